Context: an optimization exercise on an open-source flow, tuned for small area, a short achievable clock period and few clock cycles per item. The choices shown serve that exercise and are no tape-out recipe.
The RTL was checked by simulation tests, not by an equivalence proof against the original design.
The runs stand in the order in which they began. Some may have run side by side, so a run need not build on the results above it, and the first need not be the original design.
The series may have gaps, and a smaller design here may also do less where the tests do not look.
Power figures rest on the tool's default switching activity, not on a simulated workload.

<file path="design/flow/design.v">
`timescale 1ns / 1ps
package fit_pkg;
	localparam int HISTORY_DEPTH_DEF = 64;
	localparam logic [1:0] CFG_PERIOD   = 2'd0;
	localparam logic [1:0] CFG_STEP     = 2'd1;
	localparam logic [1:0] CFG_PAGE_LEN = 2'd2;
	localparam logic [3:0] PAGE_LEN_RST = 4'd5;
	typedef enum logic [1:0] {
		KIND_NONE   = 2'd0,
		KIND_FLIGHT = 2'd1,
		KIND_GAP    = 2'd2
	} kind_t;
	typedef struct packed {
		logic [31:0]       period;
		logic signed [1:0] step;
		logic [3:0]        page_len;
	} cfg_t;
	typedef struct packed {
		logic rd_en;
		logic fl_we;
		logic gp_we;
		logic rd_zero;
		logic rd_bypass;
	} hist_ctl_t;
endpackage
`timescale 1ns / 1ps
module fit_cfg_regs
(
	input  logic        clk,
	input  logic        arst_n,
	input  logic        cfg_we,
	input  logic [1:0]  cfg_index,
	input  logic [31:0] cfg_data,
	output fit_pkg::cfg_t        cfg
);
	fit_pkg::cfg_t cfg_q;
	always_ff @(posedge clk or negedge arst_n) begin
		if (!arst_n) begin
			cfg_q.period   <= '0;
			cfg_q.step     <= '0;
			cfg_q.page_len <= fit_pkg::PAGE_LEN_RST;
		end else if (cfg_we) begin
			case (cfg_index)
				fit_pkg::CFG_PERIOD:   cfg_q.period   <= cfg_data;
				fit_pkg::CFG_STEP:     cfg_q.step     <= cfg_data[1:0];
				fit_pkg::CFG_PAGE_LEN: cfg_q.page_len <= cfg_data[3:0];
				default:      ;
			endcase
		end
	end
	assign cfg = cfg_q;
endmodule
`timescale 1ns / 1ps
module fit_history
#(
	parameter int HISTORY_DEPTH = fit_pkg::HISTORY_DEPTH_DEF,
	localparam int IW = $clog2(HISTORY_DEPTH)
) (
	input  logic          clk,
	input  logic          arst_n,
	input  fit_pkg::hist_ctl_t     ctl,
	input  logic [IW-1:0] fl_waddr,
	input  logic [IW-1:0] gp_waddr,
	input  logic [31:0]   wdata,
	input  logic [IW-1:0] raddr,
	output logic [31:0]   read_data
);
	logic [31:0] flight_mem [HISTORY_DEPTH];
	logic [31:0] gap_mem [HISTORY_DEPTH];
	logic [31:0] mem_rd_q;
	logic [31:0] byp_data_q;
	logic        zero_q;
	logic        byp_q;
	always_ff @(posedge clk) begin
		if (ctl.fl_we) begin
			flight_mem[fl_waddr] <= wdata;
		end
		if (ctl.gp_we) begin
			gap_mem[gp_waddr] <= wdata;
		end
	end
	always_ff @(posedge clk) begin
		if (ctl.rd_en) begin
			mem_rd_q   <= flight_mem[raddr];
			byp_data_q <= wdata;
		end
	end
	always_ff @(posedge clk or negedge arst_n) begin
		if (!arst_n) begin
			zero_q <= 1'b1;
			byp_q  <= 1'b0;
		end else if (ctl.rd_en) begin
			zero_q <= ctl.rd_zero;
			byp_q  <= ctl.rd_bypass;
		end
	end
	assign read_data = zero_q ? 32'd0 : (byp_q ? byp_data_q : mem_rd_q);
endmodule
`timescale 1ns / 1ps
module fit_pass
#(
	parameter int HISTORY_DEPTH = fit_pkg::HISTORY_DEPTH_DEF,
	localparam int IW = $clog2(HISTORY_DEPTH),
	localparam int CW = $clog2(HISTORY_DEPTH + 1)
) (
	input  logic          clk,
	input  logic          arst_n,
	input  logic          adv,
	input  fit_pkg::cfg_t          cfg,
	input  logic [31:0]   raw_time_ms,
	input  logic          press_timer,
	input  logic          press_aux,
	input  logic [IW-1:0] read_index,
	output logic [31:0]   corrected_time,
	output logic          running,
	output logic [CW-1:0] flight_total,
	output logic [CW-1:0] gap_total,
	output logic [CW-1:0] page_start,
	output logic [31:0]   round_begin,
	output logic [31:0]   recorded_ms,
	output logic [1:0]    recorded_kind,
	output logic          store_full,
	output fit_pkg::hist_ctl_t     hist_ctl,
	output logic [IW-1:0] fl_waddr,
	output logic [IW-1:0] gp_waddr,
	output logic [31:0]   wdata,
	output logic [IW-1:0] raddr
);
	localparam int PW = (CW > 4) ? CW : 4;
	localparam logic [CW-1:0] DEPTH_C = CW'(HISTORY_DEPTH);
	logic [31:0]   drift_q, last_corr_q, last_press_q, round_begin_q;
	logic          running_q;
	logic [CW-1:0] fcount_q, gcount_q, page_q;
	logic [31:0]   now_q, rec_ms_q;
	fit_pkg::kind_t         kind_q;
	logic          full_q;
	logic [31:0]   now, span, drift_n, last_corr_n, round_n, rec_ms_n;
	logic          running_n, full_n, fl_we, gp_we;
	logic [CW-1:0] fcount_n, gcount_n, page_n;
	logic [PW-1:0] page_ext, plen_ext;
	fit_pkg::kind_t         kind_n;
	assign now  = raw_time_ms + drift_q;
	assign span = now - last_press_q;
	always_comb begin
		drift_n     = drift_q;
		last_corr_n = last_corr_q;
		if ((cfg.period != 32'd0) && ((now - last_corr_q) > cfg.period)) begin
			drift_n     = drift_q + {{30{cfg.step[1]}}, cfg.step};
			last_corr_n = now;
		end
	end
	always_comb begin
		running_n = running_q;
		fcount_n  = fcount_q;
		gcount_n  = gcount_q;
		page_n    = page_q;
		round_n   = round_begin_q;
		rec_ms_n  = 32'd0;
		kind_n    = fit_pkg::KIND_NONE;
		full_n    = 1'b0;
		fl_we     = 1'b0;
		gp_we     = 1'b0;
		page_ext  = '0;
		plen_ext  = '0;
		if (press_timer) begin
			if (!running_q) begin
				running_n = 1'b1;
				if (fcount_q != '0) begin
					if (gcount_q < DEPTH_C) begin
						gp_we    = 1'b1;
						gcount_n = gcount_q + 1'b1;
						rec_ms_n = span;
						kind_n   = fit_pkg::KIND_GAP;
					end else begin
						full_n = 1'b1;
					end
				end
				if (round_begin_q == 32'd0) begin
					round_n = now;
				end
			end else begin
				running_n = 1'b0;
				if (fcount_q < DEPTH_C) begin
					fl_we    = 1'b1;
					fcount_n = fcount_q + 1'b1;
					if (page_q == fcount_q) begin
						page_n = fcount_q + 1'b1;
					end
					rec_ms_n = span;
					kind_n   = fit_pkg::KIND_FLIGHT;
				end else begin
					full_n = 1'b1;
				end
			end
		end
		if (press_aux) begin
			if (!running_n && (round_n == 32'd0)) begin
				round_n = now;
			end else if (fcount_n > CW'(1)) begin
				page_ext = PW'(page_n);
				plen_ext = PW'(cfg.page_len);
				if (plen_ext > page_ext) begin
					page_n = fcount_n;
				end else begin
					page_n = CW'(page_ext - plen_ext);
				end
			end
		end
	end
	always_ff @(posedge clk or negedge arst_n) begin
		if (!arst_n) begin
			drift_q       <= '0;
			last_corr_q   <= '0;
			last_press_q  <= '0;
			round_begin_q <= '0;
			running_q     <= 1'b0;
			fcount_q      <= '0;
			gcount_q      <= '0;
			page_q        <= '0;
		end else if (adv) begin
			drift_q       <= drift_n;
			last_corr_q   <= last_corr_n;
			round_begin_q <= round_n;
			running_q     <= running_n;
			fcount_q      <= fcount_n;
			gcount_q      <= gcount_n;
			page_q        <= page_n;
			if (press_timer) begin
				last_press_q <= now;
			end
		end
	end
	always_ff @(posedge clk) begin
		if (adv) begin
			now_q    <= now;
			rec_ms_q <= rec_ms_n;
			kind_q   <= kind_n;
			full_q   <= full_n;
		end
	end
	always_comb begin
		hist_ctl.rd_en     = adv;
		hist_ctl.fl_we     = adv && fl_we;
		hist_ctl.gp_we     = adv && gp_we;
		hist_ctl.rd_zero   = !(CW'(read_index) < fcount_n);
		hist_ctl.rd_bypass = fl_we && (CW'(read_index) == fcount_q);
	end
	assign fl_waddr = fcount_q[IW-1:0];
	assign gp_waddr = gcount_q[IW-1:0];
	assign wdata    = span;
	assign raddr    = read_index;
	assign corrected_time = now_q;
	assign running        = running_q;
	assign flight_total   = fcount_q;
	assign gap_total      = gcount_q;
	assign page_start     = page_q;
	assign round_begin    = round_begin_q;
	assign recorded_ms    = rec_ms_q;
	assign recorded_kind  = kind_q;
	assign store_full     = full_q;
endmodule
`timescale 1ns / 1ps
module flight_interval_timer_core
#(
	parameter int HISTORY_DEPTH = fit_pkg::HISTORY_DEPTH_DEF,
	localparam int IW = $clog2(HISTORY_DEPTH),
	localparam int CW = $clog2(HISTORY_DEPTH + 1)
) (
	input  logic          clk,
	input  logic          arst_n,
	input  logic          in_valid,
	output logic          in_stall,
	input  logic [31:0]   raw_time_ms,
	input  logic          press_timer,
	input  logic          press_aux,
	input  logic [IW-1:0] read_index,
	output logic          out_valid,
	input  logic          out_stall,
	output logic [31:0]   corrected_time,
	output logic          running,
	output logic [CW-1:0] flight_total,
	output logic [CW-1:0] gap_total,
	output logic [CW-1:0] page_start,
	output logic [31:0]   round_begin,
	output logic [31:0]   recorded_ms,
	output logic [1:0]    recorded_kind,
	output logic          store_full,
	output logic [31:0]   read_flight_ms,
	input  logic          cfg_we,
	input  logic [1:0]    cfg_index,
	input  logic [31:0]   cfg_data
);
	fit_pkg::cfg_t          cfg;
	fit_pkg::hist_ctl_t     hist_ctl;
	logic [IW-1:0] fl_waddr, gp_waddr, raddr;
	logic [31:0]   wdata;
	logic          vld_s1;
	logic [31:0]   raw_s1;
	logic          ptimer_s1, paux_s1;
	logic [IW-1:0] ridx_s1;
	logic          out_valid_q;
	logic          adv, accept;
	assign adv      = vld_s1 && (!out_valid_q || !out_stall);
	assign in_stall = vld_s1 && !adv;
	assign accept   = in_valid && !in_stall;
	always_ff @(posedge clk or negedge arst_n) begin
		if (!arst_n) begin
			vld_s1 <= 1'b0;
		end else if (accept) begin
			vld_s1 <= 1'b1;
		end else if (adv) begin
			vld_s1 <= 1'b0;
		end
	end
	always_ff @(posedge clk) begin
		if (accept) begin
			raw_s1    <= raw_time_ms;
			ptimer_s1 <= press_timer;
			paux_s1   <= press_aux;
			ridx_s1   <= read_index;
		end
	end
	always_ff @(posedge clk or negedge arst_n) begin
		if (!arst_n) begin
			out_valid_q <= 1'b0;
		end else if (adv) begin
			out_valid_q <= 1'b1;
		end else if (!out_stall) begin
			out_valid_q <= 1'b0;
		end
	end
	assign out_valid = out_valid_q;
	fit_cfg_regs u_cfg (
		.clk       (clk),
		.arst_n    (arst_n),
		.cfg_we    (cfg_we),
		.cfg_index (cfg_index),
		.cfg_data  (cfg_data),
		.cfg       (cfg)
	);
	fit_pass #(
		.HISTORY_DEPTH (HISTORY_DEPTH)
	) u_pass (
		.clk            (clk),
		.arst_n         (arst_n),
		.adv            (adv),
		.cfg            (cfg),
		.raw_time_ms    (raw_s1),
		.press_timer    (ptimer_s1),
		.press_aux      (paux_s1),
		.read_index     (ridx_s1),
		.corrected_time (corrected_time),
		.running        (running),
		.flight_total   (flight_total),
		.gap_total      (gap_total),
		.page_start     (page_start),
		.round_begin    (round_begin),
		.recorded_ms    (recorded_ms),
		.recorded_kind  (recorded_kind),
		.store_full     (store_full),
		.hist_ctl       (hist_ctl),
		.fl_waddr       (fl_waddr),
		.gp_waddr       (gp_waddr),
		.wdata          (wdata),
		.raddr          (raddr)
	);
	fit_history #(
		.HISTORY_DEPTH (HISTORY_DEPTH)
	) u_history (
		.clk       (clk),
		.arst_n    (arst_n),
		.ctl       (hist_ctl),
		.fl_waddr  (fl_waddr),
		.gp_waddr  (gp_waddr),
		.wdata     (wdata),
		.raddr     (raddr),
		.read_data (read_flight_ms)
	);
endmodule
</file>
<file path="design/flow/run.sh">
#!/bin/bash
# synth_recipe.tcl (not shown) runs the flow's synth.tcl, then flattens the netlist and writes it again
# the make line also repeats each setting of config.mk as NAME=value (left out here)
make -C /OpenROAD-flow-scripts/flow DESIGN_CONFIG=/design/flow/config.mk WORK_HOME=/design/flow/orfs CLKGATE_MAP_FILE= SYNTH_SCRIPT=/design/flow/synth_recipe.tcl finish
</file>
<file path="design/flow/config.mk">
export PLATFORM = sky130hd
export DESIGN_NAME = flight_interval_timer_core
export DESIGN_NICKNAME = flight_interval_timer_core
export VERILOG_FILES = /design/flow/design.v
export SDC_FILE = /design/flow/constraint.sdc
export NUM_CORES = 4
export LEC_CHECK = 0
export CAP_MARGIN = 20
export CORE_MARGIN = 2
export CORE_UTILIZATION = 40
export SLEW_MARGIN = 20
</file>
<file path="design/flow/constraint.sdc">
create_clock -name core_clock -period 7.0 [get_ports {clk}]
set_input_delay 1.4000 -clock core_clock [delete_from_list [all_inputs] [get_ports {clk}]]
set_output_delay 1.4000 -clock core_clock [all_outputs]
set_load 0.01 [all_outputs]
</file>
==> impl_metrics.yaml, run 1 <==
status:
  status: "complete, no violations"
drt:
  vias: 51696
  routed_via_density: 5.68
  drt_iter0_drc: 5548
  wirelength_mm: 270
  drtAntennaViolNets: 0
  drc_errors: 0
  routedWlPerCell_um: 29.7
  drt_first_pass_iters: 5
job:
  drv_cap: 0
die:
  die_h_um: 502
  die-area_um2: 252000
  boundaryPins: 234
  core_area_um2: 246000
  placementRows: 182
  die_w_um: 502
  start_util_pct: 40.2
logic_synthesis:
  synth-seq-area-share_pct: 72.1
  synth_area_um2: 99100
  ys.flop_type: "edfxtp_1"
  yosys.area.top_type_share_pct: 67.3
  synth.distinct_cells: 82
  avgSynthCellArea_um2: 19.6
  synthTopCellsByArea: "edfxtp_1 67%, mux4_2 15%, dfrtp_1 4.8%"
  synth_edf_count: 2219
  yosys.area.top_type: "edfxtp_1"
  synthCells: 5055
  async_flop_share_pct: 7.96
  ys_ff_latch: 2411
  synth_nets: 5309
  synth_warnings: 4
setup_path:
  reg2reg_from: "u_pass.drift_q[0]"
  reg2reg_to: "u_pass.drift_q[28]"
  crit_type: "register to register"
  crit_required_ps: 7790
  cp_slowest_cell: "or4b_1"
  cp_max_fo: 13
  endpoint_kind: "register"
  cp_slowest_stage_delay_ps: 500
  setup.worst_path.start: "u_pass.drift_q[0]"
  worstSetupStartpointType: "register"
  cp_common_cell: "a21o_1"
  crit_arrival_ps: 7470
  r2r_setup_slack_ps: 320
  r2r_cells: 30
sta:
  tightest_slew_ps: 1160
  post-route-period-util_pct: 95.5
  finClkSkew_ps: 82.3
  setup-violations-final: 0
  slew_headroom_pct: 22.7
  finalSetupTns_ps: 0
  hold_viol_final: 0
  finalMaxSlewViolations: 0
  min_period_ps: 6680
  fin_hold_ws_ps: 483
  rsz0062_at_grt: "false"
  fmax_mhz: 150
cts:
  clk_pin_slew_worst_paths_ps: 60
  cts_tree: "built"
  htree_levels: 4
  postCtsHoldBufs: 0
  cts_buffer_depth: 3
  root_buffer: "clkbuf_16"
  cts_sinks: 2411
  cts_buffers: 239
  clock_latency_ps: 890
cells_and_area:
  nets: 5824
  area_growth_pct: 17.3
  instances_no_fill: 9100
  fin_area_um2: 116000
  drive_above_1_share_pct: 26.1
global_route:
  grt_pass1_wl_mm: 385
  track_usage_pct: 21.4
  grt_remaining_overflow: 0
  grt_max_degree: 123
  grt_pass1_vias: 52245
  antenna_found_initial: 15
placed_design:
  post_dp_cell_area_um2: 108000
  hpwl_mm: 163
  port_buffers: 233
  place_congestion: 0.882
  place_inst: 8637
hold_path:
  worstHoldStart: "u_pass.round_begin_q[25]"
  holdPathEnd: "u_pass.round_begin_q[25]"
  min_path_cells: 1
  hp-class: "register to register"
what timing repair did:
action                                  4_1_cts  5_1_grt
gates resized for setup                       6       17
setup buffers                                 3        0
endpoints found under the setup margin       61       64
cloned                                        1        0
pin swaps                                     3        7
kinds of logic (layout without fill, tap and decap cells):
kind of cell	Yosys count	in the layout	synth area share (%)
AOI/OAI and AO/OA	538	538	3.51
DFF	2411	2411	72.1
xor gates and xnor gates	143	143	1.26
and+or+nand+nor	629	630	3.04
buffers and inverters	375	1096	1.48
muxes	784	784	16.3
adders and majority gates	175	175	2.25
other	0	11	0
sequential cells by signal (all words and copies together) (netlist names), 32 cells and up:
register / cells
u_history.mem_rd_q: 32
u_cfg.cfg_q: 38
u_pass.rec_ms_q: 32
u_pass.drift_q: 32
u_history.byp_data_q: 32
u_pass.round_begin_q: 32
u_history.flight_mem: 2048
u_pass.last_press_q: 32
u_pass.last_corr_q: 32
raw_s1: 32
u_pass.now_q: 32
stage by stage:
step           setup WS (ps)  util [%]
4_1_cts                 20.0      47.1
2_1_floorplan            304         -
6_report                 316      47.2
3_5_place_dp            -389      43.8
5_1_grt                 9.57      47.2
3_3_place_gp            -306      43.8
cells in the mapped netlist, types with 17 or more instances:
cell type     n
a211oi_1     17
a21o_1      105
a21oi_1     118
buf_1        53
clkbuf_1    160
dfrtp_1     189
edfxtp_1   2219
ha_1        170
inv_1       151
mux2_2       68
mux2i_1      57
mux4_2      659
nand2_1     176
nand3_1      38
nand4_1      26
nor2_1      196
nor2b_1      50
nor3_1       23
nor4_1       21
o21a_1       21
o21ai_0     142
or3_1        17
xnor2_1      90
xor2_1       53
placed cells by master (no fill, tap or decap), drive strengths merged, types with 10 or more instances in the layout:
cell / synthesis / layout
nor3b: 10 / 10
bufinv: 0 / 35
edfxtp: 2219 / 2219
nor2: 196 / 196
clkdlybuf4s50: 0 / 232
nor2b: 50 / 50
nand3: 38 / 38
diode: 0 / 11
xor2: 53 / 53
or3: 18 / 18
nand4: 26 / 26
clkinv: 0 / 117
or2: 11 / 11
xnor2: 90 / 90
and3: 11 / 11
inv: 151 / 157
nand2b: 16 / 16
o21ai: 147 / 147
o31ai: 10 / 10
clkinvlp: 0 / 11
a211oi: 22 / 22
nor3: 23 / 23
mux2: 68 / 68
nor4: 22 / 22
o211ai: 12 / 12
dfrtp: 189 / 189
mux4: 659 / 659
nand2: 176 / 177
clkbuf: 160 / 280
buf: 64 / 264
a21o: 105 / 105
mux2i: 57 / 57
o21bai: 16 / 16
a21oi: 120 / 120
o21a: 21 / 21
ha: 170 / 170
a31oi: 16 / 16
routing by layer:
metal  GRT usage, %  vias up  wire length, um
li1               -    21670                -
met4           5.26        0             6320
met3           3.31      357            16400
met5              0        -                0
met1           29.7    27862           114000
met2           35.4     1807           133000
how the worst max path moves through the flow:
stage / endpoint / slack [ps] / cells past startpoint
6_report: u_pass.drift_q[28] / 320 / 30
5_1_grt: u_pass.last_corr_q[4] / 10 / 30
4_1_cts: u_pass.drift_q[26] / 20 / 31
3_5_place_dp: u_pass.drift_q[4] / -390 / 30
3_3_place_gp: u_pass.drift_q[10] / -310 / 30
2_1_floorplan: u_pass.drift_q[21] / 300 / 27
critical path, delay by kind of cell, from the launching register on:
kind	cells	cell delay, ps
simple gates	7	1460
flops	1	390
xor+xnor	1	180
fa+ha+maj	4	1090
compound gates	14	2590
buf+inv	3	500
mux	1	380
cell type report:
type                    instances  area (um2)
multi-input cells            2270       27100
fillers                     20344      130000
clock inverters               169        2020
repair buffers                497        4630
clock buffers                 279        6240
diodes                         11        27.5
well taps                    3312        4140
flip-flops and latches       2411       71400
inverters                     151         576
Testbench counts, summed over its fixed seeds: cycles 12,016, items 12,000.
Power of run 1 is not shown: the default activity estimate is doubtful for this run.
==> run 2: changes to the inputs <==
==> design/flow/design.v (replaced) <==
`timescale 1ns / 1ps
package fit_pkg;
	localparam int HISTORY_DEPTH_DEF = 64;
	localparam logic [1:0] CFG_PERIOD   = 2'd0;
	localparam logic [1:0] CFG_STEP     = 2'd1;
	localparam logic [1:0] CFG_PAGE_LEN = 2'd2;
	localparam logic [3:0] PAGE_LEN_RST = 4'd5;
	typedef enum logic [1:0] {
		KIND_NONE   = 2'd0,
		KIND_FLIGHT = 2'd1,
		KIND_GAP    = 2'd2
	} kind_t;
	typedef struct packed {
		logic [31:0]       period;
		logic signed [1:0] step;
		logic [3:0]        page_len;
	} cfg_t;
	typedef struct packed {
		logic rd_en;
		logic fl_we;
		logic gp_we;
		logic rd_zero;
		logic rd_bypass;
	} hist_ctl_t;
endpackage
`timescale 1ns / 1ps
module fit_cfg_regs
(
	input  logic        clk,
	input  logic        arst_n,
	input  logic        cfg_we,
	input  logic [1:0]  cfg_index,
	input  logic [31:0] cfg_data,
	output fit_pkg::cfg_t        cfg
);
	fit_pkg::cfg_t cfg_q;
	always_ff @(posedge clk or negedge arst_n) begin
		if (!arst_n) begin
			cfg_q.period   <= '0;
			cfg_q.step     <= '0;
			cfg_q.page_len <= fit_pkg::PAGE_LEN_RST;
		end else if (cfg_we) begin
			case (cfg_index)
				fit_pkg::CFG_PERIOD:   cfg_q.period   <= cfg_data;
				fit_pkg::CFG_STEP:     cfg_q.step     <= cfg_data[1:0];
				fit_pkg::CFG_PAGE_LEN: cfg_q.page_len <= cfg_data[3:0];
				default:      ;
			endcase
		end
	end
	assign cfg = cfg_q;
endmodule
`timescale 1ns / 1ps
module fit_history
#(
	parameter int HISTORY_DEPTH = fit_pkg::HISTORY_DEPTH_DEF,
	localparam int IW = $clog2(HISTORY_DEPTH)
) (
	input  logic          clk,
	input  logic          we,
	input  logic [IW-1:0] waddr,
	input  logic [31:0]   wdata,
	input  logic [IW-1:0] raddr,
	output logic [31:0]   rdata
);
	logic [31:0] flight_mem [HISTORY_DEPTH];
	always_ff @(posedge clk) begin
		if (we) begin
			flight_mem[waddr] <= wdata;
		end
	end
	assign rdata = flight_mem[raddr];
endmodule
`timescale 1ns / 1ps
module fit_pass
#(
	parameter int HISTORY_DEPTH = fit_pkg::HISTORY_DEPTH_DEF,
	localparam int IW = $clog2(HISTORY_DEPTH),
	localparam int CW = $clog2(HISTORY_DEPTH + 1)
) (
	input  logic          clk,
	input  logic          arst_n,
	input  logic          adv,
	input  fit_pkg::cfg_t cfg,
	input  logic [31:0]   raw_time_ms,
	input  logic          press_timer,
	input  logic          press_aux,
	input  logic [IW-1:0] read_index,
	output logic [31:0]   corrected_time,
	output logic          running,
	output logic [CW-1:0] flight_total,
	output logic [CW-1:0] gap_total,
	output logic [CW-1:0] page_start,
	output logic [31:0]   round_begin,
	output logic [31:0]   recorded_ms,
	output logic [1:0]    recorded_kind,
	output logic          store_full,
	output logic [31:0]   read_flight_ms
);
	localparam logic [CW-1:0] DEPTH_C = CW'(HISTORY_DEPTH);
	logic [31:0]   drift_q, ecorr_q, last_press_q, round_begin_q;
	logic          running_q;
	logic [CW-1:0] fcount_q, gcount_q, page_q;
	logic [31:0]   now_q, rec_ms_q, rd_q;
	fit_pkg::kind_t kind_q;
	logic          full_q;
	logic          wpend_q;
	logic [IW-1:0] pend_addr;
	logic [31:0]   mem_rdata;
	logic [31:0]   raw, now, span, step_ext;
	assign raw      = raw_time_ms;
	assign step_ext = {{30{cfg.step[1]}}, cfg.step};
	logic [31:0] np, cs1_s, cs1_c;
	logic [33:0] t1;
	logic [32:0] u1;
	logic        corr;
	assign np    = ~cfg.period;
	assign cs1_s = raw ^ ecorr_q ^ np;
	assign cs1_c = (raw & ecorr_q) | (raw & np) | (ecorr_q & np);
	assign t1    = {2'b00, cs1_s} + {1'b0, cs1_c, 1'b0};
	assign u1    = {1'b0, raw} + {1'b0, ecorr_q};
	assign corr  = (cfg.period != 32'd0) && (u1[32] ? t1[33] : (t1[33] | t1[32]));
	assign now = raw + drift_q;
	logic [31:0] nlp, cs2_s, cs2_c;
	assign nlp   = ~last_press_q;
	assign cs2_s = raw ^ drift_q ^ nlp;
	assign cs2_c = (raw & drift_q) | (raw & nlp) | (drift_q & nlp);
	assign span  = cs2_s + {cs2_c[30:0], 1'b1};
	logic          rb_zero, fl_we, gp_we, running_n, full_n, round_set;
	logic [CW-1:0] fcount_n, gcount_n, page_mid, page_n;
	fit_pkg::kind_t kind_n;
	assign rb_zero = (round_begin_q == 32'd0);
	always_comb begin
		fl_we     = 1'b0;
		gp_we     = 1'b0;
		full_n    = 1'b0;
		running_n = running_q;
		kind_n    = fit_pkg::KIND_NONE;
		round_set = 1'b0;
		if (press_timer) begin
			running_n = !running_q;
			if (!running_q) begin
				if (fcount_q != '0) begin
					if (gcount_q < DEPTH_C) begin
						gp_we  = 1'b1;
						kind_n = fit_pkg::KIND_GAP;
					end else begin
						full_n = 1'b1;
					end
				end
				round_set = rb_zero;
			end else begin
				if (fcount_q < DEPTH_C) begin
					fl_we  = 1'b1;
					kind_n = fit_pkg::KIND_FLIGHT;
				end else begin
					full_n = 1'b1;
				end
			end
		end
		if (press_aux && !running_n && rb_zero) begin
			round_set = 1'b1;
		end
	end
	assign fcount_n = fcount_q + CW'(fl_we);
	assign gcount_n = gcount_q + CW'(gp_we);
	assign page_mid = (fl_we && (page_q == fcount_q)) ? fcount_n : page_q;
	always_comb begin
		page_n = page_mid;
		if (press_aux && !(!running_n && rb_zero) && (fcount_n > CW'(1))) begin
			if (CW'(cfg.page_len) > page_mid) begin
				page_n = fcount_n;
			end else begin
				page_n = page_mid - CW'(cfg.page_len);
			end
		end
	end
	logic [31:0] rd_n;
	assign pend_addr = fcount_q[IW-1:0] - IW'(1);
	always_comb begin
		if (!(CW'(read_index) < fcount_n)) begin
			rd_n = 32'd0;
		end else if (fl_we && (CW'(read_index) == fcount_q)) begin
			rd_n = span;
		end else if (wpend_q && (read_index == pend_addr)) begin
			rd_n = rec_ms_q;
		end else begin
			rd_n = mem_rdata;
		end
	end
	fit_history #(
		.HISTORY_DEPTH (HISTORY_DEPTH)
	) u_history (
		.clk   (clk),
		.we    (wpend_q),
		.waddr (pend_addr),
		.wdata (rec_ms_q),
		.raddr (read_index),
		.rdata (mem_rdata)
	);
	always_ff @(posedge clk or negedge arst_n) begin
		if (!arst_n) begin
			drift_q       <= '0;
			ecorr_q       <= '0;
			last_press_q  <= '0;
			round_begin_q <= '0;
			running_q     <= 1'b0;
			fcount_q      <= '0;
			gcount_q      <= '0;
			page_q        <= '0;
			wpend_q       <= 1'b0;
		end else begin
			wpend_q <= adv && fl_we;
			if (adv) begin
				if (corr) begin
					drift_q <= drift_q + step_ext;
					ecorr_q <= step_ext - raw;
				end
				if (round_set) begin
					round_begin_q <= now;
				end
				running_q <= running_n;
				fcount_q  <= fcount_n;
				gcount_q  <= gcount_n;
				page_q    <= page_n;
				if (press_timer) begin
					last_press_q <= now;
				end
			end
		end
	end
	always_ff @(posedge clk) begin
		if (adv) begin
			now_q    <= now;
			rec_ms_q <= (kind_n != fit_pkg::KIND_NONE) ? span : 32'd0;
			kind_q   <= kind_n;
			full_q   <= full_n;
			rd_q     <= rd_n;
		end
	end
	assign corrected_time = now_q;
	assign running        = running_q;
	assign flight_total   = fcount_q;
	assign gap_total      = gcount_q;
	assign page_start     = page_q;
	assign round_begin    = round_begin_q;
	assign recorded_ms    = rec_ms_q;
	assign recorded_kind  = kind_q;
	assign store_full     = full_q;
	assign read_flight_ms = rd_q;
endmodule
`timescale 1ns / 1ps
module flight_interval_timer_core
#(
	parameter int HISTORY_DEPTH = fit_pkg::HISTORY_DEPTH_DEF,
	localparam int IW = $clog2(HISTORY_DEPTH),
	localparam int CW = $clog2(HISTORY_DEPTH + 1)
) (
	input  logic          clk,
	input  logic          arst_n,
	input  logic          in_valid,
	output logic          in_stall,
	input  logic [31:0]   raw_time_ms,
	input  logic          press_timer,
	input  logic          press_aux,
	input  logic [IW-1:0] read_index,
	output logic          out_valid,
	input  logic          out_stall,
	output logic [31:0]   corrected_time,
	output logic          running,
	output logic [CW-1:0] flight_total,
	output logic [CW-1:0] gap_total,
	output logic [CW-1:0] page_start,
	output logic [31:0]   round_begin,
	output logic [31:0]   recorded_ms,
	output logic [1:0]    recorded_kind,
	output logic          store_full,
	output logic [31:0]   read_flight_ms,
	input  logic          cfg_we,
	input  logic [1:0]    cfg_index,
	input  logic [31:0]   cfg_data
);
	localparam int TW = 32 + 2 + IW;
	fit_pkg::cfg_t cfg;
	logic          vld_s1, vld_sk;
	logic [TW-1:0] tr_s1, tr_sk, tr_in;
	logic          out_valid_q;
	logic          adv, accept;
	assign tr_in    = {raw_time_ms, press_timer, press_aux, read_index};
	assign adv      = vld_s1 && (!out_valid_q || !out_stall);
	assign in_stall = vld_sk;
	assign accept   = in_valid && !vld_sk;
	always_ff @(posedge clk or negedge arst_n) begin
		if (!arst_n) begin
			vld_s1 <= 1'b0;
			vld_sk <= 1'b0;
		end else begin
			if (adv || !vld_s1) begin
				vld_s1 <= vld_sk || accept;
				vld_sk <= 1'b0;
			end else if (accept) begin
				vld_sk <= 1'b1;
			end
		end
	end
	always_ff @(posedge clk) begin
		if (adv || !vld_s1) begin
			tr_s1 <= vld_sk ? tr_sk : tr_in;
		end
		if (!vld_sk) begin
			tr_sk <= tr_in;
		end
	end
	always_ff @(posedge clk or negedge arst_n) begin
		if (!arst_n) begin
			out_valid_q <= 1'b0;
		end else if (adv) begin
			out_valid_q <= 1'b1;
		end else if (!out_stall) begin
			out_valid_q <= 1'b0;
		end
	end
	assign out_valid = out_valid_q;
	fit_cfg_regs u_cfg (
		.clk       (clk),
		.arst_n    (arst_n),
		.cfg_we    (cfg_we),
		.cfg_index (cfg_index),
		.cfg_data  (cfg_data),
		.cfg       (cfg)
	);
	fit_pass #(
		.HISTORY_DEPTH (HISTORY_DEPTH)
	) u_pass (
		.clk            (clk),
		.arst_n         (arst_n),
		.adv            (adv),
		.cfg            (cfg),
		.raw_time_ms    (tr_s1[TW-1 -: 32]),
		.press_timer    (tr_s1[IW+1]),
		.press_aux      (tr_s1[IW]),
		.read_index     (tr_s1[IW-1:0]),
		.corrected_time (corrected_time),
		.running        (running),
		.flight_total   (flight_total),
		.gap_total      (gap_total),
		.page_start     (page_start),
		.round_begin    (round_begin),
		.recorded_ms    (recorded_ms),
		.recorded_kind  (recorded_kind),
		.store_full     (store_full),
		.read_flight_ms (read_flight_ms)
	);
endmodule
--- a/design/flow/config.mk
+++ b/design/flow/config.mk
@@ -7,2 +7,3 @@
 export LEC_CHECK = 0
+export ABC_CLOCK_PERIOD_IN_PS = 3000
 export CAP_MARGIN = 20
@@ -10,2 +11,3 @@
 export CORE_UTILIZATION = 40
+export SETUP_SLACK_MARGIN = 4.0
 export SLEW_MARGIN = 20
==> run 2 against run 1 <==
  * Cell area grew 9.9%
  * Flip-flop and latch count rose by 14
  * Final cell count rose by 8.0%
  * Die area rose by 2.7%
  * Wire length up 19%
  * Still clean
  * Critical path depth down 12
  * Non-clock buffer count grew 418
  * Highest routed layer is now met5
  * Global-route usage increased by 3.1 points
  * Largest cell class unchanged
  * Maximum frequency up 73%
  * Count of clock-buffer cells in the layout is 17 higher
==> impl_metrics.yaml, run 2 <==
status:
  status: "complete, no violations"
logic_synthesis:
  async_flop_share_pct: 7.92
  synth_edf_count: 2187
  ys_ff_latch: 2425
  yosys.area.top_type_share_pct: 64.5
  synthCells: 5291
  post-synth-top-count-cell: "edfxtp_1"
  synth_common_cells: "2187 x edfxtp_1, 669 x mux4_2, 263 x inv_1"
  ys.flop_type: "edfxtp_1"
  synth-seq-area-share_pct: 70.2
  synth_warnings: 4
  synthTopCellsByArea: "edfxtp_1 65%, mux4_2 15%, dfrtp_1 4.7%"
  synth.distinct_cells: 80
  synth_nets: 5636
  yosys.area.top_type: "edfxtp_1"
  avgSynthCellArea_um2: 19.2
  synth_area_um2: 102000
sta:
  fmax_mhz: 259
  finClkSkew_ps: 87.9
  slew_headroom_pct: 25.8
  finalMaxSlewViolations: 0
  setup-violations-final: 0
  min_period_ps: 3870
  hold_viol_final: 0
  rsz0062_at_grt: "true"
  finalSetupTns_ps: 0
  post-route-period-util_pct: 55.2
  tightest_slew_ps: 1110
drt:
  wirelength_mm: 322
  routedWlPerCell_um: 32.8
  drt_first_pass_iters: 6
  drtAntennaViolNets: 0
  vias: 58022
  routed_via_density: 5.90
  drc_errors: 0
  drt_iter0_drc: 7399
placed_design:
  port_buffers: 233
  hpwl_mm: 174
  place_congestion: 0.895
  post_dp_cell_area_um2: 110000
die:
  die_h_um: 508
  core_area_um2: 253000
  die_w_um: 508
  die-area_um2: 258000
  start_util_pct: 40.1
  boundaryPins: 234
  placementRows: 185
cts:
  htree_levels: 4
  clk_pin_slew_worst_paths_ps: 60
  clock_latency_ps: 920
  cts_buffers: 240
  cts_sinks: 2425
  root_buffer: "clkbuf_16"
  cts_buffer_depth: 3
  cts_tree: "built"
global_route:
  grt_pass1_wl_mm: 443
  grt_remaining_overflow: 0
  track_usage_pct: 24.5
  grt_max_degree: 99
  grt_pass1_vias: 57065
  grt_use_met1_pct: 34.4
  top_usage_layer: "met2"
  met3_usage_pct: 5.24
  antenna_found_initial: 32
  grtUsageMet2_pct: 38.6
pwr:
  seqPwrFrac_pct: 34.7
  internal_power_mw: 36.0
  clkPwrFrac_pct: 23.1
  pwr-share-comb_pct: 42.1
  p_leak_nw: 44.7
  vdd_ir_drop_max_uv: 388
  finalPower_mw: 55.4
  switchingPower_mw: 19.5
  pwr_density_cell_nw_per_um2: 434
  p_sw_share_pct: 35.1
setup_path:
  r2r_cells: 18
  cp_slowest_stage_delay_ps: 480
  endpoint_kind: "register"
  worst-path-buf-inv: 6
  cp_max_fo: 5
  crit_family: "compound AO/OA/AOI/OAI gates"
  cp_cell_sequence: "buf_4 -> buf_6 -> fa_2 -> buf_6 -> ha_4 -> nor2b_4 -> o21ai_4 -> a2111o_1 -> buf_6 -> buf_6 -> o211a_4 -> o21ai_4 -> a22o_4 -> buf_6 -> o21ai_4 -> xor2_2 -> mux2_4 -> nor2_1"
  cp_slowest_cell: "fa_2"
  crit_required_ps: 7620
  path_depth: 18
  crit_type: "register to register"
  crit_arrival_ps: 4490
  worstSetupStartpointType: "register"
  cp_common_cell: "buf_6"
job:
  drv_cap: 0
cells_and_area:
  fin_area_um2: 128000
  drive_above_1_share_pct: 36.8
  layout_common_cells: "2187 x edfxtp_1, 669 x mux4_2, 352 x buf_4, 252 x clkbuf_16, 230 x inv_1"
  area_growth_pct: 25.4
  final_common_cell: "edfxtp_1"
  largest_reg_flops: 2048
  nFillCells: 20224
  regMostFlops: "u_pass.u_history.flight_mem"
  nets: 6601
  reg.largest.list: "u_pass.u_history.flight_mem: 2048 flops, tr_s1: 40 flops, tr_sk: 40 flops"
hold_path:
  min_path_cells: 1
  hp-class: "register to register"
## run 2: changes by cell type in the layout (fill, tap and decap cells not counted), sizes merged, moves of 32 or more
cell           before   now
clkdlybuf4s50     232    77
buf               264   704
dlygate4sd2         0    57
mux2               68   126
dfxtp               0    46
inv               157   267
fa                  5    67
edfxtp           2219  2187
bufbuf              0    41
## run 2: timing repair
action	CTS	global route
hold buffers	0	0
endpoints found under the setup margin	2479	1280
endpoints found under the hold margin	0	0
pin swaps	144	116
gates cloned	89	14
setup buffers	336	104
gates resized for setup	1035	345
## run 2: worst paths after layout
kind / from / endpoint / slack [ps]
setup reg to reg: tr_s1[9] / u_pass.rd_q[23] / 3130
setup / recovery: tr_s1[9] / u_pass.rd_q[23] / 3130
hold / removal: tr_sk[33] / tr_sk[33] / 480
min in group asynchronous: arst_n / vld_s1 / 620
hold reg to reg: tr_sk[33] / tr_sk[33] / 480
max in group asynchronous: arst_n / u_pass.last_press_q[29] / 5310
## run 2: layer usage
layer	vias to the layer above	part of all wire, %
met4	8	3.3
li1	23397	-
met1	31065	40
met3	492	9.9
met5	-	0.016
met2	3060	47
## run 2: through the flow
| step | hold WS (ps) | utilization (%) | instances | setup WS (ps) |
|---|---|---|---|---|
| 2_1_floorplan | 446 | - | 5291 | 3530 |
| 3_3_place_gp | 454 | 43.2 | 8836 | 1930 |
| 3_5_place_dp | 458 | 43.2 | 8837 | 1850 |
| 4_1_cts | 478 | 49.4 | 9705 | 3020 |
| 5_1_grt | 492 | 50.4 | 9825 | 3060 |
| 6_report | 476 | 50.4 | 9829 | 3130 |
## run 2: cell families after synthesis
family | after synthesis | synth area share (%)
AO/OA/AOI/OAI | 557 | 3.56
XOR/XNOR | 147 | 1.27
adder cells (fa/ha/maj) | 266 | 3.77
buffers and inverters | 474 | 1.92
flip-flops | 2425 | 70.2
multiplexers | 837 | 16.6
AND/OR/NAND/NOR | 585 | 2.71
## run 2: power groups by stage
stage / Sequential (mW) / Combinational (mW) / Clock, mW
global placement: 19.7 / 15.1 / 0
floorplan: 20.4 / 8.85 / 0
detailed placement: 19.8 / 15.4 / 0
finish: 19.3 / 23.4 / 12.8
global route: 19.3 / 24.6 / 13.6
CTS: 19.2 / 20.5 / 13.0
## run 2: cell type report
type	instances	area, um2	share of cell area (%)
Sequential cell	2425	71400	56.0
Clock buffer	296	6300	4.94
Timing Repair Buffer	915	11400	8.94
Multi-Input combinational cell	2411	31800	24.9
Inverter	263	1020	0.796
Tap cell	3366	4210	3.30
Clock inverter	147	1490	1.17
Antenna cell	6	15.0	0.0118
Testbench counts for the RTL of run 2, summed over its fixed seeds: cycles 12,016, items 12,000.
==> run 3: changes to the inputs <==
--- a/design/flow/design.v
+++ b/design/flow/design.v
@@ -33,5 +33,7 @@
 	input  logic [31:0] cfg_data,
-	output fit_pkg::cfg_t        cfg
+	output fit_pkg::cfg_t        cfg,
+	output logic        period_nz
 );
 	fit_pkg::cfg_t cfg_q;
+	logic          pnz_q;
 	always_ff @(posedge clk or negedge arst_n) begin
@@ -41,5 +43,9 @@
 			cfg_q.page_len <= fit_pkg::PAGE_LEN_RST;
+			pnz_q          <= 1'b0;
 		end else if (cfg_we) begin
 			case (cfg_index)
-				fit_pkg::CFG_PERIOD:   cfg_q.period   <= cfg_data;
+				fit_pkg::CFG_PERIOD: begin
+					cfg_q.period <= cfg_data;
+					pnz_q        <= (cfg_data != 32'd0);
+				end
 				fit_pkg::CFG_STEP:     cfg_q.step     <= cfg_data[1:0];
@@ -50,3 +56,4 @@
 	end
-	assign cfg = cfg_q;
+	assign cfg       = cfg_q;
+	assign period_nz = pnz_q;
 endmodule
@@ -59,2 +66,3 @@
 	input  logic          clk,
+	input  logic          arst_n,
 	input  logic          we,
@@ -63,11 +71,94 @@
 	input  logic [IW-1:0] raddr,
+	input  logic [IW-1:0] rpos,
+	output logic [IW-1:0] tc,
 	output logic [31:0]   rdata
 );
-	logic [31:0] flight_mem [HISTORY_DEPTH];
+	localparam int RSTEP = 4;
+	localparam int RS_W  = $clog2(RSTEP);
+	localparam int NINS  = HISTORY_DEPTH / RSTEP;
+	logic [31:0]     ring_q [HISTORY_DEPTH];
+	logic [IW-1:0]   tc_q;
+	logic [1:0]      bv_q;
+	logic [IW-1:0]   ba_q [2];
+	logic [31:0]     bd_q [2];
+	logic            rv_q, rsel_q;
+	logic [NINS-1:0] ins_q;
+	logic [31:0] ret_data;
+	assign ret_data = bd_q[rsel_q];
 	always_ff @(posedge clk) begin
-		if (we) begin
-			flight_mem[waddr] <= wdata;
+		for (int p = 0; p < HISTORY_DEPTH; p++) begin
+			if ((p % RSTEP == RSTEP - 1) && ins_q[p / RSTEP]) begin
+				ring_q[p] <= ret_data;
+			end else begin
+				ring_q[p] <= ring_q[(p + 1) % HISTORY_DEPTH];
+			end
+		end
+	end
+	logic [IW-1:0]   tc_n, pos_new, pos_old [2], pos_n;
+	logic [1:0]      el_old, el;
+	logic            el_new, rsel_n, rv_n;
+	logic [NINS-1:0] ins_n;
+	assign tc_n    = tc_q + IW'(1);
+	assign el_new  = (waddr[RS_W-1:0] == tc_n[RS_W-1:0]);
+	assign pos_new = waddr - tc_q - IW'(2);
+	always_comb begin
+		for (int s = 0; s < 2; s++) begin
+			el_old[s] = bv_q[s] && !(rv_q && (rsel_q == s[0])) &&
+				(ba_q[s][RS_W-1:0] == tc_n[RS_W-1:0]);
+			pos_old[s] = ba_q[s] - tc_q - IW'(2);
+			el[s] = (we && (waddr[0] == s[0])) ? el_new : el_old[s];
+		end
+	end
+	assign rsel_n = el[1];
+	assign rv_n   = el[0] || el[1];
+	always_comb begin
+		if (el[1]) begin
+			pos_n = (we && waddr[0]) ? pos_new : pos_old[1];
+		end else begin
+			pos_n = (we && !waddr[0]) ? pos_new : pos_old[0];
+		end
+		for (int j = 0; j < NINS; j++) begin
+			ins_n[j] = rv_n && (pos_n[IW-1:RS_W] == (IW-RS_W)'(j));
 		end
 	end
-	assign rdata = flight_mem[raddr];
+	always_ff @(posedge clk or negedge arst_n) begin
+		if (!arst_n) begin
+			tc_q   <= '0;
+			bv_q   <= '0;
+			rv_q   <= 1'b0;
+			rsel_q <= 1'b0;
+			ins_q  <= '0;
+		end else begin
+			tc_q   <= tc_n;
+			rv_q   <= rv_n;
+			rsel_q <= rsel_n;
+			ins_q  <= ins_n;
+			for (int s = 0; s < 2; s++) begin
+				if (we && (waddr[0] == s[0])) begin
+					bv_q[s] <= 1'b1;
+				end else if (rv_q && (rsel_q == s[0])) begin
+					bv_q[s] <= 1'b0;
+				end
+			end
+		end
+	end
+	always_ff @(posedge clk) begin
+		for (int s = 0; s < 2; s++) begin
+			if (we && (waddr[0] == s[0])) begin
+				ba_q[s] <= waddr;
+				bd_q[s] <= wdata;
+			end
+		end
+	end
+	logic [31:0] ring_rd;
+	logic        bhit;
+	always_comb begin
+		ring_rd = 32'd0;
+		for (int p = 0; p < HISTORY_DEPTH; p++) begin
+			ring_rd = ring_rd | ({32{rpos == IW'(p)}} & ring_q[p]);
+		end
+	end
+	assign bhit  = bv_q[raddr[0]] && (ba_q[raddr[0]] == raddr);
+	assign rdata = bhit ? bd_q[raddr[0]] : ring_rd;
+	assign tc    = tc_q;
 endmodule
@@ -82,8 +173,14 @@
 	input  logic          arst_n,
-	input  logic          adv,
 	input  fit_pkg::cfg_t cfg,
-	input  logic [31:0]   raw_time_ms,
-	input  logic          press_timer,
-	input  logic          press_aux,
-	input  logic [IW-1:0] read_index,
+	input  logic          period_nz,
+	input  logic          v0,
+	input  logic [31:0]   raw0,
+	input  logic          pt0,
+	input  logic          pa0,
+	input  logic [IW-1:0] idx0,
+	input  logic [IW-1:0] rpos0,
+	output logic          mv0,
+	output logic [IW-1:0] tc,
+	input  logic          out_stall,
+	output logic          out_valid,
 	output logic [31:0]   corrected_time,
@@ -100,5 +197,10 @@
 	localparam logic [CW-1:0] DEPTH_C = CW'(HISTORY_DEPTH);
-	logic [31:0]   drift_q, ecorr_q, last_press_q, round_begin_q;
+	logic [31:0]   drift_q, ecorr_q, fpress_q, round_begin_q;
 	logic          running_q;
 	logic [CW-1:0] fcount_q, gcount_q, page_q;
+	logic          v1;
+	logic [31:0]   raw1, d1, nr1, rdp1;
+	logic          pt1, pa1, tc1, tnc1, flag1;
+	logic [IW-1:0] idx1;
+	logic          out_valid_q;
 	logic [31:0]   now_q, rec_ms_q, rd_q;
@@ -106,26 +208,68 @@
 	logic          full_q;
-	logic          wpend_q;
-	logic [IW-1:0] pend_addr;
-	logic [31:0]   mem_rdata;
-	logic [31:0]   raw, now, span, step_ext;
-	assign raw      = raw_time_ms;
+	logic          adv1, corr, fl_we, we;
+	logic [31:0]   step_ext, np, span;
 	assign step_ext = {{30{cfg.step[1]}}, cfg.step};
-	logic [31:0] np, cs1_s, cs1_c;
-	logic [33:0] t1;
-	logic [32:0] u1;
-	logic        corr;
-	assign np    = ~cfg.period;
-	assign cs1_s = raw ^ ecorr_q ^ np;
-	assign cs1_c = (raw & ecorr_q) | (raw & np) | (ecorr_q & np);
-	assign t1    = {2'b00, cs1_s} + {1'b0, cs1_c, 1'b0};
-	assign u1    = {1'b0, raw} + {1'b0, ecorr_q};
-	assign corr  = (cfg.period != 32'd0) && (u1[32] ? t1[33] : (t1[33] | t1[32]));
-	assign now = raw + drift_q;
-	logic [31:0] nlp, cs2_s, cs2_c;
-	assign nlp   = ~last_press_q;
-	assign cs2_s = raw ^ drift_q ^ nlp;
-	assign cs2_c = (raw & drift_q) | (raw & nlp) | (drift_q & nlp);
-	assign span  = cs2_s + {cs2_c[30:0], 1'b1};
-	logic          rb_zero, fl_we, gp_we, running_n, full_n, round_set;
-	logic [CW-1:0] fcount_n, gcount_n, page_mid, page_n;
+	assign np       = ~cfg.period;
+	assign adv1 = v1 && (!out_valid_q || !out_stall);
+	assign mv0  = v0 && (!v1 || adv1);
+	assign we   = adv1 && fl_we;
+	logic [31:0] an_s, an_c, ac_s, ac_c;
+	logic [33:0] xn, yn, xc, yc;
+	logic        tnc0, tc0;
+	assign an_s = raw0 ^ ecorr_q ^ np;
+	assign an_c = (raw0 & ecorr_q) | (raw0 & np) | (ecorr_q & np);
+	assign xn   = {2'b00, raw0} + {2'b00, ecorr_q};
+	assign yn   = {2'b00, an_s} + {1'b0, an_c, 1'b0};
+	assign tnc0 = xn[32] ^ yn[32];
+	assign ac_s = raw0 ^ d1 ^ np;
+	assign ac_c = (raw0 & d1) | (raw0 & np) | (d1 & np);
+	assign xc   = {2'b00, raw0} + {2'b00, d1};
+	assign yc   = {2'b00, ac_s} + {1'b0, ac_c, 1'b0};
+	assign tc0  = xc[32] ^ yc[32];
+	logic [31:0] mem_rdata, rdp0;
+	fit_history #(
+		.HISTORY_DEPTH (HISTORY_DEPTH)
+	) u_history (
+		.clk    (clk),
+		.arst_n (arst_n),
+		.we     (we),
+		.waddr  (fcount_q[IW-1:0]),
+		.wdata  (span),
+		.raddr  (idx0),
+		.rpos   (rpos0),
+		.tc     (tc),
+		.rdata  (mem_rdata)
+	);
+	assign rdp0 = (we && (idx0 == fcount_q[IW-1:0])) ? span : mem_rdata;
+	always_ff @(posedge clk or negedge arst_n) begin
+		if (!arst_n) begin
+			v1 <= 1'b0;
+		end else if (mv0) begin
+			v1 <= 1'b1;
+		end else if (adv1) begin
+			v1 <= 1'b0;
+		end
+	end
+	always_ff @(posedge clk) begin
+		if (mv0) begin
+			raw1  <= raw0;
+			d1    <= step_ext - raw0;
+			nr1   <= 32'd0 - raw0;
+			rdp1  <= rdp0;
+			pt1   <= pt0;
+			pa1   <= pa0;
+			idx1  <= idx0;
+			tc1   <= tc0;
+			tnc1  <= tnc0;
+			flag1 <= adv1 && corr;
+		end
+	end
+	logic [31:0] now;
+	assign corr = period_nz && (flag1 ? tc1 : tnc1);
+	assign now  = raw1 + drift_q;
+	assign span = raw1 + fpress_q;
+	logic          rb_zero, gp_we, running_n, full_n, round_set, aux_page;
+	logic [CW-1:0] fcount_n, gcount_n, fcount_i, page_mid, page_n;
+	logic [CW-1:0] plen, sub_a, sub_b, page_a, page_b;
+	logic          page_hit;
 	fit_pkg::kind_t kind_n;
@@ -139,3 +283,3 @@
 		round_set = 1'b0;
-		if (press_timer) begin
+		if (pt1) begin
 			running_n = !running_q;
@@ -160,3 +304,3 @@
 		end
-		if (press_aux && !running_n && rb_zero) begin
+		if (pa1 && !running_n && rb_zero) begin
 			round_set = 1'b1;
@@ -164,38 +308,24 @@
 	end
-	assign fcount_n = fcount_q + CW'(fl_we);
+	assign fcount_i = fcount_q + CW'(1);
+	assign fcount_n = fl_we ? fcount_i : fcount_q;
 	assign gcount_n = gcount_q + CW'(gp_we);
-	assign page_mid = (fl_we && (page_q == fcount_q)) ? fcount_n : page_q;
-	always_comb begin
-		page_n = page_mid;
-		if (press_aux && !(!running_n && rb_zero) && (fcount_n > CW'(1))) begin
-			if (CW'(cfg.page_len) > page_mid) begin
-				page_n = fcount_n;
-			end else begin
-				page_n = page_mid - CW'(cfg.page_len);
-			end
-		end
-	end
+	assign page_hit = fl_we && (page_q == fcount_q);
+	assign page_mid = page_hit ? fcount_i : page_q;
+	assign plen     = CW'(cfg.page_len);
+	assign sub_a    = page_q - plen;
+	assign sub_b    = fcount_i - plen;
+	assign page_a   = (plen > page_q) ? fcount_n : sub_a;
+	assign page_b   = (plen > fcount_i) ? fcount_i : sub_b;
+	assign aux_page = pa1 && !(!running_n && rb_zero) && (fcount_n > CW'(1));
+	assign page_n   = !aux_page ? page_mid : (page_hit ? page_b : page_a);
 	logic [31:0] rd_n;
-	assign pend_addr = fcount_q[IW-1:0] - IW'(1);
 	always_comb begin
-		if (!(CW'(read_index) < fcount_n)) begin
+		if (!(CW'(idx1) < fcount_n)) begin
 			rd_n = 32'd0;
-		end else if (fl_we && (CW'(read_index) == fcount_q)) begin
+		end else if (fl_we && (CW'(idx1) == fcount_q)) begin
 			rd_n = span;
-		end else if (wpend_q && (read_index == pend_addr)) begin
-			rd_n = rec_ms_q;
 		end else begin
-			rd_n = mem_rdata;
+			rd_n = rdp1;
 		end
 	end
-	fit_history #(
-		.HISTORY_DEPTH (HISTORY_DEPTH)
-	) u_history (
-		.clk   (clk),
-		.we    (wpend_q),
-		.waddr (pend_addr),
-		.wdata (rec_ms_q),
-		.raddr (read_index),
-		.rdata (mem_rdata)
-	);
 	always_ff @(posedge clk or negedge arst_n) begin
@@ -204,3 +334,3 @@
 			ecorr_q       <= '0;
-			last_press_q  <= '0;
+			fpress_q      <= '0;
 			round_begin_q <= '0;
@@ -210,9 +340,18 @@
 			page_q        <= '0;
-			wpend_q       <= 1'b0;
+			out_valid_q   <= 1'b0;
 		end else begin
-			wpend_q <= adv && fl_we;
-			if (adv) begin
+			if (adv1) begin
+				out_valid_q <= 1'b1;
+			end else if (!out_stall) begin
+				out_valid_q <= 1'b0;
+			end
+			if (adv1) begin
 				if (corr) begin
 					drift_q <= drift_q + step_ext;
-					ecorr_q <= step_ext - raw;
+					ecorr_q <= d1;
+				end
+				if (pt1) begin
+					fpress_q <= corr ? d1 : nr1;
+				end else if (corr) begin
+					fpress_q <= fpress_q + step_ext;
 				end
@@ -225,5 +364,2 @@
 				page_q    <= page_n;
-				if (press_timer) begin
-					last_press_q <= now;
-				end
 			end
@@ -232,3 +368,3 @@
 	always_ff @(posedge clk) begin
-		if (adv) begin
+		if (adv1) begin
 			now_q    <= now;
@@ -240,2 +376,3 @@
 	end
+	assign out_valid      = out_valid_q;
 	assign corrected_time = now_q;
@@ -284,8 +421,8 @@
 	fit_pkg::cfg_t cfg;
-	logic          vld_s1, vld_sk;
-	logic [TW-1:0] tr_s1, tr_sk, tr_in;
-	logic          out_valid_q;
-	logic          adv, accept;
+	logic          period_nz;
+	logic          vld_s0, vld_sk;
+	logic [TW-1:0] tr_s0, tr_sk, tr_in;
+	logic          mv0, accept;
+	logic [IW-1:0] rpos_s0, tc;
 	assign tr_in    = {raw_time_ms, press_timer, press_aux, read_index};
-	assign adv      = vld_s1 && (!out_valid_q || !out_stall);
 	assign in_stall = vld_sk;
@@ -294,7 +431,7 @@
 		if (!arst_n) begin
-			vld_s1 <= 1'b0;
+			vld_s0 <= 1'b0;
 			vld_sk <= 1'b0;
 		end else begin
-			if (adv || !vld_s1) begin
-				vld_s1 <= vld_sk || accept;
+			if (mv0 || !vld_s0) begin
+				vld_s0 <= vld_sk || accept;
 				vld_sk <= 1'b0;
@@ -306,4 +443,7 @@
 	always_ff @(posedge clk) begin
-		if (adv || !vld_s1) begin
-			tr_s1 <= vld_sk ? tr_sk : tr_in;
+		if (mv0 || !vld_s0) begin
+			tr_s0   <= vld_sk ? tr_sk : tr_in;
+			rpos_s0 <= (vld_sk ? tr_sk[IW-1:0] : read_index) - tc - IW'(1);
+		end else begin
+			rpos_s0 <= rpos_s0 - IW'(1);
 		end
@@ -313,12 +453,2 @@
 	end
-	always_ff @(posedge clk or negedge arst_n) begin
-		if (!arst_n) begin
-			out_valid_q <= 1'b0;
-		end else if (adv) begin
-			out_valid_q <= 1'b1;
-		end else if (!out_stall) begin
-			out_valid_q <= 1'b0;
-		end
-	end
-	assign out_valid = out_valid_q;
 	fit_cfg_regs u_cfg (
@@ -329,3 +459,4 @@
 		.cfg_data  (cfg_data),
-		.cfg       (cfg)
+		.cfg       (cfg),
+		.period_nz (period_nz)
 	);
@@ -336,8 +467,14 @@
 		.arst_n         (arst_n),
-		.adv            (adv),
 		.cfg            (cfg),
-		.raw_time_ms    (tr_s1[TW-1 -: 32]),
-		.press_timer    (tr_s1[IW+1]),
-		.press_aux      (tr_s1[IW]),
-		.read_index     (tr_s1[IW-1:0]),
+		.period_nz      (period_nz),
+		.v0             (vld_s0),
+		.raw0           (tr_s0[TW-1 -: 32]),
+		.pt0            (tr_s0[IW+1]),
+		.pa0            (tr_s0[IW]),
+		.idx0           (tr_s0[IW-1:0]),
+		.rpos0          (rpos_s0),
+		.mv0            (mv0),
+		.tc             (tc),
+		.out_stall      (out_stall),
+		.out_valid      (out_valid),
 		.corrected_time (corrected_time),
--- a/design/flow/config.mk
+++ b/design/flow/config.mk
@@ -7,7 +7,9 @@
 export LEC_CHECK = 0
-export ABC_CLOCK_PERIOD_IN_PS = 3000
 export CAP_MARGIN = 20
 export CORE_MARGIN = 2
-export CORE_UTILIZATION = 40
-export SETUP_SLACK_MARGIN = 4.0
+export CORE_UTILIZATION = 50
+export CTS_CLUSTER_DIAMETER = 100
+export CTS_CLUSTER_SIZE = 25
+export SETUP_SLACK_MARGIN = 3.8
 export SLEW_MARGIN = 20
+export TNS_END_PERCENT = 5
==> run 3 against run 2 <==
  * Sequential share of layout area shrank 2.4 points
  * Final cell count grew 14%
  * Count of clock-buffer cells in the layout shrank 155
  * Non-clock buffer count shrank 308
  * Sequential power grew 36%
  * Die area shrank 25%
  * Synthesized cell count grew 58%
  * Critical path type unchanged
  * Highest routed layer unchanged
  * Largest power group is now registers
  * Setup slack gained 390 ps
==> impl_metrics.yaml, run 3 <==
sta:
  timing.final.ws_setup_ps: 3530
  rsz0062_at_grt: "true"
  finalSetupTns_ps: 0
  hold_viol_final: 0
  min_period_ps: 3470
  post-route-period-util_pct: 49.6
  slew_headroom_pct: 21.0
  fin_hold_ws_ps: 323
  fmax_mhz: 288
  finalMaxSlewViolations: 0
  finClkSkew_ps: 53.2
  setup-violations-final: 0
  tightest_slew_ps: 1190
setup_path:
  crit_family: "compound AO/OA/AOI/OAI gates"
  worstSetupStartpointType: "register"
  cp_max_fo: 6
  cp_slowest_cell: "edfxtp_1"
  crit_arrival_ps: 4070
  endpoint_kind: "register"
  crit_required_ps: 7600
  cp_common_cell: "a21o_1"
  worst-path-buf-inv: 2
  cp_slowest_stage_delay_ps: 560
  cp_cell_sequence: "inv_1 -> fa_1 -> inv_1 -> ha_1 -> a21o_1 -> a21o_1 -> a21o_1 -> a21oi_1 -> nor2b_1 -> o21ai_1 -> o311ai_2 -> a21oi_1 -> xnor2_1"
  crit_type: "register to register"
cells_and_area:
  fin_area_um2: 108000
  reg.largest.list: "u_pass.u_history.ring_q: 2048 flops, u_pass.u_history.bd_q: 64 flops"
  regMostFlops: "u_pass.u_history.ring_q"
  layout_common_cells: "2088 x dfxtp_1, 726 x a21oi_1, 694 x nor2_1, 501 x a22o_1, 490 x a221oi_1"
  final_common_cell: "dfxtp_1"
  largest_reg_flops: 2048
  drive_above_1_share_pct: 10.7
  area_growth_pct: 13.8
  nets: 9127
drt:
  vias: 73326
  wirelength_mm: 375
  drc_errors: 0
  routed_via_density: 6.54
  routedWlPerCell_um: 33.4
  drtAntennaViolNets: 0
  drt_iter0_drc: 10466
  drt_first_pass_iters: 6
cts:
  clock_latency_ps: 870
  htree_levels: 3
  postCtsHoldBufs: 0
  root_buffer: "clkbuf_16"
  cts_buffers: 119
  clk_pin_slew_worst_paths_ps: 110
  cts_buffer_depth: 3
  cts_sinks: 2666
  cts_tree: "built"
pwr:
  finalPower_mw: 49.4
  pwr_density_cell_nw_per_um2: 455
  vdd_ir_drop_max_uv: 259
  p_leak_nw: 43.5
die:
  die_h_um: 441
  die_w_um: 441
  start_util_pct: 50.2
  core_area_um2: 190000
  boundaryPins: 234
  placementRows: 160
  die-area_um2: 194000
logic_synthesis:
  synthXorXnorAreaFrac_pct: 2.14
  synth_nets: 8844
  synthCells: 8362
  synth.distinct_cells: 91
  ys_ff_latch: 2666
  synthMuxAreaShare_pct: 1.93
  synth_edf_count: 353
  synth_compound_area_share_pct: 18.1
  avgSynthCellArea_um2: 11.4
  synth_area_um2: 95300
  synthSimpleGateAreaFrac_pct: 7.83
  yosys.area.top_type_share_pct: 44.0
  yosys.area.top_type: "dfxtp_1"
  synth_comb_area_leader: "compound AO/OA/AOI/OAI gates"
  synth_warnings: 8
  synthTopCellsByArea: "dfxtp_1 44%, edfxtp_1 11%, dfrtp_1 5.7%"
  ys.flop_type: "dfxtp_1"
  post-synth-top-count-cell: "dfxtp_1"
  synth-seq-area-share_pct: 60.9
  synth_common_cells: "2094 x dfxtp_1, 765 x nor2_1, 740 x a21oi_1"
  yosys.area_share.adder_pct: 5.89
  async_flop_share_pct: 8.21
placed_design:
  post_dp_cell_area_um2: 101000
  place_congestion: 0.990
  port_buffers: 233
  hpwl_mm: 232
  dpl_worst_slack_ps: 2610
global_route:
  grt_pass1_vias: 70316
  grt_pass1_wl_mm: 519
  grt_remaining_overflow: 0
  grt_max_degree: 139
  track_usage_pct: 37.5
  antenna_found_initial: 14
hold_path:
  hp-class: "register to register"
job:
  drv_cap: 0
status:
  status: "complete, no violations"
## run 3: path summary, 6_finish.rpt
path,startpoint,endpoint,slack [ps],cells after the start
setup / recovery,tr_s0[26],u_pass.tc1,3530,13
hold / removal,u_pass.u_history.ring_q[11][6],u_pass.u_history.ring_q[10][6],320,0
setup reg to reg,tr_s0[26],u_pass.tc1,3530,13
hold reg to reg,u_pass.u_history.ring_q[11][6],u_pass.u_history.ring_q[10][6],320,0
max in group asynchronous,arst_n,u_pass.u_history.ins_q[14],5200,2
min in group asynchronous,arst_n,u_pass.round_begin_q[6],580,1
## run 3: through the flow
stage,std cells,util (%)
after floorplan,8362,-
after CTS,11162,56.8
after detailed placement,10825,53.2
after global placement,10825,53.2
after global routing,11196,57.1
final,11206,57.1
## run 3: metal layers
metal | wire (um) | track usage [%]
met2 | 166000 | 58.7
met4 | 31300 | 25.0
met1 | 138000 | 46.0
met3 | 39900 | 9.15
met5 | 102 | 0.0248
## run 3: area by class of cell
type,count,area [um2]
Fill cell,15904,81400
Antenna cell,15,37.5
Multi-Input combinational cell,4899,35900
Tap cell,2511,3140
Clock inverter,15,270
Inverter,352,1350
Timing Repair Buffer,607,6450
Sequential cell,2666,58100
Clock buffer,141,3110
## run 3: what timing repair did
| action | 4_1_cts | 5_1_grt |
|---|---|---|
| cloned | 18 | 1 |
| endpoints found under the setup margin | 408 | 331 |
| setup buffers | 163 | 27 |
| resized for setup | 321 | 75 |
| pin swaps | 92 | 46 |
## run 3: worst reg2reg max path, stage by stage, from the launching register on
cell and delay (ps):
edfxtp_1 560, inv_1 200, fa_1 530, inv_1 40, ha_1 290, a21o_1 170, a21o_1 180, a21o_1 170
a21oi_1 140, nor2b_1 60, o21ai_1 240, o311ai_2 230, a21oi_1 220, xnor2_1 220
## run 3: logic make-up after synthesis
family,Yosys count
mux,174
flops,2666
fa+ha+maj,405
simple gates,1652
compound gates,2438
buf+inv,798
xor+xnor,229
## run 3: power by group
group,switching [mW],internal [mW],total (mW)
logic,8.96,5.91,14.9
registers,4.44,21.9,26.3
clock network,4.93,3.24,8.17
Testbench counts for the RTL of run 3, summed over its fixed seeds: cycles 12,024, items 12,000.
==> run 4: changes to the inputs <==
--- a/design/flow/config.mk
+++ b/design/flow/config.mk
@@ -12,3 +12,3 @@
 export CTS_CLUSTER_SIZE = 25
-export SETUP_SLACK_MARGIN = 3.8
+export SETUP_SLACK_MARGIN = 3.3
 export SLEW_MARGIN = 20
==> run 4 against run 3 <==
  * Setup slack got worse by 430 ps
  * Via count fell by 2.7%
  * Worst hold slack improved by 15 ps
  * First-iteration DRC count fell by 3.6%
  * Critical path type unchanged
  * Highest routed layer unchanged
==> impl_metrics.yaml, run 4 <==
cells_and_area:
  nets: 8973
  multiInputGateArea_um2: 35000
  largest_reg_flops: 2048
  final_common_cell: "dfxtp_1"
  drive_above_1_share_pct: 7.41
  post-route-util_pct: 55.4
  fin_area_um2: 105000
  nFillCells: 16302
  reg.largest.list: "u_pass.u_history.ring_q: 2048 flops, u_pass.u_history.bd_q: 64 flops"
  seqCellArea_um2: 58100
  regMostFlops: "u_pass.u_history.ring_q"
  layout_common_cells: "2092 x dfxtp_1, 738 x a21oi_1, 700 x nor2_1, 506 x a221oi_1, 501 x a22o_1"
  area_growth_pct: 10.3
setup_path:
  crit_arrival_ps: 4580
  endpoint_kind: "register"
  worstSetupStartpointType: "register"
  cp_max_fo: 19
  r2r_cells: 12
  crit_type: "register to register"
  crit_required_ps: 7680
global_route:
  track_usage_pct: 35.5
  grt_pass1_wl_mm: 495
  grt_max_degree: 139
  grt_pass1_vias: 68910
  grt_remaining_overflow: 0
  antenna_found_initial: 8
die:
  placementRows: 160
  die_h_um: 441
  die-area_um2: 194000
  start_util_pct: 50.2
  die_w_um: 441
  core_area_um2: 190000
  boundaryPins: 234
logic_synthesis:
  ys_ff_latch: 2666
  async_flop_share_pct: 8.21
  ys.flop_type: "dfxtp_1"
  synth.distinct_cells: 91
  synthCells: 8362
  yosys.area.top_type_share_pct: 44.0
  synth_nets: 8844
  synth_area_um2: 95300
  avgSynthCellArea_um2: 11.4
  synth_warnings: 8
  synthTopCellsByArea: "dfxtp_1 44%, edfxtp_1 11%, dfrtp_1 5.7%"
  yosys.area.top_type: "dfxtp_1"
  post-synth-top-count-cell: "dfxtp_1"
  synth_common_cells: "2094 x dfxtp_1, 765 x nor2_1, 740 x a21oi_1"
  synth-seq-area-share_pct: 60.9
  synth_edf_count: 353
sta:
  hold_viol_final: 0
  tightest_slew_ps: 1310
  setup-violations-final: 0
  fmax_mhz: 256
  rsz0062_at_grt: "true"
  fin_hold_ws_ps: 338
  slew_headroom_pct: 13.0
  finalMaxSlewViolations: 0
  finalSetupTns_ps: 0
  min_period_ps: 3900
  finClkSkew_ps: 33.7
  post-route-period-util_pct: 55.7
drt:
  drt_iter0_drc: 10089
  vias: 71357
  wirelength_mm: 353
  routedWlPerCell_um: 32.0
  routed_via_density: 6.46
  drtAntennaViolNets: 0
  drc_errors: 0
  drt_first_pass_iters: 7
cts:
  cts_tree: "built"
  htree_levels: 3
  clk_pin_slew_worst_paths_ps: 100
  root_buffer: "clkbuf_16"
  postCtsHoldBufs: 0
  cts_buffers: 119
  clock_latency_ps: 840
  cts_buffer_depth: 3
  cts_sinks: 2666
hold_path:
  min_path_cells: 0
  hp-class: "register to register"
placed_design:
  port_buffers: 233
  place_congestion: 0.956
  hpwl_mm: 228
  post_dp_cell_area_um2: 101000
pwr:
  p_leak_nw: 42.2
  vdd_ir_drop_max_uv: 288
  pwr_density_cell_nw_per_um2: 460
status:
  status: "complete, no violations"
job:
  drv_cap: 0
run 4: per-layer routing:
metal  vias to the layer above  track usage [%]  routed length [um]  part of all wire, %
met5                         -            0.149                  92                0.026
met4                         5             21.9               26800                  7.6
met3                      1344             8.10               37400                   11
met2                      4612             55.3              156000                   44
met1                     34756             44.8              134000                   38
li1                      30640                -                   -                    -
run 4: metrics by stage:
| step | std cells | total power [mW] | setup slack [ps] |
|---|---|---|---|
| after floorplan | 8362 | 33.1 | 2520 |
| after global placement | 10808 | 39.5 | 2510 |
| after detailed placement | 10809 | 39.6 | 2450 |
| after CTS | 10973 | 47.7 | 3120 |
| after global routing | 11043 | 50.5 | 3080 |
| final | 11048 | 48.3 | 3100 |
run 4: worst paths after layout:
kind | from | slack (ps) | endpoint
max reg2reg | rpos_s0[4] | 3100 | u_pass.rdp1[29]
min in group asynchronous | arst_n | 590 | u_pass.round_begin_q[19]
min reg2reg | u_pass.u_history.ring_q[59][0] | 340 | u_pass.u_history.ring_q[58][0]
min | u_pass.u_history.ring_q[59][0] | 340 | u_pass.u_history.ring_q[58][0]
max | rpos_s0[4] | 3100 | u_pass.rdp1[29]
max in group asynchronous | arst_n | 4930 | u_pass.u_history.ins_q[3]
run 4: repair_timing:
action | in CTS | in global routing
setup endpoints to repair | 121 | 119
gates resized for setup | 27 | 56
setup buffers | 4 | 67
pin swaps | 2 | 19
run 4: logic make-up after synthesis:
logic type / synth area share (%)
multiplexers: 1.93
flip-flops: 60.9
AO/OA/AOI/OAI: 18.1
XOR/XNOR: 2.14
AND/OR/NAND/NOR: 7.83
adder cells (fa/ha/maj): 5.89
buffers and inverters: 3.28
run 4: layout make-up:
type	instances	area share (%)
well taps	2511	2.99
clock inverters	15	0.180
clock buffers	145	3.01
flip-flops and latches	2666	55.3
multi-input cells	4898	33.3
inverters	352	1.27
repair buffers	454	4.00
diodes	7	0.0167
run 4: worst max-delay path, cell delays in order, from the launching register on:
cell and delay (ps):
dfxtp_2 470, nor2b_1 410, nand2_1 340, nor2_4 810, buf_4 630, a22o_1 240, a221oi_1 50, nand4_1 160
nor4_1 90, buf_4 180, mux2i_1 160, nand2_1 90, o21ai_1 100
run 4: power by group:
part	total, mW	leakage (nW)	internal (mW)	switching, mW
clock network	8.14	1.64	3.25	4.89
logic	13.8	17.2	5.38	8.40
registers	26.4	23.3	21.9	4.50
total	48.3	42.2	30.5	17.8
==> run 5: changes to the inputs <==
==> design/flow/flow/run.sh (new file) <==
#!/bin/bash
# The standard flow (standard synthesis unchanged), with three layout changes:
# port buffers are buf_4 instead of the default pick (a slow delay cell),
# timing repair may resize cells across footprints, and clock tree synthesis
# adds no dummy loads. The make output goes to flow_make.log; each ORFS step
# keeps its own log under orfs/logs.
set -euo pipefail
bash standard.sh \
	MATCH_CELL_FOOTPRINT=0 \
	"BUFFER_PORTS_ARGS=-buffer_cell sky130_fd_sc_hd__buf_4" \
	"CTS_ARGS=-sink_clustering_enable -repair_clock_nets -sink_clustering_size 25 -sink_clustering_max_diameter 100 -dont_use_dummy_load" \
	finish > flow_make.log 2>&1
==> design/flow/standard.sh (new file) <==
#!/bin/bash
# synth_recipe.tcl (not shown) runs the flow's synth.tcl, then flattens the netlist and writes it again
# the make line also repeats each setting of config.mk as NAME=value (left out here)
make -C /OpenROAD-flow-scripts/flow DESIGN_CONFIG=/design/flow/config.mk WORK_HOME=/design/flow/orfs CLKGATE_MAP_FILE= SYNTH_SCRIPT=/design/flow/synth_recipe.tcl "${@:-finish}"
--- a/design/flow/config.mk
+++ b/design/flow/config.mk
@@ -12,3 +12,3 @@
 export CTS_CLUSTER_SIZE = 25
-export SETUP_SLACK_MARGIN = 3.3
+export SETUP_SLACK_MARGIN = 3.8
 export SLEW_MARGIN = 20
removed: design/flow/run.sh
==> run 5 against run 4 <==
  * Still clean on timing, DRC and antenna
  * Setup slack improved by 550 ps
  * Sequential share of layout area down 1.1 points
  * Wire length rose by 4.3%
  * Clock power decreased by 4.4%
  * Critical path depth is the same
  * Combinational power rose by 11%
  * Clock skew up 74 ps
  * First-iteration DRC count is 4.8% lower
  * Total power increased by 1.9%
  * Critical endpoint is now u_pass.rdp1[1]
  * Largest cell class unchanged
  * Largest power group unchanged
==> impl_metrics.yaml, run 5 <==
logic_synthesis:
  synthCells: 8362
  synth_nets: 8844
  post-synth-top-count-cell: "dfxtp_1"
  ys.flop_type: "dfxtp_1"
  synth-seq-area-share_pct: 60.9
  ys_ff_latch: 2666
  synthTopCellsByArea: "dfxtp_1 44%, edfxtp_1 11%, dfrtp_1 5.7%"
  synth_common_cells: "2094 x dfxtp_1, 765 x nor2_1, 740 x a21oi_1"
  async_flop_share_pct: 8.21
  yosys.area.top_type: "dfxtp_1"
  synth.distinct_cells: 91
  synth_area_um2: 95300
  synth_edf_count: 353
  yosys.area.top_type_share_pct: 44.0
  avgSynthCellArea_um2: 11.4
  synth_warnings: 8
die:
  boundaryPins: 234
  core_area_um2: 190000
  placementRows: 160
  start_util_pct: 50.2
  die-area_um2: 194000
  die_w_um: 441
  die_h_um: 441
cells_and_area:
  reg.largest.list: "u_pass.u_history.ring_q: 2048 flops, u_pass.u_history.bd_q: 64 flops"
  nets: 9111
  final_common_cell: "dfxtp_1"
  layout_common_cells: "2088 x dfxtp_1, 719 x a21oi_1, 691 x nor2_1, 501 x a22o_1, 491 x buf_4"
  nFillCells: 15953
  area_growth_pct: 12.6
  largest_reg_flops: 2048
  drive_above_1_share_pct: 13.7
  regMostFlops: "u_pass.u_history.ring_q"
global_route:
  grt_max_degree: 139
  track_usage_pct: 36.6
  grt_pass1_wl_mm: 509
  antenna_found_initial: 15
  grt_remaining_overflow: 0
  grt_pass1_vias: 69844
cts:
  cts_buffers: 119
  clock_latency_ps: 840
  clk_pin_slew_worst_paths_ps: 100
  cts_sinks: 2666
  postCtsHoldBufs: 0
  htree_levels: 3
  cts_buffer_depth: 3
  root_buffer: "clkbuf_16"
  cts_tree: "built"
placed_design:
  port_buffers: 233
  place_congestion: 0.929
  dpl_worst_slack_ps: 2320
  hpwl_mm: 230
setup_path:
  crit_type: "register to register"
  setup.worst_path.start: "rpos_s0[1]"
  cp_slowest_cell: "nor2_4"
  worstSetupStartpointType: "register"
  reg2reg_from: "rpos_s0[1]"
  cp_cell_sequence: "ha_2 -> nand3_4 -> nor2_4 -> buf_6 -> a22o_1 -> a221oi_1 -> nand4_1 -> nor4_4 -> buf_4 -> mux2i_1 -> nand2_1 -> o21ai_0"
  r2r_cells: 12
  crit_required_ps: 7640
  endpoint_kind: "register"
  cp_slowest_stage_delay_ps: 810
  cp_max_fo: 17
  crit_arrival_ps: 3990
sta:
  slew_headroom_pct: 14.9
  hold_viol_final: 0
  finalSetupTns_ps: 0
  finClkSkew_ps: 108
  finalMaxSlewViolations: 0
  post-route-period-util_pct: 47.9
  rsz0062_at_grt: "true"
  fmax_mhz: 298
  tightest_slew_ps: 1280
  min_period_ps: 3350
  setup-violations-final: 0
  timing.final.ws_setup_ps: 3650
pwr:
  seqPwrFrac_pct: 53.1
  vdd_ir_drop_max_uv: 242
  switchingPower_mw: 18.3
  finalPower_mw: 49.2
  p_sw_share_pct: 37.2
  clkPwrFrac_pct: 15.8
  pwr-share-comb_pct: 31.1
  internal_power_mw: 30.9
  p_leak_nw: 43.4
  pwr_density_cell_nw_per_um2: 459
status:
  status: "complete, no violations"
drt:
  drt_first_pass_iters: 8
  vias: 72693
  wirelength_mm: 369
  drt_iter0_drc: 9600
  routed_via_density: 6.52
  routedWlPerCell_um: 33.1
  drtAntennaViolNets: 0
  drc_errors: 0
hold_path:
  worstHoldStart: "u_pass.u_history.ring_q[58][7]"
  min_path_cells: 0
  hp-class: "register to register"
job:
  drv_cap: 0
## run 5: cell counts after synthesis
No cell type changed its count.
## run 5: power by group through the flow
stage                     Clock, mW  Sequential, mW  Combinational, mW
after global placement            0            26.1               13.2
final                          7.78            26.1               15.3
after CTS                      7.79            25.8               14.5
after detailed placement          0            26.2               13.5
after global routing           8.30            26.4               16.6
after floorplan                   0            24.4               8.77
## run 5: cell type report
| cell class | instances | area, um2 | share of cell area, % |
|---|---|---|---|
| multi-input cells | 4899 | 36300 | 33.8 |
| inverters | 352 | 1350 | 1.26 |
| well taps | 2511 | 3140 | 2.93 |
| diodes | 9 | 22.5 | 0.0210 |
| repair buffers | 591 | 5360 | 5.00 |
| clock buffers | 119 | 2980 | 2.78 |
| flip-flops and latches | 2666 | 58100 | 54.2 |
## run 5: cells by family after synthesis
logic type / Yosys count / share of synthesized area, %
flops: 2666 / 60.9
xor+xnor: 229 / 2.14
compound gates: 2438 / 18.1
buf+inv: 798 / 3.28
fa+ha+maj: 405 / 5.89
mux: 174 / 1.93
simple gates: 1652 / 7.83
## run 5: routing by layer
metal | global-route usage, % | vias up | routed length, um
met5 | 0 | - | 158
met4 | 19.7 | 24 | 24800
met3 | 7.92 | 1133 | 38800
met2 | 58.3 | 4463 | 166000
met1 | 46.7 | 36203 | 139000
li1 | - | 30870 | -
## run 5: stage by stage
step	utilization [%]	hold slack (ps)	area (um2)	std cells
2_1_floorplan	-	331	95400	8362
3_3_place_gp	52.9	332	100000	10819
3_5_place_dp	52.9	335	100000	10821
4_1_cts	55.7	277	106000	11069
5_1_grt	56.5	296	107000	11139
6_report	56.5	277	107000	11147
## run 5: worst max-delay path: cells and delay by family (launching register included)
family / cells / cell delay, ps
simple gates: 5 / 1330
fa+ha+maj: 1 / 330
flops: 1 / 410
compound gates: 3 / 370
mux: 1 / 150
buf+inv: 2 / 600
## run 5: repair_timing
action	CTS	global route
gates resized for setup	291	188
cloned	5	5
setup endpoints to repair	221	229
pin swaps	75	80
setup buffers	124	64
## run 5: final timing paths
path | endpoint | slack [ps]
max | u_pass.rdp1[1] | 3650
min | u_pass.u_history.ring_q[57][7] | 280
max reg2reg | u_pass.rdp1[1] | 3650
min reg2reg | u_pass.u_history.ring_q[57][7] | 280
max in group asynchronous | u_cfg.cfg_q[1] | 5010
min in group asynchronous | u_pass.round_begin_q[20] | 580
==> run 6: changes to the inputs <==
--- a/design/flow/design.v
+++ b/design/flow/design.v
@@ -201,3 +201,3 @@
 	logic          v1;
-	logic [31:0]   raw1, d1, nr1, rdp1;
+	logic [31:0]   raw1, d1, rdp1;
 	logic          pt1, pa1, tc1, tnc1, flag1;
@@ -220,4 +220,4 @@
 	assign an_c = (raw0 & ecorr_q) | (raw0 & np) | (ecorr_q & np);
-	assign xn   = {2'b00, raw0} + {2'b00, ecorr_q};
-	assign yn   = {2'b00, an_s} + {1'b0, an_c, 1'b0};
+	assign xn   = {2'b00, raw0} + {2'b00, ecorr_q} + 34'd1;
+	assign yn   = {2'b00, an_s} + {1'b0, an_c, 1'b1};
 	assign tnc0 = xn[32] ^ yn[32];
@@ -225,4 +225,4 @@
 	assign ac_c = (raw0 & d1) | (raw0 & np) | (d1 & np);
-	assign xc   = {2'b00, raw0} + {2'b00, d1};
-	assign yc   = {2'b00, ac_s} + {1'b0, ac_c, 1'b0};
+	assign xc   = {2'b00, raw0} + {2'b00, d1} + 34'd1;
+	assign yc   = {2'b00, ac_s} + {1'b0, ac_c, 1'b1};
 	assign tc0  = xc[32] ^ yc[32];
@@ -255,4 +255,3 @@
 			raw1  <= raw0;
-			d1    <= step_ext - raw0;
-			nr1   <= 32'd0 - raw0;
+			d1    <= ~raw0 + step_ext;
 			rdp1  <= rdp0;
@@ -269,3 +268,3 @@
 	assign now  = raw1 + drift_q;
-	assign span = raw1 + fpress_q;
+	assign span = raw1 + fpress_q + 32'd1;
 	logic          rb_zero, gp_we, running_n, full_n, round_set, aux_page;
@@ -333,4 +332,4 @@
 			drift_q       <= '0;
-			ecorr_q       <= '0;
-			fpress_q      <= '0;
+			ecorr_q       <= '1;
+			fpress_q      <= '1;
 			round_begin_q <= '0;
@@ -353,3 +352,3 @@
 				if (pt1) begin
-					fpress_q <= corr ? d1 : nr1;
+					fpress_q <= corr ? d1 : ~raw1;
 				end else if (corr) begin
--- a/design/flow/config.mk
+++ b/design/flow/config.mk
@@ -9,6 +9,6 @@
 export CORE_MARGIN = 2
-export CORE_UTILIZATION = 50
+export CORE_UTILIZATION = 65
 export CTS_CLUSTER_DIAMETER = 100
 export CTS_CLUSTER_SIZE = 25
-export SETUP_SLACK_MARGIN = 3.8
+export SETUP_SLACK_MARGIN = 4.0
 export SLEW_MARGIN = 20
==> run 6 against run 5 <==
  * Critical path depth is 3 lower
  * Clock power shrank 3.3%
  * Synthesized cell count fell by 1.6%
==> impl_metrics.yaml, run 6 <==
logic_synthesis:
  synthTopCellsByArea: "dfxtp_1 45%, edfxtp_1 10%, ha_1 4.5%"
  async_flop_share_pct: 8.31
  synth.distinct_cells: 75
  synthCells: 8227
  synth_common_cells: "2094 x dfxtp_1, 744 x nor2_1, 719 x a21oi_1"
  post-synth-top-count-cell: "dfxtp_1"
  synth-seq-area-share_pct: 61.1
  synth_nets: 8714
  synth_warnings: 8
  ys.flop_type: "dfxtp_1"
  yosys.area.top_type: "dfxtp_1"
  synth_edf_count: 322
  synth_area_um2: 93500
  ys_ff_latch: 2635
  avgSynthCellArea_um2: 11.4
  yosys.area.top_type_share_pct: 44.8
setup_path:
  crit_arrival_ps: 4100
  cp_max_fo: 4
  reg2reg_to: "u_pass.tc1"
  reg2reg_from: "u_pass.d1[20]"
  crit_required_ps: 7490
  crit_type: "register to register"
  r2r_setup_slack_ps: 3390
  endpoint_kind: "register"
  r2r_cells: 9
  worstSetupStartpointType: "register"
global_route:
  grt_remaining_overflow: 0
  grt_pass1_wl_mm: 475
  track_usage_pct: 44.9
  antenna_found_initial: 19
  grt_pass1_vias: 67857
  grt_max_degree: 89
die:
  core_area_um2: 143000
  boundaryPins: 234
  start_util_pct: 65.3
  placementRows: 139
  die_w_um: 383
  die-area_um2: 147000
  die_h_um: 383
hold_path:
  min_path_cells: 0
  hp-class: "register to register"
  worstHoldStart: "u_pass.u_history.ring_q[34][25]"
  holdPathEnd: "u_pass.u_history.ring_q[33][25]"
drt:
  drt_first_pass_iters: 12
  wirelength_mm: 343
  routedWlPerCell_um: 33.2
  drtAntennaViolNets: 0
  routed_via_density: 7.00
  m1WireLength_mm: 119
  route.met3.wl_mm: 46.6
  vias: 72353
  top_layer: "met5"
  wl_met2_mm: 147
  drc_errors: 0
  drt_iter0_drc: 10960
sta:
  finalSetupTns_ps: 0
  setup-violations-final: 0
  min_period_ps: 3610
  slew_headroom_pct: 12.2
  fin_hold_ws_ps: 300
  post-route-period-util_pct: 51.6
  finalMaxSlewViolations: 0
  finClkSkew_ps: 104
  rsz0062_at_grt: "true"
  hold_viol_final: 0
  tightest_slew_ps: 1300
  fmax_mhz: 277
cells_and_area:
  drive_above_1_share_pct: 13.5
  reg.largest.list: "u_pass.u_history.ring_q: 2048 flops, u_pass.u_history.bd_q: 64 flops"
  layout_common_cells: "2088 x dfxtp_1, 701 x a21oi_1, 686 x nor2_1, 462 x a22o_1, 460 x a221oi_1"
  instances_no_fill: 10340
  largest_reg_flops: 2048
  nets: 8916
  area_growth_pct: 11.4
  regMostFlops: "u_pass.u_history.ring_q"
  final_common_cell: "dfxtp_1"
pwr:
  pwr_density_cell_nw_per_um2: 462
  vdd_ir_drop_max_uv: 384
  p_leak_nw: 42.2
placed_design:
  place_inst: 10050
  port_buffers: 233
  place_congestion: 0.991
  hpwl_mm: 210
job:
  drv_cap: 0
cts:
  cts_tree: "built"
  cts_buffers: 116
  clock_latency_ps: 840
  clk_pin_slew_worst_paths_ps: 100
  cts_sinks: 2635
  htree_levels: 3
  postCtsHoldBufs: 0
  root_buffer: "clkbuf_16"
  cts_buffer_depth: 3
status:
  status: "complete, no violations"
-- run 6: cell types whose count changed in the layout (fill, tap and decap cells not counted), sizes merged, moves of 17 or more --
cell    delta
a21oi     -22
a221oi    -42
a22o      -39
a22oi     +77
buf       -49
dfrtp     -64
dfstp     +64
edfxtp    -31
inv       -24
nand2     -21
nand3     +17
nor2      -23
nor3      -19
xnor2     -21
-- run 6: metal layers --
layer  global-route usage, %  up-vias
li1                        -    30186
met1                    55.4    34963
met2                    68.2     5590
met3                    13.9     1594
met4                    29.4       20
met5                       0        -
-- run 6: final cells by class --
class                   count  area, um2
inverters                 325       1230
repair buffers            543       4930
diodes                     10       25.0
fillers                 10055      39000
clock buffers             116       2900
multi-input cells        4808      35400
flip-flops and latches   2635      57200
well taps                1903       2380
-- run 6: through the flow --
step,power (mW),cell area (um2),util (%),worst slack (ps)
2_1_floorplan,32.8,93600,-,3250
3_3_place_gp,38.4,97700,68.2,2290
3_5_place_dp,38.8,97700,68.3,2220
4_1_cts,46.6,102000,71.3,3450
5_1_grt,50.1,104000,72.7,3370
6_report,48.2,104000,72.7,3390
-- run 6: cell families (layout without fill, tap and decap cells) --
group | count (synthesis) | after routing | share of synthesized area, %
buffers and inverters | 784 | 984 | 3.15
DFF | 2635 | 2635 | 61.1
and+or+nand+nor | 1625 | 1625 | 7.85
xor gates and xnor gates | 216 | 216 | 2.04
muxes | 158 | 158 | 1.80
other | 0 | 10 | 0
AOI/OAI and AO/OA | 2401 | 2401 | 18.0
adders and majority gates | 408 | 408 | 6.06
-- run 6: worst max path at each step --
| stage | start | endpoint | slack [ps] | cells after the start |
|---|---|---|---|---|
| final | u_pass.d1[20] | u_pass.tc1 | 3390 | 9 |
| after global routing | u_pass.fcount_q[0] | u_pass.page_q[4] | 3370 | 12 |
| after CTS | u_cfg.cfg_q[5] | u_pass.drift_q[31] | 3450 | 13 |
| after detailed placement | out_stall | u_pass.u_history.ins_q[9] | 2220 | 12 |
| after global placement | out_stall | u_pass.u_history.ins_q[9] | 2290 | 12 |
| after floorplan | u_cfg.cfg_q[5] | u_pass.d1[30] | 3250 | 11 |
-- run 6: timing repair --
action	4_1_cts	5_1_grt
pin swaps	49	79
resized for setup	173	289
setup buffers	63	92
endpoints found under the setup margin	357	258
gates cloned	4	5
-- run 6: where the power goes --
| part | leakage (nW) | internal, mW | total (mW) | switching (mW) |
|---|---|---|---|---|
| sequential | 22.9 | 21.8 | 26.0 | 4.22 |
| combinational | 17.8 | 5.76 | 14.6 | 8.87 |
| clock | 1.43 | 2.95 | 7.52 | 4.57 |
-- run 6: worst max-delay path, stage by stage, from the launching register on --
cell and delay (ps):
edfxtp_1 580, ha_1 370, nand2_1 60, nor4_1 1090
a21oi_1 140, o211ai_1 340, o21bai_1 280, a221oi_1 170
xor2_1 170, xnor2_1 150
Testbench counts for the RTL of run 6, summed over its fixed seeds: cycles 12,024, items 12,000.
==> run 7: changes to the inputs <==
--- a/design/flow/config.mk
+++ b/design/flow/config.mk
@@ -9,3 +9,3 @@
 export CORE_MARGIN = 2
-export CORE_UTILIZATION = 65
+export CORE_UTILIZATION = 50
 export CTS_CLUSTER_DIAMETER = 100
==> run 7 against run 6 <==
  * Register-to-register slack lost 20 ps
  * Maximum frequency shrank 0.68%
  * Area after synthesis is the same
  * Still clean
  * Sequential share of layout area grew 0.10 points
  * Largest cell class unchanged
  * Global-route usage shrank 8.5 points
  * Highest routed layer unchanged
  * Wire length grew 4.6%
  * Clock power grew 2%
  * Combinational power is essentially flat
  * Via count shrank 2.5%
  * Critical path type unchanged
  * Clock skew shrank 31 ps
==> impl_metrics.yaml, run 7 <==
cts:
  cts_sinks: 2635
  clock_latency_ps: 850
  cts_buffers: 117
  root_buffer: "clkbuf_16"
  cts_buffer_depth: 3
  cts_tree: "built"
  clk_pin_slew_worst_paths_ps: 100
  postCtsHoldBufs: 0
  htree_levels: 3
die:
  boundaryPins: 234
  core_area_um2: 186000
  placementRows: 158
  die-area_um2: 190000
  die_h_um: 436
  die_w_um: 436
  start_util_pct: 50.4
sta:
  fmax_mhz: 275
  finalMaxSlewViolations: 0
  finClkSkew_ps: 73.3
  rsz0062_at_grt: "true"
  post-route-period-util_pct: 51.9
  min_period_ps: 3640
  tightest_slew_ps: 1140
  finalSetupTns_ps: 0
  slew_headroom_pct: 23.5
  hold_viol_final: 0
  timing.final.ws_setup_ps: 3360
  setup-violations-final: 0
logic_synthesis:
  synth_nets: 8714
  synth_common_cells: "2094 x dfxtp_1, 744 x nor2_1, 719 x a21oi_1"
  avgSynthCellArea_um2: 11.4
  post-synth-top-count-cell: "dfxtp_1"
  synth.distinct_cells: 75
  synthCells: 8227
  synth_area_um2: 93500
  ys_ff_latch: 2635
  synth-seq-area-share_pct: 61.1
  synthTopCellsByArea: "dfxtp_1 45%, edfxtp_1 10%, ha_1 4.5%"
  ys.flop_type: "dfxtp_1"
  synth_edf_count: 322
  async_flop_share_pct: 8.31
  yosys.area.top_type: "dfxtp_1"
  yosys.area.top_type_share_pct: 44.8
  synth_warnings: 8
setup_path:
  crit_arrival_ps: 4280
  reg2reg_from: "rpos_s0[1]"
  r2r_cells: 10
  endpoint_kind: "register"
  crit_required_ps: 7650
  cp_slowest_stage_delay_ps: 890
  worstSetupStartpointType: "register"
  cp_max_fo: 12
  crit_type: "register to register"
  cp_slowest_cell: "nor2_4"
  cp_cell_sequence: "ha_1 -> nand3_2 -> nor2_4 -> buf_4 -> a22o_1 -> a221oi_1 -> nand4_1 -> or4_1 -> o21ai_1 -> o21ai_0"
  setup.worst_path.start: "rpos_s0[1]"
drt:
  drc_errors: 0
  drt_first_pass_iters: 6
  routedWlPerCell_um: 33.0
  vias: 70529
  routed_via_density: 6.48
  drtAntennaViolNets: 0
  wirelength_mm: 359
  drt_iter0_drc: 9099
cells_and_area:
  multiInputGateArea_um2: 35100
  seqCellArea_um2: 57200
  area_growth_pct: 11.1
  drive_above_1_share_pct: 12.8
  reg.largest.list: "u_pass.u_history.ring_q: 2048 flops, u_pass.u_history.bd_q: 64 flops"
  final_common_cell: "dfxtp_1"
  largest_reg_flops: 2048
  post-route-util_pct: 56.0
  fin_area_um2: 104000
  layout_common_cells: "2089 x dfxtp_1, 704 x a21oi_1, 687 x nor2_1, 462 x a22o_1"
  nets: 8887
  nFillCells: 15662
  regMostFlops: "u_pass.u_history.ring_q"
global_route:
  grt_max_degree: 123
  grt_remaining_overflow: 0
  track_usage_pct: 36.4
  grt_pass1_wl_mm: 499
  grt_pass1_vias: 68339
  antenna_found_initial: 11
pwr:
  p_leak_nw: 41.9
  pwr_density_cell_nw_per_um2: 463
  finalPower_mw: 48.1
  vdd_ir_drop_max_uv: 252
placed_design:
  post_dp_cell_area_um2: 98700
  dpl_worst_slack_ps: 2230
  port_buffers: 233
  place_congestion: 0.970
  hpwl_mm: 229
hold_path:
  worstHoldStart: "u_pass.u_history.ring_q[45][29]"
  min_path_cells: 0
  hp-class: "register to register"
status:
  status: "complete, no violations"
job:
  drv_cap: 0
==> run 7: cell count changes in the layout (fill, tap and decap cells not counted), sizes merged <==
cell / delta
buf: -24
diode: -2
a21oi: +1
clkbuf: -6
clkinvlp: -2
inv: +2
==> run 7: worst max-delay path, delay by kind of cell, from the launching register on <==
kind                     cells  cell delay, ps
adder cells (fa/ha/maj)      1             450
buffers and inverters        1             410
flip-flops                   1             410
AND/OR/NAND/NOR              4            1660
AO/OA/AOI/OAI                4             550
==> run 7: cells by family (layout without fill, tap and decap cells) <==
family	Yosys count	count (layout)	share of synthesized area, %
AO/OA/AOI/OAI	2401	2402	18.0
XOR/XNOR	216	216	2.04
adder cells (fa/ha/maj)	408	408	6.06
buffers and inverters	784	954	3.15
flip-flops	2635	2635	61.1
multiplexers	158	158	1.80
other	0	8	0
AND/OR/NAND/NOR	1625	1625	7.85
==> run 7: power breakdown <==
| part | switching, mW | total [mW] | leakage (nW) | internal (mW) |
|---|---|---|---|---|
| registers | 4.32 | 26.1 | 22.9 | 21.8 |
| logic | 8.70 | 14.3 | 17.5 | 5.61 |
| clock network | 4.70 | 7.68 | 1.44 | 2.98 |
==> run 7: path summary, 6_finish.rpt <==
path	slack (ps)	to
max reg2reg	3360	u_pass.rdp1[21]
min reg2reg	310	u_pass.u_history.ring_q[44][29]
min in group asynchronous	660	u_pass.drift_q[12]
max in group asynchronous	4840	u_pass.u_history.ins_q[1]
max	3360	u_pass.rdp1[21]
min	310	u_pass.u_history.ring_q[44][29]
==> run 7: final cells by class <==
class                           instances  area share (%)
Multi-Input combinational cell       4809            33.8
Tap cell                             2480            2.99
Timing Repair Buffer                  512            4.11
Clock buffer                          117            2.82
Antenna cell                            8          0.0193
Sequential cell                      2635            55.1
Inverter                              325            1.19
==> run 7: repair_timing <==
item,4_1_cts,5_1_grt
pin swaps,47,38
cloned,4,0
setup endpoints to repair,380,268
resized for setup,170,134
setup buffers,61,39
==> run 7: stage by stage <==
step	hold WS (ps)	std cells
2_1_floorplan	330	8227
3_3_place_gp	332	10656
3_5_place_dp	336	10656
4_1_cts	326	10838
5_1_grt	326	10882
6_report	311	10886
==> run 7: layer usage <==
metal / global-route usage (%) / routed length, um
met1: 45.8 / 135000
met2: 56.9 / 160000
met3: 8.14 / 37500
met4: 22.8 / 26100
met5: 0 / 55
==> run 8: changes to the inputs <==
--- a/design/flow/design.v
+++ b/design/flow/design.v
@@ -201,3 +201,3 @@
 	logic          v1;
-	logic [31:0]   raw1, d1, rdp1;
+	logic [31:0]   raw1, d1, nr1, rdp1;
 	logic          pt1, pa1, tc1, tnc1, flag1;
@@ -220,4 +220,4 @@
 	assign an_c = (raw0 & ecorr_q) | (raw0 & np) | (ecorr_q & np);
-	assign xn   = {2'b00, raw0} + {2'b00, ecorr_q} + 34'd1;
-	assign yn   = {2'b00, an_s} + {1'b0, an_c, 1'b1};
+	assign xn   = {2'b00, raw0} + {2'b00, ecorr_q};
+	assign yn   = {2'b00, an_s} + {1'b0, an_c, 1'b0};
 	assign tnc0 = xn[32] ^ yn[32];
@@ -225,4 +225,4 @@
 	assign ac_c = (raw0 & d1) | (raw0 & np) | (d1 & np);
-	assign xc   = {2'b00, raw0} + {2'b00, d1} + 34'd1;
-	assign yc   = {2'b00, ac_s} + {1'b0, ac_c, 1'b1};
+	assign xc   = {2'b00, raw0} + {2'b00, d1};
+	assign yc   = {2'b00, ac_s} + {1'b0, ac_c, 1'b0};
 	assign tc0  = xc[32] ^ yc[32];
@@ -255,3 +255,4 @@
 			raw1  <= raw0;
-			d1    <= ~raw0 + step_ext;
+			d1    <= step_ext - raw0;
+			nr1   <= 32'd0 - raw0;
 			rdp1  <= rdp0;
@@ -268,3 +269,3 @@
 	assign now  = raw1 + drift_q;
-	assign span = raw1 + fpress_q + 32'd1;
+	assign span = raw1 + fpress_q;
 	logic          rb_zero, gp_we, running_n, full_n, round_set, aux_page;
@@ -332,4 +333,4 @@
 			drift_q       <= '0;
-			ecorr_q       <= '1;
-			fpress_q      <= '1;
+			ecorr_q       <= '0;
+			fpress_q      <= '0;
 			round_begin_q <= '0;
@@ -352,3 +353,3 @@
 				if (pt1) begin
-					fpress_q <= corr ? d1 : ~raw1;
+					fpress_q <= corr ? d1 : nr1;
 				end else if (corr) begin
--- a/design/flow/config.mk
+++ b/design/flow/config.mk
@@ -9,6 +9,6 @@
 export CORE_MARGIN = 2
-export CORE_UTILIZATION = 50
+export CORE_UTILIZATION = 57
 export CTS_CLUSTER_DIAMETER = 100
 export CTS_CLUSTER_SIZE = 25
-export SETUP_SLACK_MARGIN = 4.0
+export SETUP_SLACK_MARGIN = 4.2
 export SLEW_MARGIN = 20
==> run 8 against run 7 <==
  * Highest routed layer unchanged
  * Total power up 2.6%
  * Utilization is 8.3 points higher
  * Largest power group unchanged
  * Die area decreased by 11%
  * Flip-flop and latch count increased by 31
  * Critical endpoint is now u_pass.rec_ms_q[25]
  * Setup slack gained 240 ps
==> impl_metrics.yaml, run 8 <==
status:
  status: "complete, no violations"
die:
  start_util_pct: 57.2
  die-area_um2: 170000
  placementRows: 150
  core_area_um2: 167000
  boundaryPins: 234
  die_w_um: 413
  die_h_um: 413
logic_synthesis:
  post-synth-top-count-cell: "dfxtp_1"
  synthMuxAreaShare_pct: 1.93
  async_flop_share_pct: 8.21
  synth_common_cells: "2094 x dfxtp_1, 765 x nor2_1, 740 x a21oi_1"
  yosys.area.top_type: "dfxtp_1"
  avgSynthCellArea_um2: 11.4
  synthXorXnorAreaFrac_pct: 2.14
  synth_warnings: 8
  synth_area_um2: 95300
  synthCells: 8362
  synth_nets: 8844
  synth-seq-area-share_pct: 60.9
  synth.distinct_cells: 91
  yosys.area.top_type_share_pct: 44.0
  synth_compound_area_share_pct: 18.1
  synth_comb_area_leader: "compound AO/OA/AOI/OAI gates"
  yosys.area_share.adder_pct: 5.89
  ys_ff_latch: 2666
  synthTopCellsByArea: "dfxtp_1 44%, edfxtp_1 11%, dfrtp_1 5.7%"
  synth_edf_count: 353
  synthSimpleGateAreaFrac_pct: 7.83
  ys.flop_type: "dfxtp_1"
job:
  drv_cap: 0
drt:
  vias: 72833
  wirelength_mm: 361
  drt_iter0_drc: 10850
  routedWlPerCell_um: 33.2
  drc_errors: 0
  routed_via_density: 6.71
  drtAntennaViolNets: 0
  drt_first_pass_iters: 13
setup_path:
  path_depth: 14
  crit_required_ps: 7510
  r2r_setup_slack_ps: 3600
  cp_slowest_cell: "or4_4"
  crit_arrival_ps: 3910
  cp_cell_sequence: "buf_6 -> ha_4 -> a21o_1 -> a21oi_2 -> o21bai_1 -> a211o_1 -> nor3b_4 -> or4_4 -> a211oi_4 -> buf_6 -> o21bai_4 -> xnor2_4 -> buf_6 -> nor2_2"
  cp_slowest_stage_delay_ps: 520
  cp_max_fo: 3
  crit_type: "register to register"
  r2r_cells: 14
  crit_family: "compound AO/OA/AOI/OAI gates"
  endpoint_kind: "register"
  worst-path-buf-inv: 3
  worstSetupStartpointType: "register"
  cp_common_cell: "buf_6"
placed_design:
  hpwl_mm: 228
  post_dp_cell_area_um2: 100000
  place_congestion: 1.02
  port_buffers: 233
sta:
  slew_headroom_pct: 20.7
  post-route-period-util_pct: 48.6
  finalSetupTns_ps: 0
  fin_hold_ws_ps: 266
  finalMaxSlewViolations: 0
  tightest_slew_ps: 1190
  min_period_ps: 3400
  setup-violations-final: 0
  rsz0062_at_grt: "true"
  hold_viol_final: 0
  fmax_mhz: 294
  finClkSkew_ps: 96.1
pwr:
  p_leak_nw: 43.5
  vdd_ir_drop_max_uv: 256
  pwr_density_cell_nw_per_um2: 461
cts:
  clock_latency_ps: 840
  cts_tree: "built"
  cts_sinks: 2666
  cts_buffers: 117
  cts_buffer_depth: 3
  clk_pin_slew_worst_paths_ps: 110
  root_buffer: "clkbuf_16"
  htree_levels: 3
hold_path:
  hp-class: "register to register"
  min_path_cells: 0
global_route:
  grtUsageMet2_pct: 62.9
  grt_use_met1_pct: 51.6
  track_usage_pct: 41.1
  antenna_found_initial: 11
  met3_usage_pct: 11.8
  grt_remaining_overflow: 0
  grt_max_degree: 73
  grt_pass1_vias: 69739
  top_usage_layer: "met2"
  grt_pass1_wl_mm: 501
cells_and_area:
  layout_common_cells: "2088 x dfxtp_1, 713 x a21oi_1, 691 x nor2_1, 501 x a22o_1, 498 x buf_4"
  fin_area_um2: 107000
  drive_above_1_share_pct: 14.0
  final_common_cell: "dfxtp_1"
  reg.largest.list: "u_pass.u_history.ring_q: 2048 flops, u_pass.u_history.bd_q: 64 flops"
  nFillCells: 13041
  regMostFlops: "u_pass.u_history.ring_q"
  nets: 9131
  area_growth_pct: 12.4
  largest_reg_flops: 2048
==> run 8: cell families after synthesis <==
family / after synthesis
flops: 2666
simple gates: 1652
fa+ha+maj: 405
mux: 174
compound gates: 2438
buf+inv: 798
xor+xnor: 229
==> run 8: layout make-up <==
cell class / instances / area (um2) / area share, %
well taps: 2204 / 2760 / 2.58
clock buffers: 117 / 2930 / 2.73
diodes: 6 / 15.0 / 0.0140
inverters: 352 / 1350 / 1.26
flip-flops and latches: 2666 / 58100 / 54.3
repair buffers: 613 / 5620 / 5.24
multi-input cells: 4899 / 36300 / 33.9
==> run 8: power breakdown <==
group / switching, mW / internal, mW / leakage [nW]
logic: 9.06 / 6.13 / 18.8
clock network: 4.72 / 2.98 / 1.44
registers: 4.55 / 21.9 / 23.3
total: 18.3 / 31.0 / 43.5
==> run 8: path summary, 6_finish.rpt <==
path                                                start                        endpoint
min                        u_pass.u_history.ring_q[59][0]  u_pass.u_history.ring_q[58][0]
min in group asynchronous                          arst_n                u_pass.page_q[4]
max in group asynchronous                          arst_n              u_pass.drift_q[31]
max reg2reg                                u_pass.raw1[1]             u_pass.rec_ms_q[25]
min reg2reg                u_pass.u_history.ring_q[59][0]  u_pass.u_history.ring_q[58][0]
max                                        u_pass.raw1[1]             u_pass.rec_ms_q[25]
==> run 8: what timing repair did <==
action,CTS,global route
pin swaps,71,92
setup buffers,136,77
setup endpoints to repair,480,504
endpoints found under the hold margin,0,0
cloned,9,1
hold buffers,0,0
gates resized for setup,333,188
==> run 8: routing by layer <==
metal	part of all wire, %	vias up
met5	0.013	-
met4	7.9	8
met3	12	1526
met2	43	5021
met1	37	35361
li1	-	30917
==> run 8: through the flow <==
stage               total power, mW  instances  util [%]  setup slack (ps)
floorplan                      33.2       8362         -              3350
global placement               39.3      10509      60.0              2710
detailed placement             39.5      10510      60.0              2680
CTS                            48.0      10772      63.4              3620
global route                   51.4      10851      64.2              3550
finish                         49.3      10857      64.3              3600
Testbench counts for the RTL of run 8, summed over its fixed seeds: cycles 12,024, items 12,000.
==> run 9: changes to the inputs <==
--- a/design/flow/design.v
+++ b/design/flow/design.v
@@ -71,3 +71,3 @@
 	input  logic [IW-1:0] raddr,
-	input  logic [IW-1:0] rpos,
+	input  logic [HISTORY_DEPTH-1:0] rsel,
 	output logic [IW-1:0] tc,
@@ -157,3 +157,3 @@
 		for (int p = 0; p < HISTORY_DEPTH; p++) begin
-			ring_rd = ring_rd | ({32{rpos == IW'(p)}} & ring_q[p]);
+			ring_rd = ring_rd | ({32{rsel[p]}} & ring_q[p]);
 		end
@@ -180,3 +180,3 @@
 	input  logic [IW-1:0] idx0,
-	input  logic [IW-1:0] rpos0,
+	input  logic [HISTORY_DEPTH-1:0] rsel0,
 	output logic          mv0,
@@ -201,3 +201,3 @@
 	logic          v1;
-	logic [31:0]   raw1, d1, nr1, rdp1;
+	logic [31:0]   raw1, d1, rdp1;
 	logic          pt1, pa1, tc1, tnc1, flag1;
@@ -220,4 +220,4 @@
 	assign an_c = (raw0 & ecorr_q) | (raw0 & np) | (ecorr_q & np);
-	assign xn   = {2'b00, raw0} + {2'b00, ecorr_q};
-	assign yn   = {2'b00, an_s} + {1'b0, an_c, 1'b0};
+	assign xn   = {2'b00, raw0} + {2'b00, ecorr_q} + 34'd1;
+	assign yn   = {2'b00, an_s} + {1'b0, an_c, 1'b1};
 	assign tnc0 = xn[32] ^ yn[32];
@@ -225,4 +225,4 @@
 	assign ac_c = (raw0 & d1) | (raw0 & np) | (d1 & np);
-	assign xc   = {2'b00, raw0} + {2'b00, d1};
-	assign yc   = {2'b00, ac_s} + {1'b0, ac_c, 1'b0};
+	assign xc   = {2'b00, raw0} + {2'b00, d1} + 34'd1;
+	assign yc   = {2'b00, ac_s} + {1'b0, ac_c, 1'b1};
 	assign tc0  = xc[32] ^ yc[32];
@@ -238,3 +238,3 @@
 		.raddr  (idx0),
-		.rpos   (rpos0),
+		.rsel   (rsel0),
 		.tc     (tc),
@@ -255,4 +255,3 @@
 			raw1  <= raw0;
-			d1    <= step_ext - raw0;
-			nr1   <= 32'd0 - raw0;
+			d1    <= ~raw0 + step_ext;
 			rdp1  <= rdp0;
@@ -269,3 +268,3 @@
 	assign now  = raw1 + drift_q;
-	assign span = raw1 + fpress_q;
+	assign span = raw1 + fpress_q + 32'd1;
 	logic          rb_zero, gp_we, running_n, full_n, round_set, aux_page;
@@ -333,4 +332,4 @@
 			drift_q       <= '0;
-			ecorr_q       <= '0;
-			fpress_q      <= '0;
+			ecorr_q       <= '1;
+			fpress_q      <= '1;
 			round_begin_q <= '0;
@@ -353,3 +352,3 @@
 				if (pt1) begin
-					fpress_q <= corr ? d1 : nr1;
+					fpress_q <= corr ? d1 : ~raw1;
 				end else if (corr) begin
@@ -425,3 +424,4 @@
 	logic          mv0, accept;
-	logic [IW-1:0] rpos_s0, tc;
+	logic [IW-1:0] tc, ridx_src, rpos_in;
+	logic [HISTORY_DEPTH-1:0] rsel_s0;
 	assign tr_in    = {raw_time_ms, press_timer, press_aux, read_index};
@@ -442,2 +442,4 @@
 	end
+	assign ridx_src = vld_sk ? tr_sk[IW-1:0] : read_index;
+	assign rpos_in  = ridx_src - tc - IW'(1);
 	always_ff @(posedge clk) begin
@@ -445,5 +447,7 @@
 			tr_s0   <= vld_sk ? tr_sk : tr_in;
-			rpos_s0 <= (vld_sk ? tr_sk[IW-1:0] : read_index) - tc - IW'(1);
+			for (int p = 0; p < HISTORY_DEPTH; p++) begin
+				rsel_s0[p] <= (rpos_in == IW'(p));
+			end
 		end else begin
-			rpos_s0 <= rpos_s0 - IW'(1);
+			rsel_s0 <= {rsel_s0[0], rsel_s0[HISTORY_DEPTH-1:1]};
 		end
@@ -474,3 +478,3 @@
 		.idx0           (tr_s0[IW-1:0]),
-		.rpos0          (rpos_s0),
+		.rsel0          (rsel_s0),
 		.mv0            (mv0),
--- a/design/flow/config.mk
+++ b/design/flow/config.mk
@@ -9,6 +9,6 @@
 export CORE_MARGIN = 2
-export CORE_UTILIZATION = 57
+export CORE_UTILIZATION = 50
 export CTS_CLUSTER_DIAMETER = 100
 export CTS_CLUSTER_SIZE = 25
-export SETUP_SLACK_MARGIN = 4.2
+export SETUP_SLACK_MARGIN = 3.8
 export SLEW_MARGIN = 20
==> run 9 against run 8 <==
  * Count of clock-buffer cells in the layout up 4
  * Die area is 14% higher
  * Final cell count increased by 1.2%
  * Synthesized cell count about the same
  * Wire length fell by 0.25%
  * Worst hold slack improved by 18 ps
  * Register-to-register slack lost 130 ps
  * Clock skew up 14 ps
  * Sequential share of layout area increased by 1.6 points
  * Clock power is 2% higher
  * Highest routed layer unchanged
==> impl_metrics.yaml, run 9 <==
status:
  status: "complete, no violations"
pwr:
  internal_power_mw: 30.7
  clkPwrFrac_pct: 16.3
  p_leak_nw: 41.9
  seqPwrFrac_pct: 54.7
  p_sw_share_pct: 36.3
  switchingPower_mw: 17.5
  vdd_ir_drop_max_uv: 247
  pwr_density_cell_nw_per_um2: 460
  pwr-share-comb_pct: 29.0
  finalPower_mw: 48.2
setup_path:
  r2r_cells: 13
  worstSetupStartpointType: "register"
  crit_type: "register to register"
  crit_arrival_ps: 4030
  endpoint_kind: "register"
  cp_max_fo: 5
  crit_required_ps: 7500
placed_design:
  place_inst: 10780
  dpl_worst_slack_ps: 2130
  hpwl_mm: 223
  port_buffers: 233
  place_congestion: 0.954
logic_synthesis:
  post-synth-top-count-cell: "dfxtp_1"
  synth-seq-area-share_pct: 61.2
  yosys.area.top_type_share_pct: 45.2
  synth_edf_count: 322
  synthCells: 8358
  synth_nets: 8840
  synth.distinct_cells: 92
  ys_ff_latch: 2693
  synth_common_cells: "2152 x dfxtp_1, 752 x nor2_1, 747 x a21oi_1"
  ys.flop_type: "dfxtp_1"
  async_flop_share_pct: 8.13
  yosys.area.top_type: "dfxtp_1"
  synth_warnings: 8
  avgSynthCellArea_um2: 11.4
  synthTopCellsByArea: "dfxtp_1 45%, edfxtp_1 10%, a22o_1 5.1%"
  synth_area_um2: 95300
die:
  die-area_um2: 194000
  die_w_um: 441
  start_util_pct: 50.2
  die_h_um: 441
  boundaryPins: 234
  placementRows: 160
  core_area_um2: 190000
cells_and_area:
  layout_common_cells: "2088 x dfxtp_1, 742 x nor2_1, 733 x a21oi_1, 551 x a22o_1, 504 x a221oi_1"
  regMostFlops: "u_pass.u_history.ring_q"
  final_common_cell: "dfxtp_1"
  drive_above_1_share_pct: 11.7
  instances_no_fill: 10989
  reg.largest.list: "u_pass.u_history.ring_q: 2048 flops, rsel_s0: 64 flops, u_pass.u_history.bd_q: 64 flops"
  nets: 8958
  area_growth_pct: 9.89
  largest_reg_flops: 2048
  post-route-util_pct: 55.2
  nFillCells: 16279
sta:
  timing.final.ws_setup_ps: 3470
  slew_headroom_pct: 18.8
  tightest_slew_ps: 1220
  post-route-period-util_pct: 50.5
  finClkSkew_ps: 110
  hold_viol_final: 0
  setup-violations-final: 0
  rsz0062_at_grt: "true"
  finalSetupTns_ps: 0
  finalMaxSlewViolations: 0
  fmax_mhz: 283
  min_period_ps: 3530
drt:
  wirelength_mm: 360
  drtAntennaViolNets: 0
  drt_first_pass_iters: 6
  vias: 71281
  drt_iter0_drc: 9573
  routed_via_density: 6.49
  drc_errors: 0
  routedWlPerCell_um: 32.7
cts:
  cts_sinks: 2693
  cts_tree: "built"
  clk_pin_slew_worst_paths_ps: 100
  htree_levels: 3
  cts_buffer_depth: 3
  root_buffer: "clkbuf_16"
  cts_buffers: 121
  postCtsHoldBufs: 0
  clock_latency_ps: 850
global_route:
  grt_pass1_vias: 68914
  grt_max_degree: 106
  grt_remaining_overflow: 0
  grt_pass1_wl_mm: 500
  track_usage_pct: 36.0
  antenna_found_initial: 9
hold_path:
  hp-class: "register to register"
  min_path_cells: 0
job:
  drv_cap: 0
==> run 9: cell count changes after synthesis, sizes merged, moves of 31 or more <==
cell    change
buf        -85
dfrtp      -64
edfxtp     -31
a21o       -40
dfstp      +64
clkbuf     +99
xnor2      -35
dfxtp      +58
a22o       +50
==> run 9: repair_timing <==
item / CTS / global route
pin swaps: 60 / 34
endpoints found under the setup margin: 359 / 313
gates resized for setup: 132 / 79
setup buffers: 58 / 20
gates cloned: 6 / 0
==> run 9: cells by family (layout without fill, tap and decap cells) <==
| group | Yosys count | count (layout) | share of synthesized area, % |
|---|---|---|---|
| flip-flops | 2693 | 2693 | 61.2 |
| AO/OA/AOI/OAI | 2485 | 2485 | 18.4 |
| AND/OR/NAND/NOR | 1600 | 1600 | 7.55 |
| buffers and inverters | 803 | 919 | 3.21 |
| adder cells (fa/ha/maj) | 403 | 403 | 5.88 |
| XOR/XNOR | 211 | 211 | 1.94 |
| multiplexers | 163 | 163 | 1.82 |
| other | 0 | 4 | 0 |
==> run 9: per-layer routing <==
metal  share of wire [%]  wire, um  vias to the layer above  global-route usage, %
met1                  38    137000                    35280                   46.1
met4                 6.7     24100                        4                   19.8
met2                  45    162000                     4321                   57.1
met3                  10     36600                     1126                   7.46
met5              0.0075        27                        -                      0
li1                    -         -                    30550                      -
==> run 9: path summary, 6_finish.rpt <==
path	from	slack [ps]	to
hold / removal	u_pass.u_history.ring_q[1][31]	280	u_pass.u_history.ring_q[0][31]
min in group asynchronous	arst_n	570	u_pass.round_begin_q[17]
setup reg to reg	u_pass.raw1[0]	3470	u_pass.rec_ms_q[28]
max in group asynchronous	arst_n	5190	u_cfg.pnz_q
setup / recovery	u_pass.raw1[0]	3470	u_pass.rec_ms_q[28]
hold reg to reg	u_pass.u_history.ring_q[1][31]	280	u_pass.u_history.ring_q[0][31]
==> run 9: layout make-up <==
cell class              count  area, um2  area share, %
multi-input cells        4862      35100           33.5
repair buffers            455       3680           3.51
well taps                2511       3140           3.00
diodes                      4       10.0        0.00956
flip-flops and latches   2693      58500           55.8
inverters                 343       1310           1.25
clock buffers             121       3030           2.89
==> run 9: power by group through the flow <==
stage	registers (mW)	logic, mW	clock network (mW)
2_1_floorplan	24.6	8.70	0
3_3_place_gp	26.3	12.5	0
3_5_place_dp	26.4	12.8	0
4_1_cts	26.1	13.5	7.88
5_1_grt	26.7	15.3	8.40
6_report	26.3	14.0	7.87
==> run 9: worst max-delay path, stage by stage, from the launching register on <==
cell	delay (ps)
edfxtp_1	420
inv_1	80
ha_2	180
inv_2	40
fa_2	410
a211oi_2	300
o21ai_2	140
a31oi_4	300
o311ai_4	150
a2111oi_4	430
o21ai_2	160
or2_4	300
xor2_4	200
nor2b_1	150
==> run 9: through the flow <==
step / cell area [um2] / hold WS (ps)
floorplan: 95400 / 331
global placement: 99800 / 332
detailed placement: 99800 / 336
CTS: 104000 / 292
global route: 105000 / 314
finish: 105000 / 284
Testbench counts for the RTL of run 9, summed over its fixed seeds: cycles 12,024, items 12,000.
==> run 10: changes to the inputs <==
--- a/design/flow/config.mk
+++ b/design/flow/config.mk
@@ -12,3 +12,3 @@
 export CTS_CLUSTER_SIZE = 25
-export SETUP_SLACK_MARGIN = 3.8
+export SETUP_SLACK_MARGIN = 4.4
 export SLEW_MARGIN = 20
==> run 10 against run 9 <==
  * Still clean on timing, DRC and antenna
  * Clock power is essentially flat
  * Synthesized cell count is the same
  * Count of clock-buffer cells in the layout is the same
  * Maximum frequency shrank 0.72%
  * Utilization grew 0.56 points
  * Critical path depth shrank 2
  * Combinational power is essentially flat
  * Flip-flop and latch count is the same
  * Wire length grew 0.51%
  * Cell area grew 1.0%
==> impl_metrics.yaml, run 10 <==
status:
  status: "complete, no violations"
logic_synthesis:
  avgSynthCellArea_um2: 11.4
  synthCells: 8358
  synthMuxAreaShare_pct: 1.82
  async_flop_share_pct: 8.13
  yosys.area_share.adder_pct: 5.88
  synth.distinct_cells: 92
  synth_nets: 8840
  ys.flop_type: "dfxtp_1"
  post-synth-top-count-cell: "dfxtp_1"
  synth_area_um2: 95300
  synthSimpleGateAreaFrac_pct: 7.55
  synth_edf_count: 322
  synth_warnings: 8
  ys_ff_latch: 2693
  synthXorXnorAreaFrac_pct: 1.94
  synth-seq-area-share_pct: 61.2
  synth_common_cells: "2152 x dfxtp_1, 752 x nor2_1, 747 x a21oi_1"
  synthTopCellsByArea: "dfxtp_1 45%, edfxtp_1 10%, a22o_1 5.1%"
  yosys.area.top_type_share_pct: 45.2
  yosys.area.top_type: "dfxtp_1"
  synth_comb_area_leader: "compound AO/OA/AOI/OAI gates"
  synth_compound_area_share_pct: 18.4
global_route:
  grt_max_degree: 120
  grt_pass1_wl_mm: 503
  grt_remaining_overflow: 0
  grt_pass1_vias: 69173
  antenna_found_initial: 16
  track_usage_pct: 36.1
setup_path:
  crit_required_ps: 7580
  cp_slowest_cell: "dfstp_2"
  crit_family: "compound AO/OA/AOI/OAI gates"
  cp_slowest_stage_delay_ps: 570
  crit_type: "register to register"
  r2r_setup_slack_ps: 3440
  path_depth: 11
  crit_arrival_ps: 4130
  cp_cell_sequence: "ha_1 -> nor2b_1 -> o31a_1 -> o211ai_1 -> nand3_2 -> o311ai_4 -> a31oi_4 -> o211a_1 -> o41ai_4 -> nor2_2 -> mux2_2"
  endpoint_kind: "register"
  worstSetupStartpointType: "register"
  r2r_cells: 11
  worst-path-buf-inv: 0
  cp_max_fo: 5
pwr:
  p_sw_share_pct: 36.3
  internal_power_mw: 30.9
  switchingPower_mw: 17.6
  clkPwrFrac_pct: 16.2
  pwr-share-comb_pct: 29.4
  p_leak_nw: 42.3
  pwr_density_cell_nw_per_um2: 458
  vdd_ir_drop_max_uv: 279
  seqPwrFrac_pct: 54.3
placed_design:
  hpwl_mm: 224
  place_congestion: 0.938
  place_inst: 10779
  port_buffers: 233
sta:
  finalMaxSlewViolations: 0
  fmax_mhz: 281
  fin_hold_ws_ps: 288
  hold_viol_final: 0
  tightest_slew_ps: 1170
  finalSetupTns_ps: 0
  rsz0062_at_grt: "true"
  post-route-period-util_pct: 50.9
  slew_headroom_pct: 22.0
  setup-violations-final: 0
  min_period_ps: 3560
  finClkSkew_ps: 94.8
job:
  drv_cap: 0
die:
  core_area_um2: 190000
  die-area_um2: 194000
  placementRows: 160
  die_h_um: 441
  die_w_um: 441
  boundaryPins: 234
  start_util_pct: 50.2
drt:
  drt_first_pass_iters: 8
  routedWlPerCell_um: 32.8
  drtAntennaViolNets: 0
  drt_iter0_drc: 9648
  wirelength_mm: 362
  drc_errors: 0
  routed_via_density: 6.50
  vias: 71718
cts:
  postCtsHoldBufs: 0
  root_buffer: "clkbuf_16"
  cts_sinks: 2693
  htree_levels: 3
  cts_buffer_depth: 3
  clock_latency_ps: 860
  cts_buffers: 121
  clk_pin_slew_worst_paths_ps: 110
  cts_tree: "built"
cells_and_area:
  layout_common_cells: "2088 x dfxtp_1, 733 x nor2_1, 727 x a21oi_1, 551 x a22o_1, 504 x a221oi_1"
  reg.largest.list: "u_pass.u_history.ring_q: 2048 flops, rsel_s0: 64 flops, u_pass.u_history.bd_q: 64 flops"
  regMostFlops: "u_pass.u_history.ring_q"
  instances_no_fill: 11035
  largest_reg_flops: 2048
  final_common_cell: "dfxtp_1"
  area_growth_pct: 11.0
  nets: 9002
  drive_above_1_share_pct: 12.9
hold_path:
  hp-class: "register to register"
  min_path_cells: 0
-- run 10: cell counts after synthesis --
No cell type changed its count.
-- run 10: power by group through the flow --
stage                     Clock, mW  Sequential, mW  Combinational, mW
after global placement            0            26.4               12.5
after CTS                      7.87            26.1               13.7
after global routing           8.40            26.7               15.6
after detailed placement          0            26.4               12.8
final                          7.87            26.4               14.3
after floorplan                   0            24.6               8.71
-- run 10: cells by family after synthesis --
logic type	Yosys count
flops	2693
buf+inv	803
mux	163
compound gates	2485
fa+ha+maj	403
xor+xnor	211
simple gates	1600
-- run 10: metrics by stage --
stage | cell area [um2] | util, % | worst slack, ps | total power [mW]
finish | 106000 | 55.8 | 3440 | 48.5
global route | 106000 | 55.7 | 3330 | 50.7
CTS | 105000 | 55.2 | 3390 | 47.7
detailed placement | 99800 | 52.6 | 2250 | 39.2
global placement | 99800 | 52.6 | 2280 | 38.9
floorplan | 95400 | - | 3350 | 33.3
-- run 10: what timing repair did --
action | CTS | global route
setup buffers | 84 | 31
pin swaps | 95 | 32
cloned | 11 | 3
endpoints found under the setup margin | 733 | 645
resized for setup | 233 | 104
-- run 10: final cells by class --
class                      count  area, um2
sequential                  2693      58500
multi-input combinational   4863      35600
clock buffer                 121       3030
antenna                        6       15.0
timing repair buffer         497       4220
inverter                     343       1330
timing repair inverter         1       11.3
tap                         2511       3140
fill                       16234      84000
-- run 10: worst register-to-register path, cell delays in order, from the launching register on --
cell and delay (ps):
dfstp_2 570, ha_1 220, nor2b_1 140, o31a_1 310, o211ai_1 300, nand3_2 200
o311ai_4 380, a31oi_4 130, o211a_1 270, o41ai_4 470, nor2_2 90, mux2_2 270
-- run 10: metal layers --
metal  GRT usage [%]  part of all wire [%]  wire length, um  vias to the layer above
met5               0                 0.038              137                        -
met4            19.4                   6.4            23200                       14
met3            7.73                    10            37100                     1138
met2            57.6                    45           164000                     4451
met1            45.8                    38           137000                    35467
li1                -                     -                -                    30648
-- run 10: final timing paths --
kind,startpoint,to
worst min-delay path,u_pass.u_history.ring_q[53][3],u_pass.u_history.ring_q[52][3]
max in group asynchronous,arst_n,u_cfg.cfg_q[4]
worst min register to register,u_pass.u_history.ring_q[53][3],u_pass.u_history.ring_q[52][3]
worst max-delay path,u_pass.fpress_q[1],u_pass.rdp1[31]
min in group asynchronous,arst_n,u_pass.round_begin_q[17]
worst max register to register,u_pass.fpress_q[1],u_pass.rdp1[31]

[static timing again, ports no longer ideal]
In the flow no input, the clock included, has a driving cell. The finished layouts below were timed again as built, in two steps. Step 1 (the two cells are an assumption about what drives the block):
set clk [get_ports {clk}]
set_driving_cell -lib_cell sky130_fd_sc_hd__clkbuf_16 $clk
set_driving_cell -lib_cell sky130_fd_sc_hd__buf_2 [delete_from_list [all_inputs] $clk]
Step 2 times the ports against the registers' clock, not the clock port: input delays grow and output delays shrink by t, the midpoint of the rising clock arrivals with the driver on. a / b / c = ideal ports / drivers / drivers and shift; a / b = the first two.
run | t, ns | slack for setup (ns) | worst setup path after step 2
run 1 | 0.948 | 0.316 / 0.316 / 0.316 | register to register
run 2 | 0.968 | 3.134 / 3.134 / 2.407 | input to register
run 3 | 0.916 | 3.528 / 3.489 / 3.332 | input to register
run 4 | 0.910 | 3.099 / 3.099 / 2.461 | input to register
run 5 | 0.876 | 3.649 / 3.649 / 2.990 | input to register
run 6 | 0.859 | 3.388 / 3.388 / 3.145 | input to register
run 7 | 0.893 | 3.364 / 3.364 / 3.121 | input to register
run 8 | 0.877 | 3.599 / 3.599 / 3.341 | input to register
run 9 | 0.870 | 3.466 / 3.466 / 3.028 | input to register
run 10 | 0.875 | 3.440 / 3.440 / 3.240 | input to register
After both steps every run listed still meets setup and hold. The setup slack of run 2, which loses most, moves by 0.000 ns with the drivers and by -0.727 ns with both steps.
